From an optimization exercise on the open Yosys and OpenROAD flow, aimed at small area and a short achievable clock period; shortcuts taken in it are not production practice. Only simulation tests tie the RTL to the original design; equivalence was not proved. The runs stand in the order in which they began. Some may have run side by side, so a run need not build on the results above it, and the first need not be the original design. The series may have gaps, and a smaller design here may also do less where the tests do not look. Power and IR drop assume default switching activity.

`flow/run.sh`:
```
#!/bin/bash
# synth_recipe.tcl (not shown) runs the flow's synth.tcl, then flattens the netlist and writes it again
# the make line also repeats each setting of config.mk as NAME=value (left out here)
make -C /OpenROAD-flow-scripts/flow DESIGN_CONFIG=/design/flow/config.mk WORK_HOME=/design/flow/orfs CLKGATE_MAP_FILE= SYNTH_SCRIPT=/design/flow/synth_recipe.tcl finish
```
`flow/config.mk`:
```
export PLATFORM = sky130hd
export DESIGN_NAME = conv_top
export DESIGN_NICKNAME = conv_top
export VERILOG_FILES = /design/flow/design.v
export SDC_FILE = /design/flow/constraint.sdc
export NUM_CORES = 4
export LEC_CHECK = 0
export CAP_MARGIN = 20
export CORE_MARGIN = 2
export CORE_UTILIZATION = 40
export SLEW_MARGIN = 20
```
`flow/constraint.sdc`:
```
create_clock -name core_clock -period 5.0 [get_ports {clk}]
set_input_delay 1.0000 -clock core_clock [delete_from_list [all_inputs] [get_ports {clk}]]
set_output_delay 1.0000 -clock core_clock [all_outputs]
set_load 0.01 [all_outputs]
```
`flow/design.v`:
```
`timescale 1ns/10ps
package conv_geom_pkg;
  localparam int KERNEL_ROWS = 5;
  localparam int LB_BANKS = KERNEL_ROWS - 1;
  localparam int MAX_LINE_W = 64;
  localparam int LINE_ADDR_W = 6;
  typedef logic [LINE_ADDR_W-1:0] line_addr_t;
  typedef logic [LB_BANKS-1:0] bank_sel_t;
  typedef logic [2:0] line_cnt_t;
endpackage
`timescale 1ns/10ps
package conv_pos_pkg;
  typedef logic [5:0] kernel_pos_t;
  function automatic logic line_start(
    input logic cur_sof,
    input logic prev_vld,
    input logic prev_eol
  );
    line_start = cur_sof | (prev_vld & prev_eol);
  endfunction
endpackage
`timescale 1ns/10ps
module conv_ingress_pipe (
    input  wire logic                              clk
  , input  wire logic                              reset_i
  , input  wire logic                              s_tvalid_i
  , input  wire logic                              s_tuser_i
  , input  wire logic                              s_tlast_i
  , input  wire logic                              m_tready_i
  , output logic                                   s_tready_o
  , output logic                                   advance_o
  , output logic [4:1]                             sof_hist_o
  , output logic [4:1]                             eol_hist_o
  , output logic [4:1]                             pos_vld_o
  , output conv_geom_pkg::line_addr_t              wm2_o
);
  logic                             advance;
  logic [4:1]                       sof_hist_q;
  logic [4:1]                       eol_hist_q;
  logic [4:1]                       pos_vld_q;
  logic                             sol_in;
  logic                             row0_s1_q;
  conv_geom_pkg::line_addr_t        col_s1_q;
  conv_geom_pkg::line_addr_t        wm2_q;
  assign advance    = s_tvalid_i & m_tready_i;
  assign s_tready_o = m_tready_i;
  always_ff @(posedge clk) begin
    if (reset_i) begin
      pos_vld_q  <= '0;
      sof_hist_q <= '0;
      eol_hist_q <= '0;
    end else if (advance) begin
      pos_vld_q  <= {pos_vld_q[3:1], 1'b1};
      sof_hist_q <= {sof_hist_q[3:1], s_tuser_i};
      eol_hist_q <= {eol_hist_q[3:1], s_tlast_i};
    end
  end
  assign sol_in = conv_pos_pkg::line_start(s_tuser_i, pos_vld_q[1], eol_hist_q[1]);
  always_ff @(posedge clk) begin
    if (reset_i) begin
      col_s1_q  <= '0;
      row0_s1_q <= 1'b0;
    end else if (advance) begin
      col_s1_q  <= sol_in ? '0 : col_s1_q + 1'b1;
      row0_s1_q <= s_tuser_i | (row0_s1_q & ~sol_in);
    end
  end
  always_ff @(posedge clk) begin
    if (advance && pos_vld_q[1] && eol_hist_q[1] && row0_s1_q) begin
      wm2_q <= col_s1_q - 1'b1;
    end
  end
  assign advance_o  = advance;
  assign sof_hist_o = sof_hist_q;
  assign eol_hist_o = eol_hist_q;
  assign pos_vld_o  = pos_vld_q;
  assign wm2_o      = wm2_q;
endmodule
`timescale 1ns/10ps
module conv_pos_tracker (
    input  wire logic                              clk
  , input  wire logic                              reset_i
  , input  wire logic                              advance_i
  , input  wire logic [4:1]                        sof_hist_i
  , input  wire logic [4:1]                        eol_hist_i
  , input  wire logic [4:1]                        pos_vld_i
  , output conv_pos_pkg::kernel_pos_t              pos_o
  , output logic                                   centre_vld_o
);
  logic                    pos_w2;
  logic                    pos_w1;
  logic                    pos_e1;
  logic                    pos_e2;
  logic                    sol_s2;
  conv_geom_pkg::line_cnt_t line_cnt_q;
  conv_geom_pkg::line_cnt_t line_cnt_inc;
  conv_geom_pkg::line_cnt_t line_cnt_cur;
  assign pos_w2 = conv_pos_pkg::line_start(sof_hist_i[2], pos_vld_i[3], eol_hist_i[3]);
  assign pos_w1 = pos_vld_i[3]
                & conv_pos_pkg::line_start(sof_hist_i[3], pos_vld_i[4], eol_hist_i[4]);
  assign pos_e1 = pos_vld_i[1] & eol_hist_i[1];
  assign pos_e2 = eol_hist_i[2];
  assign sol_s2 = pos_vld_i[2] & pos_w2;
  assign line_cnt_inc = (line_cnt_q == conv_geom_pkg::line_cnt_t'(conv_geom_pkg::LB_BANKS))
                      ? line_cnt_q
                      : line_cnt_q + 1'b1;
  always_comb begin
    line_cnt_cur = line_cnt_q;
    if (sol_s2) begin
      line_cnt_cur = sof_hist_i[2] ? '0 : line_cnt_inc;
    end
  end
  always_ff @(posedge clk) begin
    if (reset_i) begin
      line_cnt_q <= '0;
    end else if (advance_i && sol_s2) begin
      line_cnt_q <= line_cnt_cur;
    end
  end
  assign pos_o = {
    pos_w2,
    pos_w1,
    pos_e1,
    pos_e2,
    (line_cnt_cur == conv_geom_pkg::line_cnt_t'(2)),
    (line_cnt_cur == conv_geom_pkg::line_cnt_t'(3))
  };
  assign centre_vld_o = (line_cnt_cur >= conv_geom_pkg::line_cnt_t'(2));
endmodule
`timescale 1ns/10ps
module conv_line_store #(
  parameter int PIXEL_W = 8
) (
    input  wire logic                                          clk
  , input  wire logic                                          advance_i
  , input  wire logic [PIXEL_W-1:0]                            pix_i
  , input  wire conv_geom_pkg::line_addr_t                     wm2_i
  , output logic [conv_geom_pkg::KERNEL_ROWS*PIXEL_W-1:0]      col_o
);
  localparam int MAXW = conv_geom_pkg::MAX_LINE_W;
  localparam int NSEG = conv_geom_pkg::LINE_ADDR_W;
  localparam int ROWS = conv_geom_pkg::LB_BANKS;
  logic [(MAXW+1)*PIXEL_W-1:0] a_q;
  logic [PIXEL_W-1:0]          tap1;
  always_ff @(posedge clk) begin
    if (advance_i) begin
      a_q <= {a_q[MAXW*PIXEL_W-1:0], pix_i};
    end
  end
  always_comb begin
    tap1 = '0;
    for (int w = 0; w < MAXW - 1; w++) begin
      if (wm2_i == w[NSEG-1:0]) begin
        tap1 = a_q[(w+2)*PIXEL_W +: PIXEL_W];
      end
    end
  end
  assign col_o[0 +: PIXEL_W] = a_q[2*PIXEL_W +: PIXEL_W];
  logic [PIXEL_W-1:0] tap [ROWS];
  logic [PIXEL_W-1:0] b_q [ROWS];
  logic [PIXEL_W-1:0] c_q [ROWS];
  assign tap[0] = tap1;
  for (genvar l = 0; l < ROWS; l++) begin : g_line
    always_ff @(posedge clk) begin
      if (advance_i) begin
        b_q[l] <= tap[l];
        c_q[l] <= b_q[l];
      end
    end
    assign col_o[(l+1)*PIXEL_W +: PIXEL_W] = c_q[l];
    if (l > 0) begin : g_delay
      logic [PIXEL_W-1:0] seg_in [NSEG+1];
      assign seg_in[0] = c_q[l-1];
      for (genvar k = 0; k < NSEG; k++) begin : g_seg
        localparam int L = 1 << k;
        logic [L*PIXEL_W-1:0] s_q;
        if (L == 1) begin : g_one
          always_ff @(posedge clk) begin
            if (advance_i) s_q <= seg_in[k];
          end
        end else begin : g_many
          always_ff @(posedge clk) begin
            if (advance_i) s_q <= {s_q[(L-1)*PIXEL_W-1:0], seg_in[k]};
          end
        end
        assign seg_in[k+1] = wm2_i[k] ? s_q[(L-1)*PIXEL_W +: PIXEL_W] : seg_in[k];
      end
      assign tap[l] = seg_in[NSEG];
    end
  end
endmodule
`timescale 1ns/10ps
module conv_col_assembler (
    input  wire logic                                          clk
  , input  wire logic                                          reset_i
  , input  wire logic                                          advance_i
  , input  wire logic                                          pos_vld_i
  , input  wire conv_pos_pkg::kernel_pos_t                     pos_i
  , input  wire logic                                          centre_vld_i
  , output logic                                               col_vld_o
  , output conv_pos_pkg::kernel_pos_t                          col_pos_o
);
  logic                       vc_s3_q;
  conv_pos_pkg::kernel_pos_t  pos_s3_q;
  always_ff @(posedge clk) begin
    if (reset_i) begin
      vc_s3_q <= 1'b0;
    end else if (advance_i) begin
      vc_s3_q <= pos_vld_i & centre_vld_i;
    end
  end
  always_ff @(posedge clk) begin
    if (advance_i) begin
      pos_s3_q <= pos_i;
    end
  end
  assign col_vld_o  = vc_s3_q & advance_i;
  assign col_pos_o  = pos_s3_q;
endmodule
`timescale 1ns/10ps
module conv_top #(
  parameter int PIXEL_W = 8
) (
    input  wire logic                                          clk
  , input  wire logic                                          reset_i
  , input  wire logic                                          s_tvalid_i
  , input  wire logic [PIXEL_W-1:0]                            s_tdata_i
  , input  wire logic                                          s_tuser_i
  , input  wire logic                                          s_tlast_i
  , input  wire logic                                          m_tready_i
  , output logic                                               s_tready_o
  , output logic                                               col_vld_o
  , output logic [5:0]                                         col_pos_o
  , output logic [conv_geom_pkg::KERNEL_ROWS*PIXEL_W-1:0]      col_data_o
);
  logic                                             advance;
  logic [4:1]                                       sof_hist;
  logic [4:1]                                       eol_hist;
  logic [4:1]                                       pos_vld;
  conv_pos_pkg::kernel_pos_t                        kernel_pos;
  logic                                             centre_vld;
  conv_geom_pkg::line_addr_t                        wm2;
  conv_ingress_pipe u_ingress (
      .clk          (clk)
    , .reset_i      (reset_i)
    , .s_tvalid_i   (s_tvalid_i)
    , .s_tuser_i    (s_tuser_i)
    , .s_tlast_i    (s_tlast_i)
    , .m_tready_i   (m_tready_i)
    , .s_tready_o   (s_tready_o)
    , .advance_o    (advance)
    , .sof_hist_o   (sof_hist)
    , .eol_hist_o   (eol_hist)
    , .pos_vld_o    (pos_vld)
    , .wm2_o        (wm2)
  );
  conv_pos_tracker u_tracker (
      .clk          (clk)
    , .reset_i      (reset_i)
    , .advance_i    (advance)
    , .sof_hist_i   (sof_hist)
    , .eol_hist_i   (eol_hist)
    , .pos_vld_i    (pos_vld)
    , .pos_o        (kernel_pos)
    , .centre_vld_o (centre_vld)
  );
  conv_line_store #(.PIXEL_W(PIXEL_W)) u_line_store (
      .clk          (clk)
    , .advance_i    (advance)
    , .pix_i        (s_tdata_i)
    , .wm2_i        (wm2)
    , .col_o        (col_data_o)
  );
  conv_col_assembler u_assembler (
      .clk          (clk)
    , .reset_i      (reset_i)
    , .advance_i    (advance)
    , .pos_vld_i    (pos_vld[2])
    , .pos_i        (kernel_pos)
    , .centre_vld_i (centre_vld)
    , .col_vld_o    (col_vld_o)
    , .col_pos_o    (col_pos_o)
  );
endmodule
```
==> notes.md, run 1 <==
clock transition at the registers of the reported paths=approximately 60 ps; post-cts sizing count=0; DRC viols=0; number of synthesized flops with an enable pin=2,108; Yosys reg bits=2,130; CTS buffer count=approximately 200; fill count=between 10,000 and 15,000; Worst-Margin Slew=around 1000 ps; wire per inst=20.1 microns; Finish-stage setup viols=0; synth unique cells=slightly below 90; Post-Syn Area=roughly 0.072 sq mm; Synth Flop Type=edfxtp_1; status=timing/DRC/antenna clean; DIE WIDTH=approximately 430 microns; power per cell area=about 430 mW/mm^2; largest net degree at the start of global routing=140; Max Fclk=roughly 0.25 GHz; WS Path Type=reg2reg; total gr overflow=0; hold_sp=u_line_store.g_line[2].g_delay.g_seg[4].s_q[115]; CTS tree=done; Register Area=between 0.06 and 0.07 sq mm; first-pass GRT wire length=roughly 190 mm; final hold viol count=0; Total Wirelength=around 120 mm; Critical Path Sink Type=register; Peak supply drop=~0.3 mV; CTS Sinks=2,130; Antenna Violating Nets Remaining=0; FF-to-FF setup slack=between 900 and 1000 ps; H-tree depth=4; R2R Path End=u_line_store.b_q[0][1]; GP Congestion=approximately 0.85; Core Region=~0.18 sq mm; I/O Buffers=61; Via Count=~31,000; share of layout cells above drive strength 1=between 10% and 20%; RSZ-0062 raised after global routing=no; DIE AREA=around 0.18 sq mm; asr flop ratio synth=0%; WHS Path Cells=0; post-placement setup slack=1120 ps; vias in the first global route=30,400; yosys warns=10; max-cap violation count=0; multi-input logic area=about 0.0079 sq mm; antenna diode count=0; synthesized instance count=between 3,000 and 4,000; Initial DRC Count=3,385; Synth Area per Inst=between 20 and 25 sq um; post-synth top area share=87.5%; crit path setup slack, layout=about 990 ps; Max Clock Skew=17.9 ps; cts hold-fix bufs=0; Hold Crit Class=reg2reg; initial antenna violation count=0; standard-cell row count=roughly 160; latest clock arrival within the worst-skew pair=about 800 ps; LEAKAGE=0.0266 uW; Synth Net Count=between 3,000 and 4,000; RR Startpoint=u_ingress.wm2_q[5]; nets@finish=3,565; half-perimeter wire length after placement=67.6 mm; I/O Pins=62; setup bufs post-CTS=0; Longest Clk Path Bufs=3; WP data arrival=4540 ps; Area Overhead vs Synth=14.0%; Total GRT Usage=about an eighth; Min Hold Slack=~400 ps; vias per cell=just over 5; reg2reg path depth=9; crit-path max FO=29; Worst Setup Start Kind=register; crit path to=u_line_store.b_q[0][1]; Rel. slew slack=roughly 31%; Tcrit/Tclk final=around 80%; fin crit period=approximately 4000 ps; Slew Viols, Final=0; CTS Root Cell=clkbuf_16; Crit. Startpoint=u_ingress.wm2_q[5]; die height=429 microns; critical path required time=5530 ps; Starting Density=between 40% and 50%; DR pass1 iterations=6; register area share after synthesis=approximately 90%; Synth area leader=edfxtp_1; synth top area cells=edfxtp_1, mux2_2, mux2_4
## per-stage QoR
stage	setup TNS, ps	cell area (sq um)	std cells	utilization [%]	power [uW]
after floorplan	-3742870	72400	3327	-	21300
after global placement	0	76400	5718	42.4	21500
after detailed placement	0	76400	5718	42.4	21500
after CTS	0	82400	6065	45.8	35800
after global routing	0	82400	6065	45.8	36600
final	0	82400	6065	45.8	35300
## synthesized netlist by cell type, types with 8 or more instances
cell type / number
inv_1: 12
a221oi_1: 12
mux2i_1: 61
o211ai_1: 10
o221ai_1: 20
a22oi_1: 19
mux2_2: 101
mux4_2: 9
a211oi_1: 15
o22ai_1: 29
nor3_1: 29
o21ai_0: 95
dfxtp_1: 22
nand2_1: 94
a31oi_1: 19
o21ai_1: 14
edfxtp_1: 2108
buf_4: 20
mux2_4: 66
nand3_1: 38
clkbuf_1: 49
buf_2: 48
nor2b_1: 14
a32oi_1: 8
nor2_1: 91
a21oi_1: 114
o2111ai_1: 11
buf_1: 13
## flip-flops by register name (all words and copies together), names as in the netlist
signal and flops:
u_ingress.eol_hist_q 4, u_line_store.b_q 32, u_line_store.g_line.g_delay.g_seg.s_q 1512, u_assembler.pos_s3_q 6, u_ingress.col_s1_q 6, u_tracker.line_cnt_q 3, u_ingress.row0_s1_q 1, u_ingress.sof_hist_q 3
u_ingress.wm2_q 6, u_assembler.vc_s3_q 1, u_line_store.c_q 32, u_ingress.pos_vld_q 4, u_line_store.a_q 520
## final cells by class
type | count | share of cell area [%]
sequential | 2130 | 77.3
clock buffer | 249 | 6.29
clock inverter | 98 | 1.07
inverter | 15 | 0.0895
multi-input combinational | 1045 | 9.53
timing repair buffer | 158 | 2.09
tap | 2370 | 3.60
## critical path, cell delays in order, from the launching register on
cell and delay, ps:
edfxtp_1 560, buf_4 360, nand2b_1 280, nor3b_2 80, nor2_1 390, o32ai_1 250
a2111oi_0 920, nand4_1 370, a21oi_1 380, o21ai_1 120
## logic make-up (layout without fill, tap and decap cells)
kind of cell | Yosys count | in the layout | share of synthesized area, %
compound gates | 451 | 451 | 4.08
xor+xnor | 9 | 9 | 0.109
fa+ha+maj | 4 | 4 | 0.0692
buf+inv | 152 | 520 | 1.05
flops | 2130 | 2130 | 88.1
mux | 240 | 240 | 4.11
simple gates | 341 | 341 | 2.43
## per-layer routing
metal / share of wire (%) / wire [microns] / track usage (%)
met3: 5.8 / 7060 / 2.72
met4: 2.4 / 2980 / 4.26
met5: 0 / 0 / 0
met1: 49 / 59300 / 19.8
met2: 43 / 52800 / 18.3
## layout by cell type (no fill, tap or decap), drive strengths merged, types with 22 or more instances in the layout
cell type | netlist | final
a21oi | 114 | 114
buf | 88 | 97
clkbuf | 49 | 249
clkdlybuf4s50 | 0 | 61
clkinv | 0 | 74
dfxtp | 22 | 22
edfxtp | 2108 | 2108
mux2 | 170 | 170
mux2i | 61 | 61
nand2 | 94 | 94
nand3 | 38 | 38
nor2 | 92 | 92
nor3 | 29 | 29
o21ai | 109 | 109
o22ai | 29 | 29
## worst min path at each step
stage / to
floorplan: u_line_store.a_q[10]
global placement: u_line_store.c_q[1][7]
detailed placement: u_line_store.c_q[3][3]
CTS: u_line_store.g_line[1].g_delay.g_seg[5].s_q[111]
global route: u_line_store.g_line[1].g_delay.g_seg[5].s_q[111]
finish: u_line_store.g_line[2].g_delay.g_seg[4].s_q[123]
## power breakdown
part	leakage (uW)	switching (uW)	internal, uW
Clock	0.00294	6210	7990
Combinational	0.00367	405	155
Sequential	0.0200	238	20300
==> inputs of run 2 (changes only) <==
--- a/flow/design.v
+++ b/flow/design.v
@@ -30,8 +30,10 @@
   , output logic                                   s_tready_o
   , output logic                                   advance_o
+  , output logic                                   hold_o
+  , output logic                                   pol_o
   , output logic [4:1]                             sof_hist_o
   , output logic [4:1]                             eol_hist_o
   , output logic [4:1]                             pos_vld_o
-  , output conv_geom_pkg::line_addr_t              wm2_o
+  , output conv_geom_pkg::line_addr_t              wm1_o
 );
   logic                             advance;
@@ -42,5 +44,6 @@
   logic                             row0_s1_q;
   conv_geom_pkg::line_addr_t        col_s1_q;
-  conv_geom_pkg::line_addr_t        wm2_q;
+  conv_geom_pkg::line_addr_t        wm1_q;
+  logic                             pol_q;
   assign advance    = s_tvalid_i & m_tready_i;
   assign s_tready_o = m_tready_i;
@@ -68,12 +71,21 @@
   always_ff @(posedge clk) begin
     if (advance && pos_vld_q[1] && eol_hist_q[1] && row0_s1_q) begin
-      wm2_q <= col_s1_q - 1'b1;
+      wm1_q <= col_s1_q;
+    end
+  end
+  always_ff @(posedge clk) begin
+    if (reset_i) begin
+      pol_q <= 1'b0;
+    end else begin
+      pol_q <= ~pol_q;
     end
   end
   assign advance_o  = advance;
+  assign hold_o     = ~advance;
+  assign pol_o      = pol_q;
   assign sof_hist_o = sof_hist_q;
   assign eol_hist_o = eol_hist_q;
   assign pos_vld_o  = pos_vld_q;
-  assign wm2_o      = wm2_q;
+  assign wm1_o      = wm1_q;
 endmodule
 `timescale 1ns/10ps
@@ -134,6 +146,8 @@
     input  wire logic                                          clk
   , input  wire logic                                          advance_i
+  , input  wire logic                                          hold_i
+  , input  wire logic                                          pol_i
   , input  wire logic [PIXEL_W-1:0]                            pix_i
-  , input  wire conv_geom_pkg::line_addr_t                     wm2_i
+  , input  wire conv_geom_pkg::line_addr_t                     wm1_i
   , output logic [conv_geom_pkg::KERNEL_ROWS*PIXEL_W-1:0]      col_o
 );
@@ -141,53 +155,88 @@
   localparam int NSEG = conv_geom_pkg::LINE_ADDR_W;
   localparam int ROWS = conv_geom_pkg::LB_BANKS;
-  logic [(MAXW+1)*PIXEL_W-1:0] a_q;
+  logic [PIXEL_W-1:0] pol_w;
+  assign pol_w = {PIXEL_W{pol_i}};
+  logic [(MAXW+1)*PIXEL_W-1:0] a_t;
   logic [PIXEL_W-1:0]          tap1;
-  always_ff @(posedge clk) begin
-    if (advance_i) begin
-      a_q <= {a_q[MAXW*PIXEL_W-1:0], pix_i};
-    end
-  end
+  conv_flip_chain #(.N(MAXW+1), .PIXEL_W(PIXEL_W)) u_first (
+      .clk    (clk)
+    , .load_i (advance_i)
+    , .hold_i (hold_i)
+    , .d_i    (pix_i ^ pol_w)
+    , .q_o    (a_t)
+  );
   always_comb begin
     tap1 = '0;
-    for (int w = 0; w < MAXW - 1; w++) begin
-      if (wm2_i == w[NSEG-1:0]) begin
-        tap1 = a_q[(w+2)*PIXEL_W +: PIXEL_W];
+    for (int w = 1; w < MAXW; w++) begin
+      if (wm1_i == w[NSEG-1:0]) begin
+        tap1 = a_t[(w+1)*PIXEL_W +: PIXEL_W];
       end
     end
   end
-  assign col_o[0 +: PIXEL_W] = a_q[2*PIXEL_W +: PIXEL_W];
   logic [PIXEL_W-1:0] tap [ROWS];
-  logic [PIXEL_W-1:0] b_q [ROWS];
-  logic [PIXEL_W-1:0] c_q [ROWS];
+  logic [PIXEL_W-1:0] b_t [ROWS];
+  logic [PIXEL_W-1:0] c_q [ROWS+1];
   assign tap[0] = tap1;
+  always_ff @(posedge clk) begin
+    if (advance_i) begin
+      c_q[0] <= a_t[1*PIXEL_W +: PIXEL_W] ^ pol_w;
+    end
+  end
+  assign col_o[0 +: PIXEL_W] = c_q[0];
   for (genvar l = 0; l < ROWS; l++) begin : g_line
+    conv_flip_chain #(.N(1), .PIXEL_W(PIXEL_W)) u_b (
+        .clk    (clk)
+      , .load_i (advance_i)
+      , .hold_i (hold_i)
+      , .d_i    (tap[l])
+      , .q_o    (b_t[l])
+    );
     always_ff @(posedge clk) begin
       if (advance_i) begin
-        b_q[l] <= tap[l];
-        c_q[l] <= b_q[l];
+        c_q[l+1] <= b_t[l] ^ pol_w;
       end
     end
-    assign col_o[(l+1)*PIXEL_W +: PIXEL_W] = c_q[l];
-    if (l > 0) begin : g_delay
+    assign col_o[(l+1)*PIXEL_W +: PIXEL_W] = c_q[l+1];
+    if (l + 1 < ROWS) begin : g_delay
       logic [PIXEL_W-1:0] seg_in [NSEG+1];
-      assign seg_in[0] = c_q[l-1];
+      assign seg_in[0] = b_t[l];
       for (genvar k = 0; k < NSEG; k++) begin : g_seg
         localparam int L = 1 << k;
-        logic [L*PIXEL_W-1:0] s_q;
-        if (L == 1) begin : g_one
-          always_ff @(posedge clk) begin
-            if (advance_i) s_q <= seg_in[k];
-          end
-        end else begin : g_many
-          always_ff @(posedge clk) begin
-            if (advance_i) s_q <= {s_q[(L-1)*PIXEL_W-1:0], seg_in[k]};
-          end
-        end
-        assign seg_in[k+1] = wm2_i[k] ? s_q[(L-1)*PIXEL_W +: PIXEL_W] : seg_in[k];
+        logic [L*PIXEL_W-1:0] s_t;
+        conv_flip_chain #(.N(L), .PIXEL_W(PIXEL_W)) u_seg (
+            .clk    (clk)
+          , .load_i (advance_i)
+          , .hold_i (hold_i)
+          , .d_i    (seg_in[k])
+          , .q_o    (s_t)
+        );
+        assign seg_in[k+1] = wm1_i[k] ? s_t[(L-1)*PIXEL_W +: PIXEL_W] : seg_in[k];
       end
-      assign tap[l] = seg_in[NSEG];
+      assign tap[l+1] = seg_in[NSEG];
     end
   end
 endmodule
+module conv_flip_chain #(
+  parameter int N = 1,
+  parameter int PIXEL_W = 8
+) (
+    input  wire logic                    clk
+  , input  wire logic                    load_i
+  , input  wire logic                    hold_i
+  , input  wire logic [PIXEL_W-1:0]      d_i
+  , output logic [N*PIXEL_W-1:0]         q_o
+);
+  logic [N*PIXEL_W-1:0] q;
+  logic [N*PIXEL_W-1:0] prev;
+  if (N == 1) begin : g_one
+    assign prev = d_i;
+  end else begin : g_many
+    assign prev = {q[(N-1)*PIXEL_W-1:0], d_i};
+  end
+  always_ff @(posedge clk) begin
+    q <= ~((prev | {N*PIXEL_W{hold_i}}) & (q | {N*PIXEL_W{load_i}}));
+  end
+  assign q_o = q;
+endmodule
 `timescale 1ns/10ps
 module conv_col_assembler (
@@ -235,4 +284,6 @@
 );
   logic                                             advance;
+  logic                                             hold;
+  logic                                             pol;
   logic [4:1]                                       sof_hist;
   logic [4:1]                                       eol_hist;
@@ -240,5 +291,5 @@
   conv_pos_pkg::kernel_pos_t                        kernel_pos;
   logic                                             centre_vld;
-  conv_geom_pkg::line_addr_t                        wm2;
+  conv_geom_pkg::line_addr_t                        wm1;
   conv_ingress_pipe u_ingress (
       .clk          (clk)
@@ -250,8 +301,10 @@
     , .s_tready_o   (s_tready_o)
     , .advance_o    (advance)
+    , .hold_o       (hold)
+    , .pol_o        (pol)
     , .sof_hist_o   (sof_hist)
     , .eol_hist_o   (eol_hist)
     , .pos_vld_o    (pos_vld)
-    , .wm2_o        (wm2)
+    , .wm1_o        (wm1)
   );
   conv_pos_tracker u_tracker (
@@ -268,6 +321,8 @@
       .clk          (clk)
     , .advance_i    (advance)
+    , .hold_i       (hold)
+    , .pol_i        (pol)
     , .pix_i        (s_tdata_i)
-    , .wm2_i        (wm2)
+    , .wm1_i        (wm1)
     , .col_o        (col_data_o)
   );
--- a/flow/config.mk
+++ b/flow/config.mk
@@ -10,2 +10,4 @@
 export CORE_UTILIZATION = 40
 export SLEW_MARGIN = 20
+export SYNTH_HIERARCHICAL = 1
+export SYNTH_MINIMUM_KEEP_SIZE = 0
==> notes.md, run 2 <==
LEAKAGE=0.0282 uW (+6.2%); Top reg by flops=u_line_store.g_line.g_delay.g_seg.u_seg.q; CTS Sinks=2,139 (+0.42%); final hold viol count=0 (unchanged); latest clock arrival within the worst-skew pair=830 ps (+30 ps); most common cell after layout, fill and taps aside=dfxtp_1; H-tree depth=4 (unchanged); reg2reg path depth=8 (-1); Area Overhead vs Synth=10.3%; Min Hold Slack=414 ps (+5.18 ps); crit-path max FO=22 (-24%); setup bufs post-CTS=0 (unchanged); Max Clock Skew=40.5 ps (+22.6 ps); Total GRT Usage=15.4% (+2.5 points); CP max stage delay=920 ps (about the same); yosys warns=28 (+18); max-cap violation count=0 (unchanged); R2R Path End=u_line_store.g_line[1].u_b.q[4]; WS Path Type=reg2reg; DRC viols=0 (unchanged); vias per cell=5.54 (+8.3%); Synth Net Count=5,843 (+75%); Starting Density=40.3% (+0.18 points); CTS buffer count=200 (+1.5%); wire per inst=17.3 microns (-14%); Via Count=45,000 (+45%); final setup TNS=0 ps (unchanged); Initial DRC Count=2,979 (-12%); first-pass GRT wire length=226 mm (+22%); power per cell area=551 mW/mm^2 (+29%); DIE WIDTH=420 microns (-2.1%); synthesized instance count=5,826 (+75%); critical path required time=5730 ps (+200 ps); Finish-stage setup viols=0 (unchanged); Hold Crit Endpoint=u_line_store.g_line[0].g_delay.g_seg[4].u_seg.q[91]; total gr overflow=0 (unchanged); WP data arrival=4550 ps (about the same); Tcrit/Tclk final=76.5% (-3.7 points); Antenna Violating Nets Remaining=0 (unchanged); status=timing/DRC/antenna clean; largest net degree at the start of global routing=238 (+70%); vias in the first global route=42,000 (+38%); Rel. slew slack=25.1% (-6.2 points); Peak supply drop=0.298 mV (-0.35%); initial antenna violation count=1 (+1); half-perimeter wire length after placement=82.0 mm (+21%); Largest delay share family, worst path=multiplexers; Synth Area per Inst=11.9 sq um (-45%); Core Region=0.172 sq mm (-4.7%); I/O Pins=62 (unchanged); Longest Clk Path Bufs=3 (unchanged); WHS Path Cells=1 (+1); GP Congestion=0.859 (+0.69%); standard-cell row count=152 (-2.6%); Total Wirelength=140 mm (+15%); Worst-Margin Slew=1120 ps (+119 ps); clock transition at the registers of the reported paths=60 ps (about the same); max reg flops=1,512 (unchanged); hold_sp=u_line_store.g_line[0].g_delay.g_seg[4].u_seg.q[83]; Slew Viols, Final=0 (unchanged); RR Startpoint=u_ingress.wm1_q[1]; RSZ-0062 raised after global routing=no; CP max stage cell=inv_2; antenna diode count=0 (unchanged); fin crit period=3820 ps (-185 ps); DR pass1 iterations=7 (+1); CTS tree=done; Post-Syn Area=0.0692 sq mm (-4.3%); I/O Buffers=61 (unchanged); Final Util=44.5% (-1.3 points); die height=420 microns (-2.1%); Worst Path Buf+Inv=2 (+1); FF-to-FF setup slack=1180 ps (+190 ps); CP most frequent cell=mux2_4; post-cts sizing count=0 (unchanged); Hold Crit Class=reg2reg; most frequent cells in the layout=dfxtp_1, o22ai_1, clkbuf_16, a21oi_1, nand2_1; Top Registers=u_line_store.g_line.g_delay.g_seg.u_seg.q x1512, u_line_store.u_first.q x520, u_line_store.c_q x40; Worst Setup Start Kind=register; Critical Path Sink Type=register; CP Cell Sequence=inv_2, buf_4, mux2_4, mux2_2, mux2_4, mux2_4, mux2_2, o22ai_2; CTS Root Cell=clkbuf_16; nets@finish=5,649 (+58%); share of layout cells above drive strength 1=12.0% (-3.1 points); Max Fclk=0.262 GHz (+4.8%); DIE AREA=0.176 sq mm (-4.2%); cts hold-fix bufs=0 (unchanged)
## run 2: layout make-up
| type | instances | area, sq um |
|---|---|---|
| Fill cell | 15800 | 95300 |
| Sequential cell | 2139 | 43300 |
| Multi-Input combinational cell | 3107 | 21400 |
| Clock buffer | 303 | 5940 |
| Tap cell | 2310 | 2890 |
| Timing Repair Buffer | 171 | 1740 |
| Clock inverter | 73 | 963 |
| Inverter | 13 | 75.1 |
## run 2: worst max path at each step
stage                                  start                                             endpoint  cells past startpoint
after floorplan                   s_tvalid_i                                            col_vld_o                      4
after global placement            s_tvalid_i  u_line_store.g_line[1].g_delay.g_seg[3].u_seg.q[58]                      7
after detailed placement          s_tvalid_i  u_line_store.g_line[1].g_delay.g_seg[2].u_seg.q[26]                      7
after CTS                 u_ingress.wm1_q[1]                      u_line_store.g_line[1].u_b.q[4]                      8
after global routing      u_ingress.wm1_q[4]                      u_line_store.g_line[0].u_b.q[6]                     10
final                     u_ingress.wm1_q[1]                      u_line_store.g_line[1].u_b.q[4]                      8
## run 2: per-stage QoR
step | total power (uW) | setup slack, ps | cell area [sq um] | instances
6_report | 42100 | 1180 | 76400 | 8116
2_1_floorplan | 25900 | 1890 | 69200 | 5826
4_1_cts | 42500 | 1180 | 76400 | 8116
3_5_place_dp | 26900 | 1110 | 69500 | 7740
5_1_grt | 44100 | 1090 | 76400 | 8116
3_3_place_gp | 26700 | 1140 | 69500 | 7740
## run 2: power by group
part / internal [uW] / switching [uW] / total [uW]
sequential: 20700 / 2160 / 22900
combinational: 2140 / 1560 / 3700
clock: 9110 / 6410 / 15500
total: 32000 / 10100 / 42100
## run 2: metal layers
metal | share of wire, % | global-route usage [%]
met1 | 49 | 21.6
met2 | 45 | 23.8
met3 | 4.0 | 2.75
met4 | 2.3 | 5.02
met5 | 0 | 0
==> inputs of run 3 (changes only) <==
==> flow/design.v: back to that of run 1 <==
--- a/flow/config.mk
+++ b/flow/config.mk
@@ -9,5 +9,6 @@
 export CORE_MARGIN = 2
 export CORE_UTILIZATION = 40
+export CTS_BUF_LIST = sky130_fd_sc_hd__clkbuf_4 sky130_fd_sc_hd__clkbuf_8
+export CTS_CLUSTER_SIZE = 30
+export SETUP_SLACK_MARGIN = 2.5
 export SLEW_MARGIN = 20
-export SYNTH_HIERARCHICAL = 1
-export SYNTH_MINIMUM_KEEP_SIZE = 0
==> notes.md, run 3 <==
Starting Density=40.1% (-0.18 points); GP Congestion=0.853 (-0.69%); Synth Net Count=3,345 (-43%); Initial DRC Count=3,647 (+22%); Worst Setup Start Kind=register; RSZ-0062 raised after global routing=yes; I/O Pins=62 (unchanged); number of synthesized flops with an enable pin=2,108; WS Path Type=reg2reg; Top reg by flops=u_line_store.g_line.g_delay.g_seg.s_q; crit-path max FO=17 (-23%); Total Wirelength=135 mm (-3.7%); DR pass1 iterations=7 (unchanged); final hold viol count=0 (unchanged); share of layout cells above drive strength 1=27.5% (+15 points); max-cap violation count=0 (unchanged); Post-Syn Area=0.0723 sq mm (+4.4%); fin crit period=2940 ps (-887 ps); LEAKAGE=0.0286 uW (+1.4%); multi-input logic area=0.00856 sq mm (-60%); die height=429 microns (+2.2%); CTS buffer count=334 (+67%); CTS Root Cell=clkbuf_8; H-tree depth=5 (+1); latest clock arrival within the worst-skew pair=1000 ps (+170 ps); max reg flops=1,512 (unchanged); asr flop ratio synth=0%; most frequent cells in the layout=edfxtp_1, clkbuf_8, buf_4, mux2_4, a21oi_1; initial antenna violation count=4 (+3); grt met2 use=19.8% (-4.0 points); vias in the first global route=32,700 (-22%); WP data arrival=3680 ps (-870 ps); Antenna Violating Nets Remaining=0 (unchanged); first-pass GRT wire length=200 mm (-12%); Max Clock Skew=62.5 ps (+22.0 ps); Synth Flop Type=edfxtp_1; standard-cell row count=156 (+2.6%); Peak supply drop=0.218 mV (-27%); Register Area=0.0637 sq mm (+47%); most common cell after layout, fill and taps aside=edfxtp_1; largest net degree at the start of global routing=140 (-41%); CP max stage delay=550 ps (-370 ps); Rel. slew slack=45.7% (+21 points); status=timing/DRC/antenna clean; half-perimeter wire length after placement=67.6 mm (-17%); Yosys reg bits=2,130; Largest delay share family, worst path=simple AND/OR/NAND/NOR gates; I/O Buffers=61 (unchanged); DRC viols=0 (unchanged); CP Cell Sequence=buf_4, buf_12, or4b_4, o32ai_2, a311o_1, a31oi_2, or4b_4, a31oi_4, o221ai_1; CTS Sinks=2,130 (-0.42%); Total GRT Usage=14.1% (-1.3 points); CTS tree=done; power consumption=35,000 uW (-17%); Longest Clk Path Bufs=4 (+1); final setup TNS=0 ps (unchanged); Worst Path Buf+Inv=2 (unchanged); synthesized instance count=3,327 (-43%); Synth area leader=edfxtp_1; Synth Area per Inst=21.7 sq um (+83%); register area share after synthesis=88.1%; Hold Crit Class=reg2reg; yosys warns=10 (-64%); Top Registers=u_line_store.g_line.g_delay.g_seg.s_q x1512, u_line_store.a_q x520; Area Overhead vs Synth=18.2%; Finish-stage setup viols=0 (unchanged); wire per inst=20.7 microns (+20%); DIE WIDTH=429 microns (+2.2%); vias per cell=5.15 (-7.2%); clock transition at the registers of the reported paths=60 ps (about the same); GR Layer Usage met3=3.64% (+0.89 points); power per cell area=409 mW/mm^2 (-26%); Tcrit/Tclk final=58.7% (-18 points); Top Usage Layer GRT=met1; cell with the most instances after synthesis=edfxtp_1; critical path required time=5740 ps (about the same); commonest cells in the netlist=edfxtp_1, a21oi_1, mux2_2, o21ai_0, nand2_1; Core Region=0.180 sq mm (+4.9%); GR Util met1=20.9% (-0.74 points); total gr overflow=0 (unchanged); Slew Viols, Final=0 (unchanged); Worst-Margin Slew=804 ps (-320 ps); CP most frequent cell=or4b_4; nets@finish=3,914 (-31%); Via Count=33,500 (-26%); fill count=14,700 (-7.1%); synth top area cells=edfxtp_1, mux2_2, mux2_4; Max Fclk=0.340 GHz (+30%); CP max stage cell=or4b_4; Critical Path Sink Type=register; DIE AREA=0.184 sq mm (+4.4%); synth unique cells=between 80 and 90; post-synth top area share=~88%
## run 3: metrics by stage
stage	worst slack [ps]	hold slack [ps]	area, sq um	utilization [%]	cells
2_1_floorplan	-1770	400	72400	-	3327
3_3_place_gp	1240	400	76400	42.4	5718
3_5_place_dp	1120	405	76400	42.4	5718
4_1_cts	2150	389	84500	46.9	6424
5_1_grt	2010	393	85500	47.5	6501
6_report	2060	394	85500	47.5	6502
## run 3: timing repair
item,4_1_cts,5_1_grt
setup endpoints to repair,125,103
hold buffers,0,0
gates cloned,18,5
setup buffers,120,69
pin swaps,53,18
resized for setup,385,88
endpoints found under the hold margin,0,0
## run 3: final timing paths
path                                                 endpoint  slack [ps]                                              from  depth (start not counted)
max                                    u_line_store.b_q[0][7]        2060                                u_ingress.wm2_q[2]                          9
min          u_line_store.g_line[1].g_delay.g_seg[5].s_q[228]         390  u_line_store.g_line[1].g_delay.g_seg[5].s_q[220]                          0
max reg2reg                            u_line_store.b_q[0][7]        2060                                u_ingress.wm2_q[2]                          9
min reg2reg  u_line_store.g_line[1].g_delay.g_seg[5].s_q[228]         390  u_line_store.g_line[1].g_delay.g_seg[5].s_q[220]                          0
## run 3: layout make-up
type / count / share of cell area, %
Antenna cell: 4 / 0.0117
Clock buffer: 446 / 6.42
Clock inverter: 122 / 0.827
Inverter: 15 / 0.114
Multi-Input combinational cell: 1045 / 10.0
Sequential cell: 2130 / 74.5
Tap cell: 2370 / 3.47
Timing Repair Buffer: 370 / 4.60
## run 3: logic make-up (layout without fill, tap and decap cells)
group / Yosys count / count (layout) / synth area share [%]
other: 0 / 4 / 0
AOI/OAI and AO/OA: 451 / 451 / 4.08
xor gates and xnor gates: 9 / 9 / 0.109
muxes: 240 / 240 / 4.11
DFF: 2130 / 2130 / 88.1
adders and majority gates: 4 / 4 / 0.0692
buffers and inverters: 152 / 953 / 1.05
and+or+nand+nor: 341 / 341 / 2.43
## run 3: routing by layer
layer  up-vias  part of all wire [%]  wire [microns]
met5         -                 0.027              36
met4         4                   3.0            4070
met3       349                   7.6           10200
met2      1386                    43           58200
met1     17100                    46           62300
li1      14600                     -               -
## run 3: power by group
part           total, uW  switching [uW]  leakage [uW]  internal (uW)
clock network      13800            6340       0.00326           7450
logic                598             419       0.00539            179
registers          20600             241        0.0200          20300
==> inputs of run 4 (changes only) <==
--- a/flow/design.v
+++ b/flow/design.v
@@ -30,8 +30,11 @@
   , output logic                                   s_tready_o
   , output logic                                   advance_o
+  , output logic                                   hold_o
+  , output logic                                   pol_o
   , output logic [4:1]                             sof_hist_o
   , output logic [4:1]                             eol_hist_o
   , output logic [4:1]                             pos_vld_o
-  , output conv_geom_pkg::line_addr_t              wm2_o
+  , output logic [7:0]                             sel_lo_o
+  , output logic [7:0]                             sel_hi_o
 );
   logic                             advance;
@@ -42,5 +45,7 @@
   logic                             row0_s1_q;
   conv_geom_pkg::line_addr_t        col_s1_q;
-  conv_geom_pkg::line_addr_t        wm2_q;
+  logic [7:0]                       sel_lo_q;
+  logic [7:0]                       sel_hi_q;
+  logic                             pol_q;
   assign advance    = s_tvalid_i & m_tready_i;
   assign s_tready_o = m_tready_i;
@@ -68,12 +73,25 @@
   always_ff @(posedge clk) begin
     if (advance && pos_vld_q[1] && eol_hist_q[1] && row0_s1_q) begin
-      wm2_q <= col_s1_q - 1'b1;
+      for (int i = 0; i < 8; i++) begin
+        sel_lo_q[i] <= (col_s1_q[2:0] == i[2:0]);
+        sel_hi_q[i] <= (col_s1_q[5:3] == i[2:0]);
+      end
+    end
+  end
+  always_ff @(posedge clk) begin
+    if (reset_i) begin
+      pol_q <= 1'b0;
+    end else begin
+      pol_q <= ~pol_q;
     end
   end
   assign advance_o  = advance;
+  assign hold_o     = ~advance;
+  assign pol_o      = pol_q;
   assign sof_hist_o = sof_hist_q;
   assign eol_hist_o = eol_hist_q;
   assign pos_vld_o  = pos_vld_q;
-  assign wm2_o      = wm2_q;
+  assign sel_lo_o   = sel_lo_q;
+  assign sel_hi_o   = sel_hi_q;
 endmodule
 `timescale 1ns/10ps
@@ -134,57 +152,128 @@
     input  wire logic                                          clk
   , input  wire logic                                          advance_i
+  , input  wire logic                                          hold_i
+  , input  wire logic                                          pol_i
   , input  wire logic [PIXEL_W-1:0]                            pix_i
-  , input  wire conv_geom_pkg::line_addr_t                     wm2_i
+  , input  wire logic [7:0]                                    sel_lo_i
+  , input  wire logic [7:0]                                    sel_hi_i
   , output logic [conv_geom_pkg::KERNEL_ROWS*PIXEL_W-1:0]      col_o
 );
   localparam int MAXW = conv_geom_pkg::MAX_LINE_W;
-  localparam int NSEG = conv_geom_pkg::LINE_ADDR_W;
   localparam int ROWS = conv_geom_pkg::LB_BANKS;
-  logic [(MAXW+1)*PIXEL_W-1:0] a_q;
-  logic [PIXEL_W-1:0]          tap1;
+  logic [PIXEL_W-1:0] pol_w;
+  assign pol_w = {PIXEL_W{pol_i}};
+  logic [(MAXW+1)*PIXEL_W-1:0] a_t;
+  conv_flip_chain #(.N(MAXW+1), .PIXEL_W(PIXEL_W)) u_first (
+      .clk    (clk)
+    , .load_i (advance_i)
+    , .hold_i (hold_i)
+    , .d_i    (pix_i ^ pol_w)
+    , .q_o    (a_t)
+  );
+  logic [8*PIXEL_W-1:0] grp;
+  logic [PIXEL_W-1:0]   tap [ROWS];
+  for (genvar g = 0; g < 8; g++) begin : g_grp
+    conv_sel8 #(.PIXEL_W(PIXEL_W)) u_lo (
+        .sel_i  (sel_lo_i)
+      , .data_i (a_t[(8*g+1)*PIXEL_W +: 8*PIXEL_W])
+      , .data_o (grp[g*PIXEL_W +: PIXEL_W])
+    );
+  end
+  conv_sel8 #(.PIXEL_W(PIXEL_W)) u_hi (
+      .sel_i  (sel_hi_i)
+    , .data_i (grp)
+    , .data_o (tap[0])
+  );
+  logic [PIXEL_W-1:0] b_t [ROWS];
+  logic [PIXEL_W-1:0] c_q [ROWS+1];
   always_ff @(posedge clk) begin
     if (advance_i) begin
-      a_q <= {a_q[MAXW*PIXEL_W-1:0], pix_i};
-    end
-  end
-  always_comb begin
-    tap1 = '0;
-    for (int w = 0; w < MAXW - 1; w++) begin
-      if (wm2_i == w[NSEG-1:0]) begin
-        tap1 = a_q[(w+2)*PIXEL_W +: PIXEL_W];
-      end
+      c_q[0] <= a_t[1*PIXEL_W +: PIXEL_W] ^ pol_w;
     end
   end
-  assign col_o[0 +: PIXEL_W] = a_q[2*PIXEL_W +: PIXEL_W];
-  logic [PIXEL_W-1:0] tap [ROWS];
-  logic [PIXEL_W-1:0] b_q [ROWS];
-  logic [PIXEL_W-1:0] c_q [ROWS];
-  assign tap[0] = tap1;
+  assign col_o[0 +: PIXEL_W] = c_q[0];
   for (genvar l = 0; l < ROWS; l++) begin : g_line
+    conv_flip_chain #(.N(1), .PIXEL_W(PIXEL_W)) u_b (
+        .clk    (clk)
+      , .load_i (advance_i)
+      , .hold_i (hold_i)
+      , .d_i    (tap[l])
+      , .q_o    (b_t[l])
+    );
     always_ff @(posedge clk) begin
       if (advance_i) begin
-        b_q[l] <= tap[l];
-        c_q[l] <= b_q[l];
+        c_q[l+1] <= b_t[l] ^ pol_w;
       end
     end
-    assign col_o[(l+1)*PIXEL_W +: PIXEL_W] = c_q[l];
-    if (l > 0) begin : g_delay
-      logic [PIXEL_W-1:0] seg_in [NSEG+1];
-      assign seg_in[0] = c_q[l-1];
-      for (genvar k = 0; k < NSEG; k++) begin : g_seg
-        localparam int L = 1 << k;
-        logic [L*PIXEL_W-1:0] s_q;
-        if (L == 1) begin : g_one
-          always_ff @(posedge clk) begin
-            if (advance_i) s_q <= seg_in[k];
-          end
-        end else begin : g_many
-          always_ff @(posedge clk) begin
-            if (advance_i) s_q <= {s_q[(L-1)*PIXEL_W-1:0], seg_in[k]};
-          end
-        end
-        assign seg_in[k+1] = wm2_i[k] ? s_q[(L-1)*PIXEL_W +: PIXEL_W] : seg_in[k];
+    assign col_o[(l+1)*PIXEL_W +: PIXEL_W] = c_q[l+1];
+    if (l + 1 < ROWS) begin : g_delay
+      logic [7*PIXEL_W-1:0]  lo_t;
+      logic [56*PIXEL_W-1:0] hi_t;
+      logic [PIXEL_W-1:0]    lo_out;
+      conv_flip_chain #(.N(7), .PIXEL_W(PIXEL_W)) u_lo_chain (
+          .clk    (clk)
+        , .load_i (advance_i)
+        , .hold_i (hold_i)
+        , .d_i    (b_t[l])
+        , .q_o    (lo_t)
+      );
+      conv_sel8 #(.PIXEL_W(PIXEL_W)) u_lo_sel (
+          .sel_i  (sel_lo_i)
+        , .data_i ({lo_t, b_t[l]})
+        , .data_o (lo_out)
+      );
+      conv_flip_chain #(.N(56), .PIXEL_W(PIXEL_W)) u_hi_chain (
+          .clk    (clk)
+        , .load_i (advance_i)
+        , .hold_i (hold_i)
+        , .d_i    (lo_out)
+        , .q_o    (hi_t)
+      );
+      logic [8*PIXEL_W-1:0] hi_taps;
+      assign hi_taps[0 +: PIXEL_W] = lo_out;
+      for (genvar j = 1; j < 8; j++) begin : g_hi_tap
+        assign hi_taps[j*PIXEL_W +: PIXEL_W] = hi_t[(8*j-1)*PIXEL_W +: PIXEL_W];
       end
-      assign tap[l] = seg_in[NSEG];
+      conv_sel8 #(.PIXEL_W(PIXEL_W)) u_hi_sel (
+          .sel_i  (sel_hi_i)
+        , .data_i (hi_taps)
+        , .data_o (tap[l+1])
+      );
+    end
+  end
+endmodule
+module conv_flip_chain #(
+  parameter int N = 1,
+  parameter int PIXEL_W = 8
+) (
+    input  wire logic                    clk
+  , input  wire logic                    load_i
+  , input  wire logic                    hold_i
+  , input  wire logic [PIXEL_W-1:0]      d_i
+  , output logic [N*PIXEL_W-1:0]         q_o
+);
+  logic [N*PIXEL_W-1:0] q;
+  logic [N*PIXEL_W-1:0] prev;
+  if (N == 1) begin : g_one
+    assign prev = d_i;
+  end else begin : g_many
+    assign prev = {q[(N-1)*PIXEL_W-1:0], d_i};
+  end
+  always_ff @(posedge clk) begin
+    q <= ~((prev | {N*PIXEL_W{hold_i}}) & (q | {N*PIXEL_W{load_i}}));
+  end
+  assign q_o = q;
+endmodule
+module conv_sel8 #(
+  parameter int PIXEL_W = 8
+) (
+    input  wire logic [7:0]              sel_i
+  , input  wire logic [8*PIXEL_W-1:0]    data_i
+  , output logic [PIXEL_W-1:0]           data_o
+);
+  always_comb begin
+    data_o = '0;
+    for (int i = 0; i < 8; i++) begin
+      data_o = data_o | (data_i[i*PIXEL_W +: PIXEL_W] & {PIXEL_W{sel_i[i]}});
     end
   end
@@ -235,4 +324,6 @@
 );
   logic                                             advance;
+  logic                                             hold;
+  logic                                             pol;
   logic [4:1]                                       sof_hist;
   logic [4:1]                                       eol_hist;
@@ -240,5 +331,6 @@
   conv_pos_pkg::kernel_pos_t                        kernel_pos;
   logic                                             centre_vld;
-  conv_geom_pkg::line_addr_t                        wm2;
+  logic [7:0]                                       sel_lo;
+  logic [7:0]                                       sel_hi;
   conv_ingress_pipe u_ingress (
       .clk          (clk)
@@ -250,8 +342,11 @@
     , .s_tready_o   (s_tready_o)
     , .advance_o    (advance)
+    , .hold_o       (hold)
+    , .pol_o        (pol)
     , .sof_hist_o   (sof_hist)
     , .eol_hist_o   (eol_hist)
     , .pos_vld_o    (pos_vld)
-    , .wm2_o        (wm2)
+    , .sel_lo_o     (sel_lo)
+    , .sel_hi_o     (sel_hi)
   );
   conv_pos_tracker u_tracker (
@@ -268,6 +363,9 @@
       .clk          (clk)
     , .advance_i    (advance)
+    , .hold_i       (hold)
+    , .pol_i        (pol)
     , .pix_i        (s_tdata_i)
-    , .wm2_i        (wm2)
+    , .sel_lo_i     (sel_lo)
+    , .sel_hi_i     (sel_hi)
     , .col_o        (col_data_o)
   );
--- a/flow/config.mk
+++ b/flow/config.mk
@@ -9,6 +9,6 @@
 export CORE_MARGIN = 2
 export CORE_UTILIZATION = 40
-export CTS_BUF_LIST = sky130_fd_sc_hd__clkbuf_4 sky130_fd_sc_hd__clkbuf_8
-export CTS_CLUSTER_SIZE = 30
 export SETUP_SLACK_MARGIN = 2.5
 export SLEW_MARGIN = 20
+export SYNTH_HIERARCHICAL = 1
+export SYNTH_MINIMUM_KEEP_SIZE = 0
==> notes.md, run 4 <==
Total GRT Usage=15.9% (+1.8 points); GP Congestion=0.726 (-15%); DRC viols=0 (unchanged); placed cell area=0.0666 sq mm (-13%); critical path required time=5630 ps (-110 ps); Finish-stage setup viols=0 (unchanged); DR pass1 iterations=5 (-2); vias per cell=5.79 (+12%); half-perimeter wire length after placement=70.8 mm (+4.6%); grt met2 use=22.5% (+2.6 points); H-tree depth=4 (-1); initial antenna violation count=3 (-1); Post-Syn Area=0.0666 sq mm (-7.9%); CTS buffer count=201 (-40%); Area Overhead vs Synth=10.5%; crit-path max FO=209 (+192); fill count=15,200 (+3.5%); Top Usage Layer GRT=met1; Antenna Violating Nets Remaining=0 (unchanged); max-cap violation count=0 (unchanged); status=timing/DRC/antenna clean; Max Clock Skew=35.5 ps (-27.0 ps); Tcrit/Tclk final=49.7% (-9.1 points); RSZ-0062 raised after global routing=no; vias in the first global route=40,700 (+24%); most frequent cells in the layout=dfxtp_1, o22ai_1, a22oi_1, clkbuf_16, nand4_1; Starting Density=40.3% (+0.20 points); final setup TNS=0 ps (unchanged); WP data arrival=3120 ps (-560 ps); WS Path Type=in2reg; most common cell after layout, fill and taps aside=dfxtp_1; wire per inst=18.4 microns (-11%); GR Util met1=23.9% (+3.0 points); Initial DRC Count=3,809 (+4.4%); Core Region=0.165 sq mm (-8.3%); I/O Buffers=61 (unchanged); total gr overflow=0 (unchanged); DIE WIDTH=412 microns (-4.0%); yosys warns=19 (+9); cts hold-fix bufs=0 (unchanged); Longest Clk Path Bufs=3 (-1); Top Registers=u_line_store.g_line.g_delay.u_hi_chain.q x1344, u_line_store.u_first.q x520, u_line_store.g_line.g_delay.u_lo_chain.q x168; fin crit period=2480 ps (-454 ps); non-filler cells, final=7,701 (+18%); GR Layer Usage met3=3.33% (-0.31 points); CTS Root Cell=clkbuf_16; standard-cell row count=149 (-4.5%); power per cell area=570 mW/mm^2 (+39%); final hold viol count=0 (unchanged); placed cell count=7,312 (+28%); I/O Pins=62 (unchanged); Top reg by flops=u_line_store.g_line.g_delay.u_hi_chain.q; LEAKAGE=0.0269 uW (-5.9%); Synth Net Count=5,609 (+68%); Final Util=44.6% (-2.9 points); nets@finish=5,367 (+37%); first-pass GRT wire length=223 mm (+12%); largest net degree at the start of global routing=255 (+82%); synthesized instance count=5,587 (+68%); max reg flops=1,344 (-11%); clock transition at the registers of the reported paths=60 ps (about the same); Peak supply drop=0.348 mV (+60%); Hold Crit Class=reg2reg; Via Count=44,600 (+33%); die height=412 microns (-4.0%); Worst Setup Start Kind=input pin; Max Fclk=0.403 GHz (+18%); Slew Viols, Final=0 (unchanged); Critical Path Sink Type=register; share of layout cells above drive strength 1=8.59% (-19 points); cell area after layout=0.0736 sq mm (-14%); DIE AREA=0.170 sq mm (-7.8%); Total Wirelength=141 mm (+4.9%); CTS Sinks=2,149 (+0.89%); Synth Area per Inst=11.9 sq um (-45%); Rel. slew slack=28.8% (-17 points); latest clock arrival within the worst-skew pair=810 ps (-190 ps); Worst-Margin Slew=1070 ps (+264 ps); CTS tree=done
-- run 4: cell count changes in the layout (fill, tap and decap cells not counted), sizes merged, moves of 115 or more --
cell    before   now
o22ai       29  2064
edfxtp    2108    62
clkbuf     451   319
buf        346    94
mux2       170     0
nand4        6   121
dfxtp       22  2087
a22oi       19   480
-- run 4: final timing paths --
path / from / to / slack (ps) / cells after the start
max: m_tready_i / u_line_store.g_line[0].g_delay.u_hi_chain.q[25] / 2520 / 6
min: u_line_store.g_line[1].g_delay.u_hi_chain.q[239] / u_line_store.g_line[1].g_delay.u_hi_chain.q[247] / 420 / 1
max reg2reg: u_ingress.sel_lo_q[1] / u_line_store.g_line[3].u_b.q[5] / 2550 / 6
min reg2reg: u_line_store.g_line[1].g_delay.u_hi_chain.q[239] / u_line_store.g_line[1].g_delay.u_hi_chain.q[247] / 420 / 1
-- run 4: through the flow --
| stage | hold WS, ps | worst slack, ps | total power (uW) |
|---|---|---|---|
| after floorplan | 394 | 2280 | 25900 |
| after global placement | 430 | 1350 | 26600 |
| after detailed placement | 433 | 1300 | 26800 |
| after CTS | 412 | 2360 | 42200 |
| after global routing | 445 | 2500 | 43900 |
| final | 418 | 2520 | 42000 |
-- run 4: power by group --
group | total [uW] | switching [uW] | internal, uW
clock network | 15400 | 6350 | 9060
logic | 3560 | 1530 | 2020
registers | 23000 | 2220 | 20800
-- run 4: per-layer routing --
metal	part of all wire [%]	vias up
met1	50	21700
li1	-	21700
met3	5.3	229
met4	2.3	2
met2	42	898
met5	0.0092	-
-- run 4: what timing repair did --
| action | in CTS | in global routing |
|---|---|---|
| setup buffers | 16 | 0 |
| pin swaps | 1 | 1 |
| gates cloned | 0 | 3 |
| gates resized for setup | 99 | 20 |
| endpoints found under the setup margin | 928 | 1013 |
-- run 4: worst max-delay path: stages --
cell and delay [ps]:
clkbuf_2 90, and2_4 130, buf_4 320, buf_4 500, buf_16 490, o22ai_1 210
-- run 4: cell type report --
| type | count | area [sq um] | share of cell area (%) |
|---|---|---|---|
| clock buffer | 306 | 6050 | 8.22 |
| clock inverter | 61 | 754 | 1.02 |
| sequential | 2149 | 43600 | 59.3 |
| tap | 2189 | 2740 | 3.72 |
| multi-input combinational | 2829 | 18600 | 25.3 |
| antenna | 3 | 7.51 | 0.0102 |
| timing repair buffer | 156 | 1770 | 2.40 |
| inverter | 8 | 37.5 | 0.0510 |
==> inputs of run 5 (changes only) <==
--- a/flow/config.mk
+++ b/flow/config.mk
@@ -8,5 +8,5 @@
 export CAP_MARGIN = 20
 export CORE_MARGIN = 2
-export CORE_UTILIZATION = 40
+export CORE_UTILIZATION = 65
 export SETUP_SLACK_MARGIN = 2.5
 export SLEW_MARGIN = 20
==> notes.md, run 5 <==
GR Util met1=37.4% (+14 points); Total Wirelength=136 mm (-4.0%); placed cell area=0.0656 sq mm (-1.5%); Longest Clk Path Bufs=3 (unchanged); status=timing/DRC/antenna clean; CP most frequent cell=and2_4; Hold Crit Class=reg2reg; Starting Density=65.5% (+25 points); Max Clock Skew=16.4 ps (-19.1 ps); Top Usage Layer GRT=met1; Via Count=44,100 (-0.96%); Initial DRC Count=3,559 (-6.6%); final setup TNS=0 ps (unchanged); hold_sp=u_line_store.g_line[0].g_delay.u_hi_chain.q[246]; yosys warns=19 (unchanged); Antenna Violating Nets Remaining=0 (unchanged); Synth Area per Inst=11.9 sq um (unchanged); total gr overflow=0 (unchanged); Tcrit/Tclk final=52.3% (+2.6 points); max reg flops=1,344 (unchanged); vias in the first global route=39,600 (-2.7%); fin crit period=2620 ps (+132 ps); R2R Path End=u_line_store.g_line[2].u_b.q[1]; Register Area=0.0436 sq mm (unchanged); I/O Buffers=61 (unchanged); CTS Sinks=2,149 (unchanged); vias per cell=6.43 (+11%); Final Util=71.0% (+26 points); clock transition at the registers of the reported paths=60 ps (about the same); Rel. slew slack=29.5% (+0.71 points); final hold viol count=0 (unchanged); CP Cell Sequence=buf_4, and2_4, and2_4, clkbuf_2; DRC viols=0 (unchanged); I/O Pins=62 (unchanged); cts hold-fix bufs=0 (unchanged); initial antenna violation count=2 (-1); Post-Syn Area=0.0666 sq mm (unchanged); post-placement setup slack=1190 ps (-110 ps); largest net degree at the start of global routing=237 (-7.1%); RSZ-0062 raised after global routing=yes; LEAKAGE=0.0268 uW (-0.58%); CTS buffer count=198 (-1.5%); die height=324 microns (-21%); Peak supply drop=0.382 mV (+9.7%); reg2reg path depth=6 (unchanged); WP data arrival=1620 ps (-1500 ps); crit-path max FO=3 (-99%); GP Congestion=0.722 (-0.65%); fill count=7,504 (-51%); Crit. Startpoint=m_tready_i; most common cell after layout, fill and taps aside=dfxtp_1; crit path setup slack, layout=2380 ps (-132 ps); FF-to-FF setup slack=2710 ps (+160 ps); standard-cell row count=117 (-21%); wire per inst=19.8 microns (+7.8%); Finish-stage setup viols=0 (unchanged); Slew Viols, Final=0 (unchanged); WHS Path Cells=1 (unchanged); CTS Root Cell=clkbuf_16; WS Path Type=in2out; latest clock arrival within the worst-skew pair=780 ps (-30 ps); Worst Path Buf+Inv=2 (-2); DR pass1 iterations=6 (+1); Worst-Margin Slew=1060 ps (-10.6 ps); first-pass GRT wire length=214 mm (-3.9%); Largest delay share family, worst path=simple AND/OR/NAND/NOR gates; most frequent cells in the layout=dfxtp_1, o22ai_1, a22oi_1, clkbuf_16, nand4_1; Top reg by flops=u_line_store.g_line.g_delay.u_hi_chain.q; H-tree depth=4 (unchanged); Area Overhead vs Synth=8.41%; nets@finish=5,352 (-0.28%); Critical Path Sink Type=output pin; CP max stage delay=210 ps (-290 ps); half-perimeter wire length after placement=70.2 mm (-0.75%); Worst Setup Start Kind=input pin; Max Fclk=0.382 GHz (-5.0%); DIE WIDTH=324 microns (-21%); DIE AREA=0.105 sq mm (-38%); CTS tree=done; Top Registers=u_line_store.g_line.g_delay.u_hi_chain.q x1344, u_line_store.u_first.q x520, u_line_store.g_line.g_delay.u_lo_chain.q x168; power per cell area=573 mW/mm^2 (+0.61%); multi-input logic area=0.0186 sq mm (about the same); synthesized instance count=5,587 (unchanged); Worst path depth=4 (-2); GR Layer Usage met3=3.88% (+0.55 points); max-cap violation count=0 (unchanged); Core Region=0.102 sq mm (-38%); RR Startpoint=u_ingress.sel_lo_q[1]; antenna diode count=0 (-3); CP max stage cell=and2_4; grt met2 use=37.4% (+15 points); Hold Crit Endpoint=u_line_store.g_line[0].g_delay.u_hi_chain.q[254]; Synth Net Count=5,609 (unchanged); cell area after layout=0.0722 sq mm (-1.9%); Total GRT Usage=25.0% (+9.1 points); share of layout cells above drive strength 1=8.18% (-0.41 points); critical path required time=4000 ps (-1630 ps)
run 5: changes by cell type in the layout (fill, tap and decap cells not counted), moves of 4 or more:
cell / delta
buf_2: +6
clkbuf_8: +5
clkdlybuf4s15_1: -22
clkbuf_2: -9
clkbuf_16: -4
bufinv_16: -6
clkinv_2: -7
buf_4: -11
clkbuf_1: +4
dlygate4sd2_1: +24
run 5: metal layers:
layer	routed length (microns)	up-vias	part of all wire (%)
li1	-	21700	-
met1	66700	21400	49
met2	60400	870	44
met3	6180	184	4.5
met4	2530	0	1.9
met5	0	-	0
run 5: repair_timing:
item                                     CTS  global route
resized for setup                         92            12
cloned                                     1             1
setup buffers                              3             0
pin swaps                                  2             1
endpoints found under the setup margin  1575           708
run 5: area by class of cell:
| cell class | count | share of cell area [%] |
|---|---|---|
| well taps | 1368 | 2.37 |
| clock inverters | 49 | 0.702 |
| clock buffers | 313 | 8.42 |
| flip-flops and latches | 2149 | 60.4 |
| inverters | 8 | 0.0589 |
| multi-input cells | 2830 | 25.8 |
| repair buffers | 143 | 2.23 |
run 5: report_power, final:
part / total, uW / leakage (uW) / internal (uW) / switching (uW)
clock network: 14900 / 0.00327 / 8740 / 6170
logic: 3510 / 0.00532 / 2020 / 1490
registers: 23000 / 0.0182 / 20800 / 2230
total: 41400 / 0.0268 / 31500 / 9890
run 5: worst register-to-register path: stages, from the launching register on:
cell and delay (ps):
edfxtp_1 460, buf_12 300, a22oi_1 370, nand4_1 260
a22oi_1 480, nand4_1 180, o22ai_2 160
run 5: worst max path at each step:
stage | slack [ps] | end
final | 2380 | col_vld_o
after global placement | 1190 | col_vld_o
after CTS | 2290 | col_vld_o
after floorplan | 2280 | col_vld_o
after detailed placement | 1190 | col_vld_o
after global routing | 2360 | u_line_store.g_line[1].g_delay.u_hi_chain.q[240]
run 5: per-stage QoR:
stage	hold slack, ps	total power, uW	instances
after floorplan	394	25900	5587
after global placement	428	26600	6488
after detailed placement	434	26800	6493
after CTS	438	41700	6859
after global routing	447	43200	6860
final	436	41400	6860
==> inputs of run 6 (changes only) <==
--- a/flow/config.mk
+++ b/flow/config.mk
@@ -9,4 +9,6 @@
 export CORE_MARGIN = 2
 export CORE_UTILIZATION = 65
+export CTS_CLUSTER_DIAMETER = 100
+export CTS_CLUSTER_SIZE = 25
 export SETUP_SLACK_MARGIN = 2.5
 export SLEW_MARGIN = 20
==> notes.md, run 6 <==
initial antenna violation count=3 (+1); WS Path Type=in2out; I/O Pins=62 (unchanged); CTS Sinks=2,149 (unchanged); yosys warns=19 (unchanged); synthesized instance count=5,587 (unchanged); Hold Crit Class=reg2reg; LEAKAGE=0.0249 uW (-7.1%); Total Wirelength=134 mm (-1.2%); final setup TNS=0 ps (unchanged); Core Region=0.102 sq mm (unchanged); most common cell after layout, fill and taps aside=dfxtp_1; Post-Syn Area=0.0666 sq mm (unchanged); half-perimeter wire length after placement=70.2 mm (unchanged); max-cap violation count=0 (unchanged); CTS Root Cell=clkbuf_16; crit-path max FO=2 (-1); CTS buffer count=95 (-52%); Top Registers=u_line_store.g_line.g_delay.u_hi_chain.q x1344, u_line_store.u_first.q x520, u_line_store.g_line.g_delay.u_lo_chain.q x168; total gr overflow=0 (unchanged); Peak supply drop=0.332 mV (-13%); multi-input logic area=0.0186 sq mm (unchanged); Area Overhead vs Synth=2.72%; critical path required time=4000 ps (about the same); DRC viols=0 (unchanged); I/O Buffers=61 (unchanged); Rel. slew slack=33.0% (+3.4 points); DIE AREA=0.105 sq mm (unchanged); RSZ-0062 raised after global routing=yes; most frequent cells in the layout=dfxtp_1, o22ai_1, a22oi_1, nand4_1, clkbuf_16; latest clock arrival within the worst-skew pair=710 ps (-70 ps); Synth Net Count=5,609 (unchanged); Worst-Margin Slew=1010 ps (-51.6 ps); Critical Path Sink Type=output pin; clock transition at the registers of the reported paths=100 ps (+40 ps); Total GRT Usage=24.6% (-0.37 points); wire per inst=20.2 microns (+2.3%); max reg flops=1,344 (unchanged); Register Area=0.0436 sq mm (unchanged); Synth Area per Inst=11.9 sq um (unchanged); Tcrit/Tclk final=50.6% (-1.7 points); DR pass1 iterations=5 (-1); Antenna Violating Nets Remaining=0 (unchanged); CTS tree=done; largest net degree at the start of global routing=193 (-19%); share of layout cells above drive strength 1=4.60% (-3.6 points); power per cell area=513 mW/mm^2 (-11%); H-tree depth=3 (-1); placed cell count=6,493 (unchanged); Max Fclk=0.395 GHz (+3.4%); non-filler cells, final=6,629 (-3.4%); fin crit period=2530 ps (-86.0 ps); DIE WIDTH=324 microns (unchanged); status=timing/DRC/antenna clean; Starting Density=65.5% (unchanged); WP data arrival=1530 ps (-90 ps); Finish-stage setup viols=0 (unchanged); antenna diode count=0 (unchanged); vias per cell=6.58 (+2.3%); vias in the first global route=38,800 (-1.9%); final hold viol count=0 (unchanged); fill count=7,931 (+5.7%); die height=324 microns (unchanged); nets@finish=5,255 (-1.8%); Slew Viols, Final=0 (unchanged); Initial DRC Count=3,859 (+8.4%); standard-cell row count=117 (unchanged); GP Congestion=0.722 (unchanged); first-pass GRT wire length=212 mm (-1.2%); Longest Clk Path Bufs=3 (unchanged); Max Clock Skew=22.2 ps (+5.77 ps); Worst Setup Start Kind=input pin; Via Count=43,600 (-1.2%); Top reg by flops=u_line_store.g_line.g_delay.u_hi_chain.q
run 6: cell count changes in the layout (fill, tap and decap cells not counted), moves of 8 or more:
| cell | before | now |
|---|---|---|
| clkinv_2 | 29 | 0 |
| clkbuf_16 | 205 | 98 |
| clkbuf_1 | 52 | 24 |
| bufinv_16 | 8 | 0 |
| dlygate4sd2_1 | 30 | 40 |
| clkbuf_8 | 57 | 0 |
run 6: path summary, 6_finish.rpt:
| kind | depth (start not counted) | slack [ps] | start | to |
|---|---|---|---|---|
| worst min-delay path | 1 | 440 | u_line_store.g_line[1].g_delay.u_hi_chain.q[281] | u_line_store.g_line[1].g_delay.u_hi_chain.q[289] |
| worst min register to register | 1 | 440 | u_line_store.g_line[1].g_delay.u_hi_chain.q[281] | u_line_store.g_line[1].g_delay.u_hi_chain.q[289] |
| worst max register to register | 6 | 2730 | u_ingress.sel_lo_q[1] | u_line_store.g_line[2].u_b.q[1] |
| worst max-delay path | 4 | 2470 | s_tvalid_i | col_vld_o |
run 6: power breakdown:
| group | leakage [uW] | internal [uW] | switching (uW) |
|---|---|---|---|
| Combinational | 0.00544 | 2030 | 1490 |
| Sequential | 0.0182 | 20700 | 2220 |
| Clock | 0.00125 | 3590 | 5030 |
| Total | 0.0249 | 26400 | 8730 |
run 6: critical path, cell delays in order:
cell and delay [ps]:
buf_8 90, and2_4 180, and2_4 140, buf_6 110
run 6: per-layer routing:
layer / vias up / track usage [%] / wire length, microns / share of wire, %
met4: 0 / 5.09 / 2260 / 1.7
met1: 21400 / 37.3 / 66400 / 49
met2: 729 / 38.0 / 60100 / 45
met3: 139 / 3.00 / 5430 / 4.0
li1: 21400 / - / - / -
met5: - / 0 / 0 / 0
run 6: layout make-up:
type	count	area share [%]
Clock buffer	122	3.71
Inverter	8	0.0676
Sequential cell	2149	63.8
Clock inverter	3	0.0494
Timing Repair Buffer	149	2.67
Multi-Input combinational cell	2830	27.2
Tap cell	1368	2.50
run 6: timing repair:
item / CTS / global route
gates cloned: 6 / 0
setup buffers: 3 / 2
hold buffers: 0 / 0
gates resized for setup: 86 / 13
endpoints found under the setup margin: 1679 / 666
pin swaps: 2 / 1
run 6: per-stage QoR:
step	setup slack (ps)	hold WS (ps)	area, sq um	power (uW)	utilization (%)
2_1_floorplan	2280	394	66700	25900	-
3_5_place_dp	1190	434	65600	26800	64.5
6_report	2470	439	68400	35100	67.3
4_1_cts	2300	435	68400	35300	67.2
3_3_place_gp	1190	428	65500	26600	64.4
5_1_grt	2460	448	68400	36700	67.3
==> inputs of run 7 (changes only) <==
--- a/flow/config.mk
+++ b/flow/config.mk
@@ -11,5 +11,5 @@
 export CTS_CLUSTER_DIAMETER = 100
 export CTS_CLUSTER_SIZE = 25
-export SETUP_SLACK_MARGIN = 2.5
+export SETUP_SLACK_MARGIN = 2.8
 export SLEW_MARGIN = 20
 export SYNTH_HIERARCHICAL = 1
==> notes.md, run 7 <==
vias in the first global route=39,500 (+1.6%); vias per cell=6.58 (about the same); Longest Clk Path Bufs=3 (unchanged); initial antenna violation count=1 (-2); placed cell area=0.0657 sq mm (+0.14%); cts hold-fix bufs=0 (unchanged); WP data arrival=1490 ps (-40 ps); CTS Root Cell=clkbuf_16; GP Congestion=0.736 (+2.0%); Area Overhead vs Synth=3.30%; fin crit period=2490 ps (-42.5 ps); CP max stage cell=and2_4; WS Path Type=in2out; yosys warns=19 (unchanged); Antenna Violating Nets Remaining=0 (unchanged); nets@finish=5,296 (+0.78%); CP Cell Sequence=buf_8, and2_4, and2_4, buf_6; status=timing/DRC/antenna clean; Worst Path Buf+Inv=2 (unchanged); Worst-Margin Slew=1110 ps (+105 ps); first-pass GRT wire length=213 mm (+0.73%); synthesized instance count=5,587 (unchanged); total gr overflow=0 (unchanged); Core Region=0.102 sq mm (unchanged); Max Fclk=0.402 GHz (+1.7%); cell area after layout=0.0688 sq mm (+0.57%); power per cell area=511 mW/mm^2 (-0.35%); Top reg by flops=u_line_store.g_line.g_delay.u_hi_chain.q; final hold viol count=0 (unchanged); H-tree depth=3 (unchanged); critical path required time=4000 ps (about the same); most frequent cells in the layout=dfxtp_1, o22ai_1, a22oi_1, nand4_1, clkbuf_16; Total Wirelength=137 mm (+2.4%); half-perimeter wire length after placement=71.3 mm (+1.5%); Peak supply drop=0.349 mV (+5.1%); most common cell after layout, fill and taps aside=dfxtp_1; Via Count=43,900 (+0.64%); CTS buffer count=95 (unchanged); Initial DRC Count=3,818 (-1.1%); latest clock arrival within the worst-skew pair=710 ps (about the same); DIE AREA=0.105 sq mm (unchanged); Hold Crit Class=reg2reg; Max Clock Skew=17.4 ps (-4.78 ps); clock transition at the registers of the reported paths=90 ps (about the same); power consumption=35,200 uW (+0.22%); LEAKAGE=0.0251 uW (+0.87%); Total GRT Usage=24.7% (+0.11 points); CP most frequent cell=and2_4; crit-path max FO=2 (unchanged); Rel. slew slack=25.9% (-7.0 points); Tcrit/Tclk final=49.7% (-0.85 points); Top Registers=u_line_store.g_line.g_delay.u_hi_chain.q x1344, u_line_store.u_first.q x520, u_line_store.g_line.g_delay.u_lo_chain.q x168; share of layout cells above drive strength 1=6.33% (+1.7 points); DR pass1 iterations=6 (+1); Slew Viols, Final=0 (unchanged); I/O Pins=62 (unchanged); Largest delay share family, worst path=simple AND/OR/NAND/NOR gates; largest net degree at the start of global routing=241 (+25%); Starting Density=65.5% (unchanged); Critical Path Sink Type=output pin; I/O Buffers=61 (unchanged); die height=324 microns (unchanged); Finish-stage setup viols=0 (unchanged); Worst Setup Start Kind=input pin; max-cap violation count=0 (unchanged); CTS Sinks=2,149 (unchanged); wire per inst=20.6 microns (+1.7%); CP max stage delay=150 ps (-30 ps); final setup TNS=0 ps (unchanged); Synth Area per Inst=11.9 sq um (unchanged); DRC viols=0 (unchanged); standard-cell row count=117 (unchanged); max reg flops=1,344 (unchanged); Post-Syn Area=0.0666 sq mm (unchanged); DIE WIDTH=324 microns (unchanged); RSZ-0062 raised after global routing=yes; Synth Net Count=5,609 (unchanged); CTS tree=done
-- run 7: worst register-to-register path: stages, from the launching register on --
cell and delay (ps):
edfxtp_1 430, buf_12 270, a22oi_1 380, nand4_1 210, a22oi_1 230, nand4_1 330, o22ai_2 270
-- run 7: layout make-up --
class,count,area [sq um]
Timing Repair Buffer,190,2150
Inverter,8,42.5
Antenna cell,1,2.50
Clock buffer,124,2570
Fill cell,7781,32900
Clock inverter,3,26.3
Tap cell,1368,1710
Sequential cell,2149,43600
Multi-Input combinational cell,2830,18700
-- run 7: report_power, final --
group	internal (uW)	total (uW)	switching [uW]
sequential	20700	23000	2220
clock	3620	8640	5020
combinational	2050	3580	1520
-- run 7: layer usage --
layer	share of wire, %	track usage, %
met3	4.5	3.61
met5	0	0
met2	45	38.2
met1	48	36.5
met4	2.4	6.43
-- run 7: worst paths after layout --
| kind | depth (start not counted) | start | endpoint | slack, ps |
|---|---|---|---|---|
| hold reg to reg | 1 | u_line_store.g_line[1].g_delay.u_hi_chain.q[349] | u_line_store.g_line[1].g_delay.u_hi_chain.q[357] | 440 |
| hold / removal | 1 | u_line_store.g_line[1].g_delay.u_hi_chain.q[349] | u_line_store.g_line[1].g_delay.u_hi_chain.q[357] | 440 |
| setup reg to reg | 6 | u_ingress.sel_lo_q[4] | u_line_store.g_line[1].u_b.q[5] | 2810 |
| setup / recovery | 4 | s_tvalid_i | col_vld_o | 2510 |
-- run 7: stage by stage --
step / setup WS (ps) / cells / utilization [%] / hold WS (ps)
final: 2510 / 6673 / 67.6 / 440
after global routing: 2510 / 6672 / 67.6 / 444
after CTS: 2520 / 6654 / 67.2 / 436
after detailed placement: 1390 / 6506 / 64.6 / 432
after global placement: 1390 / 6504 / 64.5 / 428
after floorplan: 2280 / 5587 / - / 394
-- run 7: timing repair --
item	4_1_cts	5_1_grt
gates cloned	3	9
hold endpoints to repair	0	0
setup endpoints to repair	2119	1277
pin swaps	4	10
gates resized for setup	218	33
setup buffers	18	9
==> inputs of run 8 (changes only) <==
--- a/flow/design.v
+++ b/flow/design.v
@@ -163,12 +163,32 @@
   logic [PIXEL_W-1:0] pol_w;
   assign pol_w = {PIXEL_W{pol_i}};
-  logic [(MAXW+1)*PIXEL_W-1:0] a_t;
-  conv_flip_chain #(.N(MAXW+1), .PIXEL_W(PIXEL_W)) u_first (
+  logic [2*PIXEL_W-1:0]        a01_t;
+  logic [(MAXW-2)*PIXEL_W-1:0] a3_t;
+  logic [PIXEL_W-1:0]          c_q [ROWS+1];
+  logic [PIXEL_W-1:0]          c_t [ROWS+1];
+  logic [MAXW*PIXEL_W-1:0]     tap_in;
+  conv_flip_chain #(.N(2), .PIXEL_W(PIXEL_W)) u_first_a (
       .clk    (clk)
     , .load_i (advance_i)
     , .hold_i (hold_i)
     , .d_i    (pix_i ^ pol_w)
-    , .q_o    (a_t)
+    , .q_o    (a01_t)
   );
+  conv_out_reg #(.W(PIXEL_W)) u_c0 (
+      .clk    (clk)
+    , .load_i (advance_i)
+    , .d_i    (a01_t[1*PIXEL_W +: PIXEL_W] ^ pol_w)
+    , .q_o    (c_q[0])
+  );
+  assign c_t[0] = c_q[0] ^ pol_w;
+  conv_flip_chain #(.N(MAXW-2), .PIXEL_W(PIXEL_W)) u_first_b (
+      .clk    (clk)
+    , .load_i (advance_i)
+    , .hold_i (hold_i)
+    , .d_i    (c_t[0])
+    , .q_o    (a3_t)
+  );
+  assign tap_in = {a3_t, c_t[0], a01_t[1*PIXEL_W +: PIXEL_W]};
+  assign col_o[0 +: PIXEL_W] = c_q[0];
   logic [8*PIXEL_W-1:0] grp;
   logic [PIXEL_W-1:0]   tap [ROWS];
@@ -176,5 +196,5 @@
     conv_sel8 #(.PIXEL_W(PIXEL_W)) u_lo (
         .sel_i  (sel_lo_i)
-      , .data_i (a_t[(8*g+1)*PIXEL_W +: 8*PIXEL_W])
+      , .data_i (tap_in[g*8*PIXEL_W +: 8*PIXEL_W])
       , .data_o (grp[g*PIXEL_W +: PIXEL_W])
     );
@@ -186,11 +206,4 @@
   );
   logic [PIXEL_W-1:0] b_t [ROWS];
-  logic [PIXEL_W-1:0] c_q [ROWS+1];
-  always_ff @(posedge clk) begin
-    if (advance_i) begin
-      c_q[0] <= a_t[1*PIXEL_W +: PIXEL_W] ^ pol_w;
-    end
-  end
-  assign col_o[0 +: PIXEL_W] = c_q[0];
   for (genvar l = 0; l < ROWS; l++) begin : g_line
     conv_flip_chain #(.N(1), .PIXEL_W(PIXEL_W)) u_b (
@@ -201,24 +214,26 @@
       , .q_o    (b_t[l])
     );
-    always_ff @(posedge clk) begin
-      if (advance_i) begin
-        c_q[l+1] <= b_t[l] ^ pol_w;
-      end
-    end
+    conv_out_reg #(.W(PIXEL_W)) u_c (
+        .clk    (clk)
+      , .load_i (advance_i)
+      , .d_i    (b_t[l] ^ pol_w)
+      , .q_o    (c_q[l+1])
+    );
+    assign c_t[l+1] = c_q[l+1] ^ pol_w;
     assign col_o[(l+1)*PIXEL_W +: PIXEL_W] = c_q[l+1];
     if (l + 1 < ROWS) begin : g_delay
-      logic [7*PIXEL_W-1:0]  lo_t;
+      logic [6*PIXEL_W-1:0]  lo_t;
       logic [56*PIXEL_W-1:0] hi_t;
       logic [PIXEL_W-1:0]    lo_out;
-      conv_flip_chain #(.N(7), .PIXEL_W(PIXEL_W)) u_lo_chain (
+      conv_flip_chain #(.N(6), .PIXEL_W(PIXEL_W)) u_lo_chain (
           .clk    (clk)
         , .load_i (advance_i)
         , .hold_i (hold_i)
-        , .d_i    (b_t[l])
+        , .d_i    (c_t[l+1])
         , .q_o    (lo_t)
       );
       conv_sel8 #(.PIXEL_W(PIXEL_W)) u_lo_sel (
           .sel_i  (sel_lo_i)
-        , .data_i ({lo_t, b_t[l]})
+        , .data_i ({lo_t, c_t[l+1], b_t[l]})
         , .data_o (lo_out)
       );
@@ -279,4 +294,35 @@
   end
 endmodule
+module conv_out_reg #(
+  parameter int W = 8
+) (
+    input  wire logic          clk
+  , input  wire logic          load_i
+  , input  wire logic [W-1:0]  d_i
+  , output logic [W-1:0]       q_o
+);
+  logic [W-1:0] q;
+  logic [W-1:0] nxt;
+  conv_pick2 #(.W(W)) u_pick (
+      .sel_i (load_i)
+    , .a_i   (d_i)
+    , .b_i   (q)
+    , .y_o   (nxt)
+  );
+  always_ff @(posedge clk) begin
+    q <= nxt;
+  end
+  assign q_o = q;
+endmodule
+module conv_pick2 #(
+  parameter int W = 8
+) (
+    input  wire logic          sel_i
+  , input  wire logic [W-1:0]  a_i
+  , input  wire logic [W-1:0]  b_i
+  , output logic [W-1:0]       y_o
+);
+  assign y_o = sel_i ? a_i : b_i;
+endmodule
 `timescale 1ns/10ps
 module conv_col_assembler (
@@ -284,4 +330,6 @@
   , input  wire logic                                          reset_i
   , input  wire logic                                          advance_i
+  , input  wire logic                                          s_tvalid_i
+  , input  wire logic                                          m_tready_i
   , input  wire logic                                          pos_vld_i
   , input  wire conv_pos_pkg::kernel_pos_t                     pos_i
@@ -299,10 +347,11 @@
     end
   end
-  always_ff @(posedge clk) begin
-    if (advance_i) begin
-      pos_s3_q <= pos_i;
-    end
-  end
-  assign col_vld_o  = vc_s3_q & advance_i;
+  conv_out_reg #(.W(6)) u_pos (
+      .clk    (clk)
+    , .load_i (advance_i)
+    , .d_i    (pos_i)
+    , .q_o    (pos_s3_q)
+  );
+  assign col_vld_o  = vc_s3_q & s_tvalid_i & m_tready_i;
   assign col_pos_o  = pos_s3_q;
 endmodule
@@ -374,4 +423,6 @@
     , .reset_i      (reset_i)
     , .advance_i    (advance)
+    , .s_tvalid_i   (s_tvalid_i)
+    , .m_tready_i   (m_tready_i)
     , .pos_vld_i    (pos_vld[2])
     , .pos_i        (kernel_pos)
==> notes.md, run 8 <==
wire per inst=20.6 microns (+0.11%); Slew Viols, Final=0 (unchanged); Starting Density=65.4% (-0.13 points); Core Region=0.101 sq mm (-0.29%); final hold viol count=0 (unchanged); CTS buffer count=94 (-1.1%); crit-path max FO=2 (unchanged); internal power=26,500 uW (+0.38%); DIE WIDTH=323 microns (-0.24%); RR Startpoint=u_ingress.sel_lo_q[3]; clock transition at the registers of the reported paths=90 ps (about the same); crit path to=col_vld_o; WS Path Type=in2out; nets@finish=5,330 (+0.64%); Max Clock Skew=16.7 ps (-0.727 ps); antenna diode count=0 (-1); Worst Path Buf+Inv=2 (unchanged); reg2reg path depth=6 (unchanged); synthesized instance count=5,602 (+0.27%); max reg flops=1,344 (unchanged); initial antenna violation count=0 (-1); DIE AREA=0.105 sq mm (-0.48%); CTS Sinks=2,117 (-1.5%); standard-cell row count=117 (unchanged); cts hold-fix bufs=0 (unchanged); Worst path depth=3 (-1); Initial DRC Count=3,654 (-4.3%); H-tree depth=3 (unchanged); WP data arrival=1360 ps (-130 ps); RSZ-0062 raised after global routing=yes; I/O Buffers=61 (unchanged); power per cell area=515 mW/mm^2 (+0.76%); critical path required time=4000 ps (about the same); Antenna Violating Nets Remaining=0 (unchanged); Largest delay share family, worst path=buffers and inverters; Worst Setup Start Kind=input pin; first-pass GRT wire length=213 mm (about the same); Critical Path Sink Type=output pin; CTS Root Cell=clkbuf_16; DR pass1 iterations=6 (unchanged); most frequent cells in the layout=dfxtp_1, o22ai_1, a22oi_1, nand4_1, clkbuf_16; Max Fclk=0.424 GHz (+5.5%); DRC viols=0 (unchanged); WHS Path Cells=1 (unchanged); Post-Syn Area=0.0663 sq mm (-0.49%); most common cell after layout, fill and taps aside=dfxtp_1; Top Registers=u_line_store.g_line.g_delay.u_hi_chain.q x1344, u_line_store.u_first_b.q x496, u_line_store.g_line.g_delay.u_lo_chain.q x144; Via Count=43,700 (-0.42%); final setup TNS=0 ps (unchanged); CP Cell Sequence=buf_6, and3_4, buf_6; vias per cell=6.54 (-0.58%); FF-to-FF setup slack=2770 ps (-40 ps); Hold Crit Class=reg2reg; Area Overhead vs Synth=4.03%; Flop pwr share=64.2% (-1.1 points); Synth Net Count=5,624 (+0.27%); I/O Pins=62 (unchanged); Worst-Margin Slew=1040 ps (-70.6 ps); Longest Clk Path Bufs=3 (unchanged); CP max stage cell=and3_4; yosys warns=23 (+4); switching share of power=25.4% (+0.45 points); post-placement setup slack=1540 ps (+151 ps); share of layout cells above drive strength 1=8.86% (+2.5 points); GP Congestion=0.751 (+2.0%); Rel. slew slack=30.6% (+4.7 points); total gr overflow=0 (unchanged); Top reg by flops=u_line_store.g_line.g_delay.u_hi_chain.q; largest net degree at the start of global routing=253 (+5.0%); Crit. Startpoint=s_tvalid_i; status=timing/DRC/antenna clean; latest clock arrival within the worst-skew pair=700 ps (about the same); Combinational Power Share=12.0% (+1.8 points); net switching power=9010 uW (+2.8%); Peak supply drop=0.368 mV (+5.5%); CTS tree=done; Total GRT Usage=24.9% (+0.12 points); die height=323 microns (-0.24%); vias in the first global route=38,900 (-1.6%); max-cap violation count=0 (unchanged); Tcrit/Tclk final=47.2% (-2.6 points); clock network power share=23.8% (-0.8 points); CP max stage delay=150 ps (about the same); Total Wirelength=138 mm (+0.27%); R2R Path End=u_line_store.g_line[0].u_b.q[6]; Synth Area per Inst=11.8 sq um (-0.75%); Finish-stage setup viols=0 (unchanged); half-perimeter wire length after placement=70.5 mm (-1.1%); crit path setup slack, layout=2640 ps (+129 ps); CP most frequent cell=buf_6; LEAKAGE=0.0254 uW (+1.2%); fin crit period=2360 ps (-129 ps)
run 8: changes by cell type in the layout (fill, tap and decap cells not counted), sizes merged, moves of 2 or more:
cell	before	now
clkinv	0	2
buf	169	192
dfxtp	2087	2101
clkbuf	134	107
and2	7	5
mux2	0	46
edfxtp	62	16
xor2	48	80
o22ai	2064	2032
bufbuf	0	2
run 8: worst min-delay path by stage:
| stage | start | to | slack [ps] |
|---|---|---|---|
| 2_1_floorplan | u_ingress.pol_q | u_ingress.pol_q | 410 |
| 5_1_grt | u_line_store.g_line[1].g_delay.u_hi_chain.q[65] | u_line_store.g_line[1].g_delay.u_hi_chain.q[73] | 450 |
| 4_1_cts | u_line_store.g_line[1].g_delay.u_hi_chain.q[41] | u_line_store.g_line[1].g_delay.u_hi_chain.q[49] | 430 |
| 3_5_place_dp | u_line_store.g_line[1].g_delay.u_hi_chain.q[284] | u_line_store.g_line[1].g_delay.u_hi_chain.q[292] | 430 |
| 3_3_place_gp | u_line_store.g_line[1].g_delay.u_hi_chain.q[74] | u_line_store.g_line[1].g_delay.u_hi_chain.q[82] | 430 |
| 6_report | u_line_store.g_line[2].g_delay.u_hi_chain.q[272] | u_line_store.g_line[2].g_delay.u_hi_chain.q[280] | 440 |
run 8: power groups by stage:
| stage | logic [uW] | clock network, uW | registers (uW) |
|---|---|---|---|
| floorplan | 3430 | 0 | 22500 |
| global placement | 3840 | 0 | 23000 |
| detailed placement | 4010 | 0 | 23100 |
| CTS | 4220 | 8670 | 22800 |
| global route | 4740 | 9230 | 23200 |
| finish | 4270 | 8440 | 22800 |
run 8: metal layers:
metal	up-vias	share of wire [%]	track usage [%]
li1	21400	-	-
met1	21100	48	37.6
met2	953	44	36.8
met3	196	5.6	3.98
met4	0	2.4	6.99
met5	-	0	0
run 8: per-stage QoR:
step / instances / utilization [%] / hold slack (ps) / power (uW) / area [sq um]
final: 6684 / 68.0 / 441 / 35500 / 69000
after global routing: 6684 / 68.0 / 447 / 37200 / 69000
after CTS: 6666 / 67.5 / 433 / 35600 / 68500
after detailed placement: 6500 / 64.3 / 433 / 27100 / 65200
after global placement: 6500 / 64.3 / 429 / 26900 / 65200
after floorplan: 5602 / - / 413 / 26000 / 66300
run 8: worst reg2reg max path, stage by stage (launching register included):
cell and delay (ps):
edfxtp_1 420, buf_12 260, a22oi_1 340, nand4_1 170
a22oi_2 250, nand4_1 430, o22ai_2 290
run 8: final cells by class:
cell class	count	area, sq um
sequential	2117	42600
tap	1368	1710
clock buffer	100	2440
clock inverter	4	50.0
multi-input combinational	2875	19600
inverter	8	46.3
fill	7777	32500
timing repair buffer	212	2540
run 8: timing repair:
action / 4_1_cts / 5_1_grt
setup buffers: 60 / 10
pin swaps: 12 / 21
cloned: 2 / 8
resized for setup: 335 / 56
endpoints found under the setup margin: 1823 / 755
==> inputs of run 9 (changes only) <==
--- a/flow/config.mk
+++ b/flow/config.mk
@@ -9,6 +9,6 @@
 export CORE_MARGIN = 2
 export CORE_UTILIZATION = 65
-export CTS_CLUSTER_DIAMETER = 100
-export CTS_CLUSTER_SIZE = 25
+export CTS_CLUSTER_DIAMETER = 110
+export CTS_CLUSTER_SIZE = 30
 export SETUP_SLACK_MARGIN = 2.8
 export SLEW_MARGIN = 20
==> notes.md, run 9 <==
I/O Pins=62 (unchanged); Largest delay share family, worst path=buffers and inverters; H-tree depth=3 (unchanged); crit path setup slack, layout=2630 ps (-10.3 ps); Starting Density=65.4% (unchanged); Max Clock Skew=20.9 ps (+4.25 ps); max reg flops=1,344 (unchanged); clock transition at the registers of the reported paths=110 ps (+20 ps); nets@finish=5,326 (-0.075%); LEAKAGE=0.0253 uW (-0.36%); Total GRT Usage=24.7% (-0.19 points); Synth Net Count=5,624 (unchanged); fin crit period=2370 ps (+10.3 ps); critical path required time=4000 ps (about the same); CTS tree=done; cts hold-fix bufs=0 (unchanged); placed cell count=6,500 (unchanged); Top Registers=u_line_store.g_line.g_delay.u_hi_chain.q x1344, u_line_store.u_first_b.q x496, u_line_store.g_line.g_delay.u_lo_chain.q x144; Finish-stage setup viols=0 (unchanged); most common cell after layout, fill and taps aside=dfxtp_1; Slew Viols, Final=0 (unchanged); DRC viols=0 (unchanged); Initial DRC Count=3,935 (+7.7%); Area Overhead vs Synth=3.69%; Peak supply drop=0.393 mV (+6.5%); non-filler cells, final=6,681 (-0.045%); DR pass1 iterations=6 (unchanged); CTS Sinks=2,117 (unchanged); yosys warns=23 (unchanged); vias per cell=6.51 (-0.43%); synthesized instance count=5,602 (unchanged); total gr overflow=0 (unchanged); Crit. Startpoint=s_tvalid_i; standard-cell row count=117 (unchanged); RR Startpoint=u_ingress.sel_lo_q[3]; vias in the first global route=38,700 (-0.50%); CP max stage cell=and3_4; Tcrit/Tclk final=47.4% (+0.21 points); share of layout cells above drive strength 1=8.70% (-0.16 points); Longest Clk Path Bufs=3 (unchanged); Final Util=67.8% (-0.22 points); final setup TNS=0 ps (unchanged); DIE WIDTH=323 microns (unchanged); Min Hold Slack=440 ps (-1.11 ps); initial antenna violation count=0 (unchanged); Hold Crit Class=reg2reg; Worst Setup Start Kind=input pin; Rel. slew slack=31.9% (+1.2 points); crit-path max FO=2 (unchanged); status=timing/DRC/antenna clean; Top reg by flops=u_line_store.g_line.g_delay.u_hi_chain.q; wire per inst=20.7 microns (+0.25%); Antenna Violating Nets Remaining=0 (unchanged); CP most frequent cell=buf_6; post-placement setup slack=1540 ps (unchanged); WS Path Type=in2out; fill count=7,805 (+0.36%); CP max stage delay=160 ps (about the same); Max Fclk=0.422 GHz (-0.43%); power per cell area=509 mW/mm^2 (-1.1%); CTS Root Cell=clkbuf_16; I/O Buffers=61 (unchanged); GP Congestion=0.751 (unchanged); WP data arrival=1370 ps (about the same); Critical Path Sink Type=output pin; CTS buffer count=80 (-15%); first-pass GRT wire length=212 mm (-0.72%); final hold viol count=0 (unchanged); Worst-Margin Slew=1020 ps (-18.7 ps); hold_sp=u_line_store.g_line[1].g_delay.u_hi_chain.q[89]; half-perimeter wire length after placement=70.5 mm (unchanged); Worst Path Buf+Inv=2 (unchanged); RSZ-0062 raised after global routing=yes; DIE AREA=0.105 sq mm (unchanged); Post-Syn Area=0.0663 sq mm (unchanged); most frequent cells in the layout=dfxtp_1, o22ai_1, a22oi_1, nand4_1; CP Cell Sequence=buf_6, and3_4, buf_6; largest net degree at the start of global routing=253 (unchanged); die height=323 microns (unchanged); Via Count=43,500 (-0.48%); Synth Area per Inst=11.8 sq um (unchanged); max-cap violation count=0 (unchanged); Core Region=0.101 sq mm (unchanged); Total Wirelength=138 mm (+0.21%); latest clock arrival within the worst-skew pair=700 ps (about the same); antenna diode count=0 (unchanged)
run 9: layout make-up:
class	count	area, sq um	area share [%]
inverter	8	46.3	0.0673
multi-input combinational	2875	19500	28.4
timing repair buffer	222	2660	3.87
clock inverter	3	33.8	0.0491
tap	1368	1710	2.49
sequential	2117	42600	62.0
clock buffer	88	2140	3.11
run 9: report_power, final:
part           switching [uW]  leakage [uW]  internal [uW]
Sequential               2290        0.0179          20500
Combinational            1760       0.00637           2510
Clock                    4840       0.00107           3090
run 9: worst paths after layout:
| path | end | slack, ps | cells past startpoint |
|---|---|---|---|
| setup / recovery | col_vld_o | 2630 | 3 |
| hold / removal | u_line_store.g_line[1].g_delay.u_hi_chain.q[97] | 440 | 1 |
| setup reg to reg | u_line_store.g_line[0].u_b.q[6] | 2790 | 6 |
| hold reg to reg | u_line_store.g_line[1].g_delay.u_hi_chain.q[97] | 440 | 1 |
run 9: routing by layer:
metal | global-route usage [%] | vias up | routed length (microns)
li1 | - | 21400 | -
met1 | 37.4 | 21000 | 68000
met2 | 36.5 | 851 | 59800
met3 | 3.72 | 187 | 6800
met4 | 7.04 | 0 | 3500
met5 | 0 | - | 0
run 9: what timing repair did:
item                                    4_1_cts  5_1_grt
setup buffers                                63       14
cloned                                        1       12
gates resized for setup                     330       59
pin swaps                                    13       17
endpoints found under the setup margin     1824      746
endpoints found under the hold margin         0        0
run 9: through the flow:
step           total power [uW]  area [sq um]
6_report                  35000         68800
5_1_grt                   36700         68800
4_1_cts                   35100         68100
3_5_place_dp              27100         65200
3_3_place_gp              26900         65200
2_1_floorplan             26000         66300
==> inputs of run 10 (changes only) <==
--- a/flow/config.mk
+++ b/flow/config.mk
@@ -8,5 +8,5 @@
 export CAP_MARGIN = 20
 export CORE_MARGIN = 2
-export CORE_UTILIZATION = 65
+export CORE_UTILIZATION = 85
 export CTS_CLUSTER_DIAMETER = 110
 export CTS_CLUSTER_SIZE = 30
==> notes.md, run 10 <==
Critical Path Sink Type=output pin; share of layout cells above drive strength 1=8.66% (-0.033 points); Peak supply drop=0.449 mV (+14%); half-perimeter wire length after placement=75.0 mm (+6.5%); cell area after layout=0.0681 sq mm (-1.0%); Max Fclk=0.422 GHz (about the same); die height=283 microns (-12%); GP Congestion=0.776 (+3.3%); Longest Clk Path Bufs=3 (unchanged); Max Clock Skew=27.5 ps (+6.55 ps); initial antenna violation count=2 (+2); most frequent cells in the layout=dfxtp_1, o22ai_1, a22oi_1, nand4_1, buf_4; critical path required time=4000 ps (about the same); Worst Setup Start Kind=input pin; first-pass GRT wire length=228 mm (+7.8%); RR Startpoint=u_ingress.pol_q; Initial DRC Count=5,618 (+43%); synthesized instance count=5,602 (unchanged); Tcrit/Tclk final=47.4% (about the same); WS Path Type=in2out; Synth Area per Inst=11.8 sq um (unchanged); H-tree depth=3 (unchanged); total gr overflow=0 (unchanged); vias in the first global route=43,000 (+11%); vias per cell=7.37 (+13%); final hold viol count=0 (unchanged); latest clock arrival within the worst-skew pair=690 ps (about the same); I/O Buffers=61 (unchanged); most common cell after layout, fill and taps aside=dfxtp_1; Area Overhead vs Synth=2.66%; Worst-Margin Slew=1080 ps (+61.9 ps); I/O Pins=62 (unchanged); clock transition at the registers of the reported paths=110 ps (about the same); CTS Sinks=2,117 (unchanged); wire per inst=24.3 microns (+18%); Min Hold Slack=433 ps (-7.44 ps); Hold Crit Class=reg2reg; Top Registers=u_line_store.g_line.g_delay.u_hi_chain.q x1344, u_line_store.u_first_b.q x496, u_line_store.g_line.g_delay.u_lo_chain.q x144; LEAKAGE=0.0252 uW (-0.36%); Synth Net Count=5,624 (unchanged); Starting Density=85.7% (+20 points); Slew Viols, Final=0 (unchanged); RSZ-0062 raised after global routing=yes; max-cap violation count=0 (unchanged); DIE AREA=0.0803 sq mm (-23%); CTS Root Cell=clkbuf_16; fill count=3,655 (-53%); Total GRT Usage=34.1% (+9.4 points); status=timing/DRC/antenna clean; Antenna Violating Nets Remaining=0 (unchanged); max reg flops=1,344 (unchanged); Via Count=46,800 (+7.7%); standard-cell row count=102 (-13%); FF-to-FF setup slack=2720 ps (-70 ps); DR pass1 iterations=10 (+4); final setup TNS=0 ps (unchanged); Register Area=0.0426 sq mm (about the same); Crit. Startpoint=s_tvalid_i; DRC viols=0 (unchanged); Finish-stage setup viols=0 (unchanged); CTS tree=done; nets@finish=5,327 (+0.019%); Rel. slew slack=27.5% (-4.3 points); fin crit period=2370 ps (+0.310 ps); Post-Syn Area=0.0663 sq mm (unchanged); crit path setup slack, layout=2630 ps (-0.310 ps); CTS buffer count=80 (unchanged); Top reg by flops=u_line_store.g_line.g_delay.u_hi_chain.q; DIE WIDTH=283 microns (-12%); WP data arrival=1370 ps (about the same); multi-input logic area=0.0195 sq mm (+0.12%); placed cell area=0.0648 sq mm (-0.70%); post-placement setup slack=1250 ps (-287 ps); Core Region=0.0773 sq mm (-24%); yosys warns=23 (unchanged); Total Wirelength=154 mm (+12%); power per cell area=518 mW/mm^2 (+1.7%); power consumption=35,200 uW (+0.68%); largest net degree at the start of global routing=229 (-9.5%); crit-path max FO=2 (unchanged); hold_sp=u_line_store.g_line[0].g_delay.u_hi_chain.q[11]
run 10: cell count changes in the layout (fill, tap and decap cells not counted), sizes merged:
cell,before,now
buf,200,197
clkinv,1,3
inv,10,11
diode,0,1
clkbuf,98,95
run 10: cell type report:
| class | instances | area share, % |
|---|---|---|
| Multi-Input combinational cell | 2875 | 28.7 |
| Tap cell | 1040 | 1.91 |
| Timing Repair inverter | 1 | 0.0129 |
| Clock inverter | 5 | 0.0864 |
| Clock buffer | 82 | 2.95 |
| Sequential cell | 2117 | 62.6 |
| Inverter | 8 | 0.0827 |
| Antenna cell | 1 | 0.00368 |
| Timing Repair Buffer | 222 | 3.59 |
run 10: path summary, 6_finish.rpt:
| path | endpoint | cells after the start |
|---|---|---|
| worst max-delay path | col_vld_o | 3 |
| worst min register to register | u_line_store.g_line[0].g_delay.u_hi_chain.q[19] | 1 |
| worst min-delay path | u_line_store.g_line[0].g_delay.u_hi_chain.q[19] | 1 |
| worst max register to register | u_line_store.g_line[0].u_b.q[5] | 8 |
run 10: timing repair:
action,in CTS,in global routing
gates resized for setup,291,49
endpoints found under the setup margin,2082,796
pin swaps,4,16
hold buffers,0,0
setup buffers,42,31
cloned,2,19
run 10: routing by layer:
layer	wire (microns)	part of all wire [%]	global-route usage, %
met5	23	0.015	0
met4	5050	3.3	11.4
met3	12700	8.3	4.65
met2	72600	47	54.7
met1	64000	41	48.3
run 10: power breakdown:
part / internal (uW) / switching, uW
clock: 2930 / 4850
combinational: 2430 / 1960
sequential: 20500 / 2560
total: 25900 / 9360
run 10: critical path, stage by stage:
cell and delay, ps:
buf_6 90, and3_4 170, buf_6 110
run 10: metrics by stage:
stage	util, %	instances
3_3_place_gp	83.8	6169
5_1_grt	88.0	6350
3_5_place_dp	83.8	6169
6_report	88.0	6351
2_1_floorplan	-	5602
4_1_cts	87.0	6300
==> inputs of run 11 (changes only) <==
--- a/flow/config.mk
+++ b/flow/config.mk
@@ -8,8 +8,8 @@
 export CAP_MARGIN = 20
 export CORE_MARGIN = 2
-export CORE_UTILIZATION = 85
+export CORE_UTILIZATION = 75
 export CTS_CLUSTER_DIAMETER = 110
 export CTS_CLUSTER_SIZE = 30
-export SETUP_SLACK_MARGIN = 2.8
+export SETUP_SLACK_MARGIN = 2.65
 export SLEW_MARGIN = 20
 export SYNTH_HIERARCHICAL = 1
==> notes.md, run 11 <==
status=timing/DRC/antenna clean; vias per cell=6.83 (-7.3%); WHS Path Cells=1 (unchanged); CTS Sinks=2,117 (unchanged); Area Overhead vs Synth=2.22%; post-placement setup slack=1340 ps (+86.8 ps); RSZ-0062 raised after global routing=yes; DIE WIDTH=301 microns (+6.4%); largest net degree at the start of global routing=217 (-5.2%); Synth Area per Inst=11.8 sq um (unchanged); WP data arrival=1410 ps (+40 ps); vias in the first global route=39,400 (-8.4%); share of layout cells above drive strength 1=7.05% (-1.6 points); Critical Path Sink Type=output pin; DRC viols=0 (unchanged); die height=301 microns (+6.4%); Initial DRC Count=4,220 (-25%); critical path required time=4000 ps (about the same); placed cell area=0.0651 sq mm (+0.44%); Hold Crit Class=reg2reg; antenna diode count=0 (-1); LEAKAGE=0.0249 uW (-1.2%); first-pass GRT wire length=212 mm (-6.9%); total gr overflow=0 (unchanged); cell area after layout=0.0678 sq mm (-0.43%); Finish-stage setup viols=0 (unchanged); reg2reg path depth=6 (-2); CTS tree=done; nets@finish=5,278 (-0.92%); Top reg by flops=u_line_store.g_line.g_delay.u_hi_chain.q; initial antenna violation count=0 (-2); Min Hold Slack=428 ps (-5.04 ps); Via Count=43,900 (-6.2%); Tcrit/Tclk final=48.1% (+0.75 points); Worst Setup Start Kind=input pin; final setup TNS=0 ps (unchanged); Post-Syn Area=0.0663 sq mm (unchanged); I/O Pins=62 (unchanged); DIE AREA=0.0908 sq mm (+13%); latest clock arrival within the worst-skew pair=690 ps (about the same); crit-path max FO=4 (+2); H-tree depth=3 (unchanged); fill count=5,899 (+61%); Top Registers=u_line_store.g_line.g_delay.u_hi_chain.q x1344, u_line_store.u_first_b.q x496, u_line_store.g_line.g_delay.u_lo_chain.q x144; clock transition at the registers of the reported paths=110 ps (about the same); max reg flops=1,344 (unchanged); Antenna Violating Nets Remaining=0 (unchanged); Peak supply drop=0.406 mV (-9.7%); Max Fclk=0.416 GHz (-1.6%); non-filler cells, final=6,430 (+1.2%); crit path setup slack, layout=2590 ps (-37.4 ps); Total Wirelength=135 mm (-13%); synthesized instance count=5,602 (unchanged); Synth Net Count=5,624 (unchanged); most common cell after layout, fill and taps aside=dfxtp_1; CTS buffer count=80 (unchanged); most frequent cells in the layout=dfxtp_1, o22ai_1, a22oi_1, nand4_1, clkbuf_16; DR pass1 iterations=6 (-4); GP Congestion=0.746 (-3.8%); Core Region=0.0880 sq mm (+14%); power per cell area=513 mW/mm^2 (-0.96%); fin crit period=2410 ps (+37.4 ps); Longest Clk Path Bufs=3 (unchanged); yosys warns=23 (unchanged); Rel. slew slack=24.9% (-2.6 points); standard-cell row count=109 (+6.9%); final hold viol count=0 (unchanged); Starting Density=75.4% (-10 points); max-cap violation count=0 (unchanged); placed cell count=6,302 (+2.2%); Max Clock Skew=22.3 ps (-5.22 ps); WS Path Type=in2out; I/O Buffers=61 (unchanged); Total GRT Usage=28.3% (-5.8 points); Worst-Margin Slew=1130 ps (+42.4 ps); half-perimeter wire length after placement=71.5 mm (-4.7%); Slew Viols, Final=0 (unchanged); wire per inst=21.0 microns (-14%); cts hold-fix bufs=0 (unchanged); CTS Root Cell=clkbuf_16
## run 11: layout make-up
cell class              count  area (sq um)  share of cell area (%)
clock buffers              84          2040                    3.01
repair buffers            173          2060                    3.04
well taps                1165          1460                    2.15
flip-flops and latches   2117         42600                    62.9
clock inverters             7          95.1                   0.140
multi-input cells        2876         19400                    28.7
inverters                   8          42.5                  0.0628
## run 11: what timing repair did
| action | CTS | global route |
|---|---|---|
| setup buffers | 20 | 10 |
| endpoints found under the hold margin | 0 | 0 |
| gates cloned | 5 | 2 |
| setup endpoints to repair | 2087 | 843 |
| gates resized for setup | 182 | 42 |
| pin swaps | 3 | 6 |
## run 11: power by group
part | internal (uW) | switching (uW)
clock | 2980 | 4830
sequential | 20500 | 2360
combinational | 2350 | 1720
total | 25800 | 8910
## run 11: worst paths after layout
kind / from / endpoint / slack, ps
setup / recovery: m_tready_i / col_vld_o / 2590
hold / removal: u_line_store.g_line[0].g_delay.u_hi_chain.q[2] / u_line_store.g_line[0].g_delay.u_hi_chain.q[10] / 430
setup reg to reg: u_ingress.sel_lo_q[6] / u_line_store.g_line[2].u_b.q[3] / 2640
hold reg to reg: u_line_store.g_line[0].g_delay.u_hi_chain.q[2] / u_line_store.g_line[0].g_delay.u_hi_chain.q[10] / 430
## run 11: per-stage QoR
stage	util (%)	power [uW]
4_1_cts	76.9	34800
5_1_grt	77.0	36300
3_3_place_gp	73.9	26800
3_5_place_dp	74.0	27100
2_1_floorplan	-	26000
6_report	77.0	34700
## run 11: layer usage
metal / track usage (%) / part of all wire [%] / routed length [microns] / vias up
li1: - / - / - / 21300
met3: 3.53 / 5.4 / 7230 / 208
met2: 43.1 / 45 / 61100 / 1035
met4: 7.43 / 2.3 / 3100 / 0
met5: 0 / 0 / 0 / -
met1: 42.8 / 47 / 63500 / 21400
## run 11: worst max-delay path, stage by stage
cell    delay (ps)
buf_4          130
and3_4         160
buf_6          110
==> inputs of run 12 (changes only) <==
--- a/flow/config.mk
+++ b/flow/config.mk
@@ -11,5 +11,5 @@
 export CTS_CLUSTER_DIAMETER = 110
 export CTS_CLUSTER_SIZE = 30
-export SETUP_SLACK_MARGIN = 2.65
+export SETUP_SLACK_MARGIN = 2.55
 export SLEW_MARGIN = 20
 export SYNTH_HIERARCHICAL = 1
==> notes.md, run 12 <==
Starting Density=75.4% (unchanged); CTS tree=done; yosys warns=23 (unchanged); clock transition at the registers of the reported paths=110 ps (about the same); CP Cell Sequence=buf_4, a22oi_1, nand4_1, o22ai_2; Met2 Wirelength=59.1 mm (-3.3%); share of layout cells above drive strength 1=5.78% (-1.3 points); standard-cell row count=109 (unchanged); crit-path max FO=20 (+16); Max Fclk=0.410 GHz (-1.4%); fill count=5,957 (+0.98%); Total GRT Usage=27.6% (-0.71 points); cts hold-fix bufs=0 (unchanged); Synth Area per Inst=11.8 sq um (unchanged); largest net degree at the start of global routing=268 (+24%); Rel. slew slack=21.1% (-3.9 points); Synth Net Count=5,624 (unchanged); Core Region=0.0880 sq mm (unchanged); fin crit period=2440 ps (+34.6 ps); Largest delay share family, worst path=flip-flops; latest clock arrival within the worst-skew pair=670 ps (-20 ps); CTS Root Cell=clkbuf_16; Max Clock Skew=16.7 ps (-5.59 ps); Hold Crit Endpoint=u_line_store.g_line[0].g_delay.u_hi_chain.q[106]; Tcrit/Tclk final=48.8% (+0.69 points); DR pass1 iterations=6 (unchanged); Max Used Layer=met4; Critical Path Sink Type=register; Total Wirelength=131 mm (-3.1%); initial antenna violation count=0 (unchanged); GP Congestion=0.752 (+0.76%); Worst Path Buf+Inv=1 (-1); wire per inst=20.4 microns (-2.8%); final setup TNS=0 ps (unchanged); most common cell after layout, fill and taps aside=dfxtp_1; nets@finish=5,257 (-0.40%); power consumption=34,600 uW (-0.37%); R2R Path End=u_line_store.g_line[2].u_b.q[6]; critical path required time=5530 ps (+1530 ps); Top Registers=u_line_store.g_line.g_delay.u_hi_chain.q x1344, u_line_store.u_first_b.q x496, u_line_store.g_line.g_delay.u_lo_chain.q x144; DRC viols=0 (unchanged); RSZ-0062 raised after global routing=yes; vias per cell=6.80 (-0.50%); CP max stage cell=edfxtp_1; placed cell count=6,304 (+0.032%); most frequent cells in the layout=dfxtp_1, o22ai_1, a22oi_1, nand4_1, clkbuf_16; Area Overhead vs Synth=1.61%; Peak supply drop=0.499 mV (+23%); final hold viol count=0 (unchanged); CTS buffer count=80 (unchanged); M1 WL=63.0 mm (-0.75%); first-pass GRT wire length=209 mm (-1.7%); LEAKAGE=0.0248 uW (-0.46%); H-tree depth=3 (unchanged); Via Count=43,600 (-0.84%); hold_sp=u_line_store.g_line[0].g_delay.u_hi_chain.q[98]; reg2reg path depth=4 (-2); max-cap violation count=0 (unchanged); die height=301 microns (unchanged); DIE WIDTH=301 microns (unchanged); max reg flops=1,344 (unchanged); Final Util=76.6% (-0.46 points); synthesized instance count=5,602 (unchanged); I/O Pins=62 (unchanged); DIE AREA=0.0908 sq mm (unchanged); RR Startpoint=u_ingress.sel_hi_q[0]; Antenna Violating Nets Remaining=0 (unchanged); status=timing/DRC/antenna clean; non-filler cells, final=6,408 (-0.34%); WS Path Type=reg2reg; met3 routed WL=5.33 mm (-26%); CP max stage delay=1030 ps (+870 ps); Worst Setup Start Kind=register; CTS Sinks=2,117 (unchanged); Longest Clk Path Bufs=3 (unchanged); WP data arrival=2970 ps (+1560 ps); power per cell area=514 mW/mm^2 (+0.23%); WHS Path Cells=1 (unchanged); Initial DRC Count=3,665 (-13%); Slew Viols, Final=0 (unchanged); Hold Crit Class=reg2reg; half-perimeter wire length after placement=71.2 mm (-0.34%); vias in the first global route=39,300 (-0.20%); Worst-Margin Slew=1180 ps (+58.3 ps); I/O Buffers=61 (unchanged); Post-Syn Area=0.0663 sq mm (unchanged); Top reg by flops=u_line_store.g_line.g_delay.u_hi_chain.q; Min Hold Slack=428 ps (-0.252 ps); FF-to-FF setup slack=2560 ps (-80 ps); total gr overflow=0 (unchanged); Finish-stage setup viols=0 (unchanged); antenna diode count=0 (unchanged)
==> run 12: per-stage QoR <==
stage	instance area (sq um)	setup slack [ps]
after floorplan	66300	2560
after global placement	65100	1450
after detailed placement	65100	1380
after CTS	67300	2460
after global routing	67400	2500
final	67400	2560
==> run 12: power by group <==
| part | switching [uW] | leakage (uW) | internal (uW) |
|---|---|---|---|
| clock network | 4780 | 0.00104 | 3000 |
| logic | 1720 | 0.00591 | 2300 |
| registers | 2340 | 0.0179 | 20500 |
| total | 8840 | 0.0248 | 25800 |
==> run 12: cell type report <==
cell class | count | area, sq um | area share [%]
multi-input combinational | 2875 | 19400 | 28.8
tap | 1165 | 1460 | 2.16
clock inverter | 4 | 50.0 | 0.0743
inverter | 8 | 46.3 | 0.0687
timing repair buffer | 153 | 1760 | 2.61
sequential | 2117 | 42600 | 63.2
clock buffer | 86 | 2070 | 3.07
==> run 12: worst max path at each step <==
stage,start,to,depth (start not counted)
after global placement,m_tready_i,u_ingress.sel_lo_q[3],4
final,u_ingress.sel_hi_q[0],u_line_store.g_line[2].u_b.q[6],4
after floorplan,s_tvalid_i,u_line_store.g_line[0].g_delay.u_hi_chain.q[218],8
after detailed placement,m_tready_i,u_ingress.sel_hi_q[7],4
after CTS,m_tready_i,col_vld_o,3
after global routing,m_tready_i,u_line_store.g_line[2].g_delay.u_hi_chain.q[99],5
==> run 12: layer usage <==
| layer | global-route usage, % | up-vias |
|---|---|---|
| met1 | 41.4 | 21300 |
| met4 | 7.57 | 0 |
| met5 | 0 | - |
| met3 | 3.00 | 194 |
| met2 | 42.5 | 854 |
| li1 | - | 21200 |
==> run 12: what timing repair did <==
item | CTS | global route
hold endpoints to repair | 0 | 0
setup buffers | 7 | 7
setup endpoints to repair | 1749 | 386
gates resized for setup | 93 | 12
pin swaps | 2 | 2
==> run 12: worst reg2reg max path: cells and delay by family (launching register included) <==
family	cells	cell delay (ps)
AOI/OAI and AO/OA	2	340
buffers and inverters	1	570
DFF	1	1030
and+or+nand+nor	1	370
==> inputs of run 13 (changes only) <==
--- a/flow/config.mk
+++ b/flow/config.mk
@@ -11,5 +11,5 @@
 export CTS_CLUSTER_DIAMETER = 110
 export CTS_CLUSTER_SIZE = 30
-export SETUP_SLACK_MARGIN = 2.55
+export SETUP_SLACK_MARGIN = 3.3
 export SLEW_MARGIN = 20
 export SYNTH_HIERARCHICAL = 1
==> notes.md, run 13 <==
status=timing/DRC/antenna clean; most common cell after layout, fill and taps aside=dfxtp_1; final hold viol count=0 (unchanged); yosys warns=23 (unchanged); H-tree depth=3 (unchanged); I/O Pins=62 (unchanged); largest net degree at the start of global routing=104 (-61%); Synth Area per Inst=11.8 sq um (unchanged); net switching power=9770 uW (+11%); CTS buffer count=80 (unchanged); clock transition at the registers of the reported paths=110 ps (about the same); fin crit period=2420 ps (-23.1 ps); Worst path depth=3 (-1); CTS Root Cell=clkbuf_16; die height=301 microns (unchanged); power per cell area=488 mW/mm^2 (-5.1%); Flop pwr share=63.9% (-2.0 points); fill count=4,518 (-24%); most frequent cells in the layout=dfxtp_1, o22ai_1, a22oi_1, a22oi_2, nand4_1; Hold Crit Class=reg2reg; Peak supply drop=0.464 mV (-7.0%); Area Overhead vs Synth=12.0%; Longest Clk Path Bufs=3 (unchanged); crit-path max FO=3 (-85%); vias in the first global route=44,900 (+14%); max reg flops=1,344 (unchanged); Combinational Power Share=14.1% (+2.5 points); Post-Syn Area=0.0663 sq mm (unchanged); Core Region=0.0880 sq mm (unchanged); WS Path Type=in2out; RSZ-0062 raised after global routing=yes; Critical Path Sink Type=output pin; CP max stage cell=and3_4; share of layout cells above drive strength 1=15.8% (+10 points); wire per inst=27.4 microns (+34%); Max Clock Skew=26.5 ps (+9.83 ps); vias per cell=7.40 (+8.8%); synthesized instance count=5,602 (unchanged); nets@finish=5,529 (+5.2%); CP Cell Sequence=buf_4, and3_4, buf_6; DIE AREA=0.0908 sq mm (unchanged); DIE WIDTH=301 microns (unchanged); WHS Path Cells=1 (unchanged); Finish-stage setup viols=0 (unchanged); CTS tree=done; Initial DRC Count=6,229 (+70%); half-perimeter wire length after placement=70.7 mm (-0.68%); DRC viols=0 (unchanged); GP Congestion=0.754 (+0.27%); max-cap violation count=0 (unchanged); total gr overflow=0 (unchanged); critical path required time=4000 ps (-1530 ps); Worst Setup Start Kind=input pin; crit path setup slack, layout=2580 ps (+23.1 ps); Total GRT Usage=35.6% (+8.0 points); Top reg by flops=u_line_store.g_line.g_delay.u_hi_chain.q; Tcrit/Tclk final=48.3% (-0.46 points); power consumption=36,200 uW (+4.6%); DR pass1 iterations=7 (+1); initial antenna violation count=3 (+3); Antenna Violating Nets Remaining=0 (unchanged); internal power=26,400 uW (+2.5%); placed cell area=0.0649 sq mm (-0.26%); switching share of power=27.0% (+1.5 points); CP max stage delay=180 ps (-850 ps); latest clock arrival within the worst-skew pair=690 ps (+20 ps); Max Fclk=0.414 GHz (+0.95%); CTS Sinks=2,117 (unchanged); Slew Viols, Final=0 (unchanged); final setup TNS=0 ps (unchanged); reg2reg path depth=9 (+5); antenna diode count=0 (unchanged); cts hold-fix bufs=0 (unchanged); Largest delay share family, worst path=buffers and inverters; Worst Path Buf+Inv=2 (+1); Top Registers=u_line_store.g_line.g_delay.u_hi_chain.q x1344, u_line_store.u_first_b.q x496, u_line_store.g_line.g_delay.u_lo_chain.q x144; Starting Density=75.4% (unchanged); Total Wirelength=183 mm (+40%); Worst-Margin Slew=723 ps (-461 ps); Synth Net Count=5,624 (unchanged); standard-cell row count=109 (unchanged); Via Count=49,400 (+13%); Rel. slew slack=51.8% (+31 points); I/O Buffers=61 (unchanged); clock network power share=22.0% (-0.5 points); Final Util=84.4% (+7.8 points); cell area after layout=0.0743 sq mm (+10%); WP data arrival=1420 ps (-1550 ps); post-placement setup slack=1650 ps (+264 ps); LEAKAGE=0.0277 uW (+12%); first-pass GRT wire length=257 mm (+23%)
run 13: what timing repair did:
action	CTS	global route
gates resized for setup	610	197
setup buffers	125	46
cloned	91	38
pin swaps	154	148
hold endpoints to repair	0	0
endpoints found under the setup margin	2164	1141
run 13: per-stage QoR:
step	hold WS [ps]	cells
4_1_cts	433	6596
5_1_grt	450	6680
3_5_place_dp	433	6290
6_report	442	6680
3_3_place_gp	428	6290
2_1_floorplan	413	5602
run 13: worst paths after layout:
kind                                                          from                                                to  slack [ps]
setup / recovery                                        m_tready_i                                         col_vld_o        2580
hold / removal    u_line_store.g_line[2].g_delay.u_hi_chain.q[225]  u_line_store.g_line[2].g_delay.u_hi_chain.q[233]         440
setup reg to reg                             u_ingress.sel_lo_q[7]                   u_line_store.g_line[0].u_b.q[2]        2740
hold reg to reg   u_line_store.g_line[2].g_delay.u_hi_chain.q[225]  u_line_store.g_line[2].g_delay.u_hi_chain.q[233]         440
run 13: area by class of cell:
| type | instances | area (sq um) | share of cell area [%] |
|---|---|---|---|
| inverter | 8 | 56.3 | 0.0758 |
| timing repair buffer | 420 | 7160 | 9.65 |
| multi-input combinational | 2875 | 20800 | 28.0 |
| clock buffer | 86 | 2070 | 2.78 |
| tap | 1165 | 1460 | 1.96 |
| timing repair inverter | 5 | 65.1 | 0.0876 |
| clock inverter | 4 | 50.0 | 0.0674 |
| sequential | 2117 | 42600 | 57.4 |
run 13: per-layer routing:
layer  vias up  GRT usage, %  routed length, microns
li1      21800             -                       -
met1     24300          49.9                   73500
met2      2666          55.4                   82600
met3       661          6.30                   17800
met4         4          13.6                    9100
met5         -             0                      24
run 13: power by group through the flow:
stage | sequential (uW) | combinational, uW | clock, uW
after floorplan | 22500 | 3430 | 0
after global placement | 23000 | 3810 | 0
after detailed placement | 23100 | 4020 | 0
after CTS | 22800 | 4650 | 7920
after global routing | 23400 | 5480 | 8510
final | 23100 | 5110 | 7960
==> inputs of run 14 (changes only) <==
--- a/flow/config.mk
+++ b/flow/config.mk
@@ -11,5 +11,5 @@
 export CTS_CLUSTER_DIAMETER = 110
 export CTS_CLUSTER_SIZE = 30
-export SETUP_SLACK_MARGIN = 3.3
+export SETUP_SLACK_MARGIN = 2.8
 export SLEW_MARGIN = 20
 export SYNTH_HIERARCHICAL = 1
==> notes.md, run 14 <==
status=timing/DRC/antenna clean; wire per inst=20.9 microns (-24%); Longest Clk Path Bufs=3 (unchanged); Hold Crit Class=reg2reg; critical path required time=4000 ps (about the same); initial antenna violation count=0 (-3); total gr overflow=0 (unchanged); I/O Pins=62 (unchanged); Worst-Margin Slew=1060 ps (+341 ps); Slew Viols, Final=0 (unchanged); max reg flops=1,344 (unchanged); CTS Root Cell=clkbuf_16; final setup TNS=0 ps (unchanged); H-tree depth=3 (unchanged); half-perimeter wire length after placement=71.9 mm (+1.6%); latest clock arrival within the worst-skew pair=690 ps (about the same); Top Registers=u_line_store.g_line.g_delay.u_hi_chain.q x1344, u_line_store.u_first_b.q x496, u_line_store.g_line.g_delay.u_lo_chain.q x144; Antenna Violating Nets Remaining=0 (unchanged); DIE WIDTH=301 microns (unchanged); Worst Setup Start Kind=input pin; share of layout cells above drive strength 1=7.85% (-8.0 points); CTS Sinks=2,117 (unchanged); vias per cell=6.83 (-7.7%); Finish-stage setup viols=0 (unchanged); synthesized instance count=5,602 (unchanged); most frequent cells in the layout=dfxtp_1, o22ai_1, a22oi_1, nand4_1, buf_4; antenna diode count=0 (unchanged); WP data arrival=1380 ps (-40 ps); Core Region=0.0880 sq mm (unchanged); Total GRT Usage=28.1% (-7.5 points); Final Util=77.1% (-7.4 points); DRC viols=0 (unchanged); net switching power=8970 uW (-8.2%); Via Count=44,000 (-11%); Critical Path Sink Type=output pin; non-filler cells, final=6,442 (-3.6%); nets@finish=5,292 (-4.3%); placed cell area=0.0650 sq mm (about the same); Post-Syn Area=0.0663 sq mm (unchanged); Total Wirelength=134 mm (-27%); Initial DRC Count=4,055 (-35%); most common cell after layout, fill and taps aside=dfxtp_1; power per cell area=515 mW/mm^2 (+5.7%); RSZ-0062 raised after global routing=yes; fin crit period=2380 ps (-39.3 ps); LEAKAGE=0.0250 uW (-9.8%); final hold viol count=0 (unchanged); first-pass GRT wire length=212 mm (-18%); clock transition at the registers of the reported paths=100 ps (about the same); Max Fclk=0.421 GHz (+1.7%); Combinational Power Share=12.2% (-1.9 points); Synth Area per Inst=11.8 sq um (unchanged); Starting Density=75.4% (unchanged); internal power=26,000 uW (-1.8%); DR pass1 iterations=7 (unchanged); cts hold-fix bufs=0 (unchanged); Area Overhead vs Synth=2.22%; max-cap violation count=0 (unchanged); GP Congestion=0.754 (about the same); Max Clock Skew=29.6 ps (+3.10 ps); Peak supply drop=0.406 mV (-13%); Tcrit/Tclk final=47.6% (-0.79 points); die height=301 microns (unchanged); Rel. slew slack=28.8% (-23 points); switching share of power=25.7% (-1.3 points); clock network power share=22.4% (+0.4 points); CTS buffer count=80 (unchanged); DIE AREA=0.0908 sq mm (unchanged); I/O Buffers=61 (unchanged); CTS tree=done; WS Path Type=in2out; placed cell count=6,295 (+0.079%); Synth Net Count=5,624 (unchanged); standard-cell row count=109 (unchanged); crit-path max FO=2 (-1); largest net degree at the start of global routing=179 (+72%); Top reg by flops=u_line_store.g_line.g_delay.u_hi_chain.q; yosys warns=23 (unchanged); Flop pwr share=65.4% (+1.5 points); cell area after layout=0.0678 sq mm (-8.7%); vias in the first global route=39,500 (-12%)
run 14: timing repair:
action / 4_1_cts / 5_1_grt
pin swaps: 2 / 4
resized for setup: 295 / 22
setup endpoints to repair: 2037 / 93
gates cloned: 2 / 1
setup buffers: 45 / 10
run 14: final cells by class:
| class | count | area (sq um) |
|---|---|---|
| timing repair inverter | 1 | 8.76 |
| multi-input combinational | 2875 | 19500 |
| tap | 1165 | 1460 |
| clock inverter | 6 | 96.3 |
| fill | 5868 | 20200 |
| sequential | 2117 | 42600 |
| clock buffer | 83 | 2060 |
| inverter | 8 | 46.3 |
| timing repair buffer | 187 | 2030 |
run 14: layer usage:
layer / share of wire [%] / vias up / global-route usage, %
met4: 1.8 / 0 / 6.48
met1: 47 / 21500 / 42.2
met3: 5.1 / 170 / 3.93
met2: 46 / 975 / 43.3
li1: - / 21300 / -
met5: 0 / - / 0
run 14: per-stage QoR:
| step | hold WS (ps) | power (uW) | setup WS, ps |
|---|---|---|---|
| after global routing | 437 | 36500 | 2600 |
| final | 430 | 34900 | 2620 |
| after floorplan | 413 | 26000 | 2690 |
| after global placement | 428 | 26800 | 1620 |
| after CTS | 419 | 34900 | 2610 |
| after detailed placement | 434 | 27200 | 1580 |
run 14: critical path: stages:
cell	delay, ps
buf_2	110
and3_4	160
buf_6	110
run 14: power groups by stage:
stage | sequential, uW | clock, uW | combinational (uW)
6_report | 22800 | 7830 | 4250
5_1_grt | 23200 | 8570 | 4680
4_1_cts | 22800 | 7960 | 4190
3_5_place_dp | 23100 | 0 | 4040
3_3_place_gp | 23000 | 0 | 3820
2_1_floorplan | 22500 | 0 | 3430
run 14: path summary, 6_finish.rpt:
path	start	end	slack (ps)	cells after the start
max	s_tvalid_i	col_vld_o	2620	3
min	u_line_store.g_line[0].g_delay.u_hi_chain.q[103]	u_line_store.g_line[0].g_delay.u_hi_chain.q[111]	430	1
max reg2reg	u_ingress.sel_lo_q[0]	u_line_store.g_line[2].u_b.q[7]	2840	6
min reg2reg	u_line_store.g_line[0].g_delay.u_hi_chain.q[103]	u_line_store.g_line[0].g_delay.u_hi_chain.q[111]	430	1
==> inputs of run 15 (changes only) <==
--- a/flow/config.mk
+++ b/flow/config.mk
@@ -15,2 +15,3 @@
 export SYNTH_HIERARCHICAL = 1
 export SYNTH_MINIMUM_KEEP_SIZE = 0
+export TNS_END_PERCENT = 10
==> notes.md, run 15 <==
LEAKAGE=0.0250 uW (-0.14%); vias per cell=6.81 (-0.31%); reg2reg path depth=7 (+1); power per cell area=515 mW/mm^2 (about the same); Largest delay share family, worst path=buffers and inverters; Slew Viols, Final=0 (unchanged); share of layout cells above drive strength 1=7.77% (-0.074 points); DRC viols=0 (unchanged); critical path required time=4000 ps (about the same); Tcrit/Tclk final=47.5% (about the same); final hold viol count=0 (unchanged); status=timing/DRC/antenna clean; Post-Syn Area=0.0663 sq mm (unchanged); RSZ-0062 raised after global routing=yes; CP max stage delay=160 ps (about the same); yosys warns=23 (unchanged); Total Wirelength=134 mm (-0.48%); Synth Area per Inst=11.8 sq um (unchanged); FF-to-FF setup slack=2770 ps (-70 ps); H-tree depth=3 (unchanged); die height=301 microns (unchanged); crit-path max FO=2 (unchanged); vias in the first global route=39,400 (-0.35%); crit path setup slack, layout=2620 ps (+0.970 ps); Max Fclk=0.421 GHz (about the same); net switching power=8950 uW (-0.24%); CP Cell Sequence=buf_2, and3_4, buf_6; most common cell after layout, fill and taps aside=dfxtp_1; Antenna Violating Nets Remaining=0 (unchanged); Area Overhead vs Synth=2.10%; Finish-stage setup viols=0 (unchanged); Top Registers=u_line_store.g_line.g_delay.u_hi_chain.q x1344, u_line_store.u_first_b.q x496, u_line_store.g_line.g_delay.u_lo_chain.q x144; post-placement setup slack=1580 ps (unchanged); Final Util=77.0% (-0.095 points); hold_sp=u_line_store.g_line[0].g_delay.u_hi_chain.q[103]; antenna diode count=0 (unchanged); WS Path Type=in2out; Max Clock Skew=27.9 ps (-1.67 ps); I/O Buffers=61 (unchanged); Starting Density=75.4% (unchanged); Total GRT Usage=28.0% (-0.15 points); DIE AREA=0.0908 sq mm (unchanged); CTS tree=done; largest net degree at the start of global routing=179 (unchanged); Worst Path Buf+Inv=2 (unchanged); Hold Crit Endpoint=u_line_store.g_line[0].g_delay.u_hi_chain.q[111]; fin crit period=2380 ps (-0.970 ps); RR Startpoint=u_ingress.sel_lo_q[1]; CTS Root Cell=clkbuf_16; CTS buffer count=80 (unchanged); latest clock arrival within the worst-skew pair=690 ps (about the same); max-cap violation count=0 (unchanged); initial antenna violation count=0 (unchanged); CP max stage cell=and3_4; switching share of power=25.7% (about the same); wire per inst=20.8 microns (-0.46%); synthesized instance count=5,602 (unchanged); fill count=5,871 (+0.051%); CTS Sinks=2,117 (unchanged); half-perimeter wire length after placement=71.9 mm (unchanged); Initial DRC Count=4,060 (+0.12%); DR pass1 iterations=6 (-1); most frequent cells in the layout=dfxtp_1, o22ai_1, a22oi_1, nand4_1, buf_4; cell area after layout=0.0677 sq mm (-0.12%); Rel. slew slack=28.5% (-0.31 points); Worst Setup Start Kind=input pin; final setup TNS=0 ps (unchanged); clock transition at the registers of the reported paths=100 ps (about the same); Combinational Power Share=12.1% (about the same); standard-cell row count=109 (unchanged); DIE WIDTH=301 microns (unchanged); Peak supply drop=0.403 mV (-0.64%); max reg flops=1,344 (unchanged); R2R Path End=u_line_store.g_line[0].u_b.q[7]; Flop pwr share=65.5% (about the same); Longest Clk Path Bufs=3 (unchanged); GP Congestion=0.754 (unchanged); Via Count=43,900 (-0.33%); placed cell area=0.0650 sq mm (unchanged); I/O Pins=62 (unchanged); Top reg by flops=u_line_store.g_line.g_delay.u_hi_chain.q; internal power=25,900 uW (-0.15%); nets@finish=5,291 (-0.019%); Hold Crit Class=reg2reg; Critical Path Sink Type=output pin; cts hold-fix bufs=0 (unchanged); WP data arrival=1380 ps (about the same); Synth Net Count=5,624 (unchanged); total gr overflow=0 (unchanged); WHS Path Cells=1 (unchanged); clock network power share=22.5% (about the same); first-pass GRT wire length=211 mm (-0.48%); Worst-Margin Slew=1070 ps (+4.70 ps); Core Region=0.0880 sq mm (unchanged)
[run 15: changes by cell type in the layout (fill, tap and decap cells not counted), moves of 3 or more]
cell / previous run / this run
buf_6: 31 / 20
dfxtp_1: 2053 / 2057
dfxtp_2: 36 / 33
clkbuf_2: 0 / 7
buf_4: 91 / 94
[run 15: area by class of cell]
type | instances | area, sq um | share of cell area [%]
flip-flops and latches | 2117 | 42600 | 63.0
multi-input cells | 2875 | 19500 | 28.7
clock buffers | 83 | 2060 | 3.04
repair buffers | 186 | 1940 | 2.86
well taps | 1165 | 1460 | 2.15
clock inverters | 6 | 96.3 | 0.142
inverters | 8 | 56.3 | 0.0832
repair inverters | 1 | 11.3 | 0.0166
[run 15: how the worst max path moves through the flow]
stage,startpoint,end,depth (start not counted)
finish,s_tvalid_i,col_vld_o,3
global route,u_assembler.vc_s3_q,col_vld_o,2
CTS,u_assembler.vc_s3_q,col_vld_o,2
detailed placement,m_tready_i,u_line_store.g_line[1].g_delay.u_hi_chain.q[442],5
global placement,s_tvalid_i,u_line_store.g_line[2].g_delay.u_hi_chain.q[440],5
floorplan,s_tvalid_i,u_ingress.sel_hi_q[0],5
[run 15: what timing repair did]
item / in CTS / in global routing
resized for setup: 259 / 33
setup endpoints to repair: 2037 / 690
setup buffers: 42 / 13
cloned: 1 / 1
endpoints found under the hold margin: 0 / 0
pin swaps: 2 / 7
[run 15: stage by stage]
stage	hold slack, ps	cells	total power (uW)
CTS	419	6427	34900
floorplan	413	5602	26000
detailed placement	434	6295	27200
global route	437	6441	36500
finish	431	6441	34900
global placement	428	6295	26800
[run 15: per-layer routing]
metal / share of wire, % / track usage (%) / up-vias
met3: 4.8 / 4.01 / 162
met4: 1.8 / 6.33 / 0
met2: 46 / 42.9 / 870
li1: - / - / 21300
met1: 48 / 42.1 / 21500
met5: 0 / 0 / -
[run 15: power by group through the flow]
stage	Clock (uW)	Combinational [uW]	Sequential (uW)
after detailed placement	0	4040	23100
after global routing	8570	4640	23200
after floorplan	0	3430	22500
final	7830	4200	22800
after global placement	0	3820	23000
after CTS	7960	4180	22800

-- port drivers added, routing unchanged --
How much do the figures lean on ideal ports? The routed layouts below were timed once more, with nothing changed but the port constraints.
Step 1: set_driving_cell puts a clkbuf_16 on clk and a buf_2 on each other input, an assumption about the parent block.
Step 2 moves the port delays by t, midway between the first and last clock arrival at a register: inputs arrive t later, outputs are due t later. That takes back most of the time a late clock gives input paths.
Three values: no drivers, after step 1, after step 2; two values: the first two.
run	t, ns	slack for setup (ns)	worst setup path at the end	clock arrival spread, ns
run 1	0.860	0.991 / 0.991 / 0.991	register to register	0.021 / 0.020
run 2	0.887	1.176 / 1.176 / 1.097	input to register	0.055 / 0.054
run 3	1.047	2.063 / 2.063 / 1.849	input to register	0.069 / 0.070
run 4	0.866	2.517 / 2.495 / 1.703	input to register	0.045 / 0.044
run 5	0.843	2.385 / 2.355 / 1.600	input to register	0.023 / 0.023
run 6	0.765	2.471 / 2.430 / 1.798	input to register	0.028 / 0.028
run 7	0.766	2.513 / 2.468 / 2.044	input to register	0.029 / 0.029
run 8	0.768	2.642 / 2.609 / 2.073	input to register	0.023 / 0.023
run 9	0.764	2.632 / 2.599 / 2.072	input to register	0.030 / 0.031
run 10	0.741	2.632 / 2.584 / 2.126	input to register	0.034 / 0.034
run 11	0.748	2.594 / 2.540 / 2.034	input to register	0.025 / 0.025
run 12	0.736	2.560 / 2.537 / 1.912	input to register	0.021 / 0.021
run 13	0.756	2.583 / 2.516 / 2.441	input to register	0.030 / 0.030
run 14	0.744	2.622 / 2.563 / 2.196	input to register	0.034 / 0.034
run 15	0.746	2.623 / 2.566 / 2.165	input to register	0.036 / 0.036
After both steps every run listed still meets setup and hold. For run 4, which loses most, drivers alone change the setup slack by -0.022 ns; drivers and shift together by -0.814 ns.
